What follows belongs to an exercise in optimizing a design on an open flow for small area, a short achievable clock period and few clock cycles per item; a production flow would make more cautious choices.
Function was checked by simulation only, so behaviour that the tests miss may differ from the original.
Order is by start time. A run may have started before the one above it ended, and the first run may already hold edits.
Some runs may be left out. An edit can pass the tests and still lose a function that they never use.

===== flow/run.sh =====
#!/bin/bash
# synth_recipe.tcl (not shown) runs the flow's synth.tcl, then flattens the netlist and writes it again
# the make line also repeats each setting of config.mk as NAME=value (left out here)
make -C /OpenROAD-flow-scripts/flow DESIGN_CONFIG=/design/flow/config.mk WORK_HOME=/design/flow/orfs CLKGATE_MAP_FILE= SYNTH_SCRIPT=/design/flow/synth_recipe.tcl finish

===== flow/config.mk =====
export PLATFORM = sky130hd
export DESIGN_NAME = frame_interval_statistics_top
export DESIGN_NICKNAME = frame_interval_statistics_top
export VERILOG_FILES = /design/flow/design.v
export SDC_FILE = /design/flow/constraint.sdc
export NUM_CORES = 4
export LEC_CHECK = 0
export CAP_MARGIN = 20
export CORE_MARGIN = 2
export CORE_UTILIZATION = 40
export SLEW_MARGIN = 20

===== flow/constraint.sdc =====
create_clock -name core_clock -period 10.0 [get_ports {clk_i}]
set_input_delay 2.0000 -clock core_clock [delete_from_list [all_inputs] [get_ports {clk_i}]]
set_output_delay 2.0000 -clock core_clock [all_outputs]
set_load 0.01 [all_outputs]

===== flow/design.v =====
package fis_pkg;
  localparam int unsigned COUNT_BITS_DEF = 16;
  localparam int unsigned DT_BITS_DEF    = 24;
  localparam logic [31:0] WINDOW_US_RESET = 32'd1000000;
  localparam logic [63:0] FPS_SCALE       = 64'd256000000;
  typedef enum logic [1:0] {
    ALU_MUL,
    ALU_DIV,
    ALU_SQRT
  } alu_op_e;
  typedef struct packed {
    logic    start;
    alu_op_e op;
  } alu_cmd_t;
  typedef struct packed {
    logic busy;
    logic done;
  } alu_sts_t;
endpackage
import fis_pkg::*;
module fis_alu
(
  input  logic        clk_i,
  input  logic        rst_ni,
  input  logic        cmd_start_i,
  input  logic [1:0]  cmd_op_i,
  input  logic [63:0] opa_i,
  input  logic [63:0] opb_i,
  output logic        busy_o,
  output logic        done_o,
  output logic [63:0] res_o
);
  logic [1:0]  op_q;
  logic [63:0] x_q, x_d;
  logic [63:0] y_q, y_d;
  logic [63:0] acc_q, acc_d;
  logic        ovf_q, ovf_d;
  logic [6:0]  cnt_q;
  logic        busy_q, done_q;
  logic [64:0] rem_sh, rem_sub, mul_sum;
  logic [63:0] sq_trial;
  always_comb begin
    x_d     = x_q;
    y_d     = y_q;
    acc_d   = acc_q;
    ovf_d   = ovf_q;
    rem_sh  = {acc_q, x_q[63]};
    rem_sub = rem_sh - {1'b0, y_q};
    mul_sum = {1'b0, acc_q[62:0], 1'b0} + {1'b0, (y_q[63] ? x_q : 64'd0)};
    sq_trial = acc_q + y_q;
    case (op_q)
      ALU_DIV: begin
        if (rem_sh >= {1'b0, y_q}) begin
          acc_d = rem_sub[63:0];
          x_d   = {x_q[62:0], 1'b1};
        end else begin
          acc_d = rem_sh[63:0];
          x_d   = {x_q[62:0], 1'b0};
        end
      end
      ALU_MUL: begin
        ovf_d = ovf_q | acc_q[63] | mul_sum[64];
        acc_d = mul_sum[63:0];
        y_d   = {y_q[62:0], 1'b0};
      end
      ALU_SQRT: begin
        if (x_q >= sq_trial) begin
          x_d   = x_q - sq_trial;
          acc_d = {1'b0, acc_q[63:1]} + y_q;
        end else begin
          acc_d = {1'b0, acc_q[63:1]};
        end
        y_d = {2'b00, y_q[63:2]};
      end
      default: ;
    endcase
  end
  always_ff @(posedge clk_i or negedge rst_ni) begin
    if (!rst_ni) begin
      op_q   <= ALU_MUL;
      busy_q <= 1'b0;
      done_q <= 1'b0;
      cnt_q  <= '0;
      ovf_q  <= 1'b0;
      x_q    <= '0;
      y_q    <= '0;
      acc_q  <= '0;
    end else begin
      done_q <= 1'b0;
      if (cmd_start_i) begin
        op_q   <= cmd_op_i;
        busy_q <= 1'b1;
        x_q    <= opa_i;
        acc_q  <= '0;
        ovf_q  <= 1'b0;
        if (cmd_op_i == ALU_SQRT) begin
          y_q   <= 64'd1 << 62;
          cnt_q <= 7'd31;
        end else begin
          y_q   <= opb_i;
          cnt_q <= 7'd63;
        end
      end else if (busy_q) begin
        x_q   <= x_d;
        y_q   <= y_d;
        acc_q <= acc_d;
        ovf_q <= ovf_d;
        cnt_q <= cnt_q - 7'd1;
        if (cnt_q == '0) begin
          busy_q <= 1'b0;
          done_q <= 1'b1;
        end
      end
    end
  end
  always_comb begin
    case (op_q)
      ALU_DIV:  res_o = x_q;
      ALU_MUL:  res_o = ovf_q ? '1 : acc_q;
      ALU_SQRT: res_o = acc_q;
      default:  res_o = acc_q;
    endcase
  end
  assign busy_o = busy_q;
  assign done_o = done_q;
endmodule
import fis_pkg::*;
module frame_interval_statistics_top
#(
  parameter int unsigned COUNT_BITS = COUNT_BITS_DEF,
  parameter int unsigned DT_BITS    = DT_BITS_DEF
) (
  input  logic        clk_i,
  input  logic        rst_ni,
  input  logic        cfg_we_i,
  input  logic [31:0] cfg_wdata_i,
  input  logic        in_valid_i,
  output logic        in_ready_o,
  input  logic [31:0] in_time_us_i,
  output logic        out_valid_o,
  input  logic        out_ready_i,
  output logic [23:0] out_dt_us_o,
  output logic        out_dt_valid_o,
  output logic        out_report_o,
  output logic [15:0] out_interval_cnt_o,
  output logic [31:0] out_elapsed_us_o,
  output logic [31:0] out_fps_q8_o,
  output logic [31:0] out_mean_q8_o,
  output logic [31:0] out_stddev_q8_o,
  output logic [23:0] out_min_dt_us_o,
  output logic [23:0] out_max_dt_us_o
);
  localparam int unsigned MW = DT_BITS + 8;
  localparam int unsigned DW = MW + 1;
  localparam logic [31:0] DT_MAX32 = 32'((64'd1 << DT_BITS) - 64'd1);
  localparam logic [COUNT_BITS-1:0] COUNT_MAX = '1;
  typedef enum logic [8:0] {
    S_IDLE = 9'b000000001,
    S_MEAN = 9'b000000010,
    S_M2   = 9'b000000100,
    S_FMUL = 9'b000001000,
    S_FDIV = 9'b000010000,
    S_VAR  = 9'b000100000,
    S_VDIV = 9'b001000000,
    S_SQRT = 9'b010000000,
    S_DONE = 9'b100000000
  } state_e;
  state_e state_q;
  logic [31:0]           window_us_q;
  logic [31:0]           last_q, wstart_q, time_q, elapsed_q;
  logic                  have_ref_q;
  logic [COUNT_BITS-1:0] count_q;
  logic [MW-1:0]         mean_q, dtq_q, adelta_q;
  logic                  dneg_q;
  logic [63:0]           m2_q;
  logic [DT_BITS-1:0]    min_q, max_q, dt_q;
  logic                  dtv_q, rep_q;
  logic [31:0]           fps_q, sd_q;
  logic        cmd_start_q;
  logic [1:0]  cmd_op_q;
  logic [63:0] opa_q, opb_q, res;
  logic        sts_busy, sts_done;
  logic                  out_v_q;
  logic [23:0]           o_dt_q, o_min_q, o_max_q;
  logic                  o_dtv_q, o_rep_q;
  logic [15:0]           o_cnt_q;
  logic [31:0]           o_el_q, o_fps_q, o_mean_q, o_sd_q;
  fis_alu u_alu (
    .clk_i  (clk_i),
    .rst_ni (rst_ni),
    .cmd_start_i (cmd_start_q),
    .cmd_op_i    (cmd_op_q),
    .opa_i  (opa_q),
    .opb_i  (opb_q),
    .busy_o (sts_busy),
    .done_o (sts_done),
    .res_o  (res)
  );
  logic                  in_acc;
  logic [31:0]           diff, dt32;
  logic [DT_BITS-1:0]    dt;
  logic [COUNT_BITS-1:0] n_new;
  logic [MW-1:0]         dtq;
  logic [DW-1:0]         delta, adelta_w;
  logic [31:0]           el_new;
  assign in_acc   = in_valid_i && in_ready_o;
  assign in_ready_o = (state_q == S_IDLE);
  assign diff     = in_time_us_i - last_q;
  assign dt32     = (diff > DT_MAX32) ? DT_MAX32 : diff;
  assign dt       = dt32[DT_BITS-1:0];
  assign n_new    = (count_q == COUNT_MAX) ? COUNT_MAX : count_q + 1'b1;
  assign dtq      = {dt, 8'd0};
  assign delta    = {1'b0, dtq} - {1'b0, mean_q};
  assign adelta_w = delta[DW-1] ? -delta : delta;
  assign el_new   = in_time_us_i - wstart_q;
  logic [DW-1:0] qs, mean_new, delta2, adelta2;
  assign qs       = dneg_q ? -{1'b0, res[MW-1:0]} : {1'b0, res[MW-1:0]};
  assign mean_new = {1'b0, mean_q} + qs;
  assign delta2   = {1'b0, dtq_q} - mean_new;
  assign adelta2  = delta2[DW-1] ? -delta2 : delta2;
  logic [64:0] m2_sum;
  assign m2_sum = {1'b0, m2_q} + {9'd0, res[63:8]};
  logic [63:0] cnt64, mean64, dt64, min64, max64;
  assign cnt64  = 64'(count_q);
  assign mean64 = 64'(mean_q);
  assign dt64   = 64'(dt_q);
  assign min64  = 64'(min_q);
  assign max64  = 64'(max_q);
  always_ff @(posedge clk_i or negedge rst_ni) begin
    if (!rst_ni) begin
      state_q     <= S_IDLE;
      window_us_q <= WINDOW_US_RESET;
      last_q      <= '0;
      wstart_q    <= '0;
      time_q      <= '0;
      elapsed_q   <= '0;
      have_ref_q  <= 1'b0;
      count_q     <= '0;
      mean_q      <= '0;
      dtq_q       <= '0;
      adelta_q    <= '0;
      dneg_q      <= 1'b0;
      m2_q        <= '0;
      min_q       <= '1;
      max_q       <= '0;
      dt_q        <= '0;
      dtv_q       <= 1'b0;
      rep_q       <= 1'b0;
      fps_q       <= '0;
      sd_q        <= '0;
      cmd_start_q <= 1'b0;
      cmd_op_q    <= ALU_MUL;
      opa_q       <= '0;
      opb_q       <= '0;
      out_v_q     <= 1'b0;
      o_dt_q      <= '0;
      o_dtv_q     <= 1'b0;
      o_rep_q     <= 1'b0;
      o_cnt_q     <= '0;
      o_el_q      <= '0;
      o_fps_q     <= '0;
      o_mean_q    <= '0;
      o_sd_q      <= '0;
      o_min_q     <= '0;
      o_max_q     <= '0;
    end else begin
      cmd_start_q <= 1'b0;
      if (cfg_we_i) begin
        window_us_q <= cfg_wdata_i;
      end
      if (out_v_q && out_ready_i) begin
        out_v_q <= 1'b0;
      end
      case (state_q)
        S_IDLE: begin
          if (in_acc) begin
            time_q <= in_time_us_i;
            last_q <= in_time_us_i;
            if (!have_ref_q) begin
              have_ref_q <= 1'b1;
              wstart_q   <= in_time_us_i;
              dt_q       <= '0;
              dtv_q      <= 1'b0;
              rep_q      <= 1'b0;
              state_q    <= S_DONE;
            end else begin
              dt_q      <= dt;
              dtv_q     <= 1'b1;
              count_q   <= n_new;
              elapsed_q <= el_new;
              rep_q     <= (el_new >= window_us_q) || (n_new == COUNT_MAX);
              dtq_q     <= dtq;
              dneg_q    <= delta[DW-1];
              adelta_q  <= adelta_w[MW-1:0];
              if (dt < min_q) min_q <= dt;
              if (dt > max_q) max_q <= dt;
              cmd_start_q <= 1'b1;
              cmd_op_q    <= ALU_DIV;
              opa_q     <= 64'(adelta_w[MW-1:0]);
              opb_q     <= 64'(n_new);
              state_q   <= S_MEAN;
            end
          end
        end
        S_MEAN: begin
          if (sts_done) begin
            mean_q  <= mean_new[MW-1:0];
            cmd_start_q <= 1'b1;
            cmd_op_q    <= ALU_MUL;
            opa_q   <= 64'(adelta_q);
            opb_q   <= 64'(adelta2[MW-1:0]);
            state_q <= S_M2;
          end
        end
        S_M2: begin
          if (sts_done) begin
            m2_q <= m2_sum[64] ? '1 : m2_sum[63:0];
            if (rep_q) begin
              cmd_start_q <= 1'b1;
              cmd_op_q    <= ALU_MUL;
              opa_q   <= cnt64;
              opb_q   <= FPS_SCALE;
              state_q <= S_FMUL;
            end else begin
              state_q <= S_DONE;
            end
          end
        end
        S_FMUL: begin
          if (sts_done) begin
            if (elapsed_q == '0) begin
              fps_q   <= '1;
              state_q <= S_VAR;
            end else begin
              cmd_start_q <= 1'b1;
              cmd_op_q    <= ALU_DIV;
              opa_q   <= res;
              opb_q   <= 64'(elapsed_q);
              state_q <= S_FDIV;
            end
          end
        end
        S_FDIV: begin
          if (sts_done) begin
            fps_q   <= (res[63:32] != '0) ? '1 : res[31:0];
            state_q <= S_VAR;
          end
        end
        S_VAR: begin
          if (count_q > COUNT_BITS'(1)) begin
            cmd_start_q <= 1'b1;
            cmd_op_q    <= ALU_DIV;
            opa_q   <= m2_q;
            opb_q   <= cnt64 - 64'd1;
            state_q <= S_VDIV;
          end else begin
            sd_q    <= '0;
            state_q <= S_DONE;
          end
        end
        S_VDIV: begin
          if (sts_done) begin
            cmd_start_q <= 1'b1;
            cmd_op_q    <= ALU_SQRT;
            opa_q   <= (res[63:56] != '0) ? '1 : {res[55:0], 8'd0};
            state_q <= S_SQRT;
          end
        end
        S_SQRT: begin
          if (sts_done) begin
            sd_q    <= res[31:0];
            state_q <= S_DONE;
          end
        end
        S_DONE: begin
          if (!out_v_q || out_ready_i) begin
            out_v_q  <= 1'b1;
            o_dt_q   <= dt64[23:0];
            o_dtv_q  <= dtv_q;
            o_rep_q  <= rep_q;
            if (rep_q) begin
              o_cnt_q  <= cnt64[15:0];
              o_el_q   <= elapsed_q;
              o_fps_q  <= fps_q;
              o_mean_q <= (mean64[63:32] != '0) ? '1 : mean64[31:0];
              o_sd_q   <= sd_q;
              o_min_q  <= min64[23:0];
              o_max_q  <= max64[23:0];
              wstart_q <= time_q;
              count_q  <= '0;
              mean_q   <= '0;
              m2_q     <= '0;
              min_q    <= '1;
              max_q    <= '0;
            end else begin
              o_cnt_q  <= '0;
              o_el_q   <= '0;
              o_fps_q  <= '0;
              o_mean_q <= '0;
              o_sd_q   <= '0;
              o_min_q  <= '0;
              o_max_q  <= '0;
            end
            state_q <= S_IDLE;
          end
        end
        default: state_q <= S_IDLE;
      endcase
    end
  end
  assign out_valid_o = out_v_q;
  assign out_dt_us_o = o_dt_q;
  assign out_dt_valid_o = o_dtv_q;
  assign out_report_o = o_rep_q;
  assign out_interval_cnt_o = o_cnt_q;
  assign out_elapsed_us_o = o_el_q;
  assign out_fps_q8_o = o_fps_q;
  assign out_mean_q8_o = o_mean_q;
  assign out_stddev_q8_o = o_sd_q;
  assign out_min_dt_us_o = o_min_q;
  assign out_max_dt_us_o = o_max_q;
endmodule

==> results of run 1 <==
==> area by class of cell <==
type                            count  area (um2)  area share
Antenna cell                        1       2.502  0.00002916
Clock buffer                      150        3177     0.03702
Clock inverter                     63       743.2    0.008661
Inverter                          495        1858     0.02165
Multi-Input combinational cell   7601       47790      0.5569
Sequential cell                   968       24270      0.2829
Tap cell                         2495        3122     0.03638
Timing Repair Buffer              540        4850     0.05652
==> path summary, 6_finish.rpt <==
kind                                  from         endpoint  depth (start not counted)
hold reg to reg                  o_dt_q[5]        o_dt_q[5]                          2
setup reg to reg             u_alu.op_q[0]        opb_q[17]                         33
setup / recovery           in_time_us_i[0]        opa_q[30]                         41
hold / removal                   o_dt_q[5]        o_dt_q[5]                          2
min in group asynchronous           rst_ni  u_alu.acc_q[55]                          1
max in group asynchronous           rst_ni        dtq_q[14]                          3
==> cell families after synthesis <==
kind of cell | after synthesis | synth area share
xor gates and xnor gates | 572 | 0.06689
and+or+nand+nor | 3111 | 0.1824
buffers and inverters | 993 | 0.05008
DFF | 968 | 0.3211
muxes | 40 | 0.005431
adders and majority gates | 611 | 0.1020
AOI/OAI and AO/OA | 3267 | 0.2721
==> synth_stat cells (120+ instances only) <==
master,n
o211ai_1,134
nand2_1,1626
clkbuf_1,455
xor2_1,211
a21o_1,350
o21ai_0,901
xnor2_1,355
inv_1,492
nor2_1,602
dfrtp_1,936
a21oi_1,887
nor3_1,120
ha_1,600
nand3_1,138
==> layout by cell type (no fill, tap or decap), types with 59 or more instances in the layout <==
cell type	netlist	final
a21o_1	350	349
a21oi_1	887	884
a221oi_1	61	61
a22oi_1	67	67
a31oi_1	91	91
and2_1	100	98
buf_4	1	246
clkbuf_16	0	113
clkdlybuf4s50_1	0	286
dfrtp_1	936	932
ha_1	600	600
inv_1	492	492
nand2_1	1626	1620
nand2b_1	108	107
nand3_1	138	136
nand4_1	97	97
nor2_1	602	598
nor2b_1	94	93
nor3_1	120	114
o211ai_1	134	134
o21a_1	59	59
o21ai_0	901	901
o21bai_1	92	92
o22a_1	66	66
o22ai_1	81	79
o31ai_1	76	76
xnor2_1	355	355
xor2_1	211	211
==> worst reg2reg max path, delay by kind of cell, from the launching register on <==
kind                     cells  cell delay [ns]
adder cells (fa/ha/maj)      2             0.73
AND/OR/NAND/NOR             10             2.45
buffers and inverters        2             0.30
XOR/XNOR                     4             1.23
AO/OA/AOI/OAI               15             3.48
flip-flops                   1             0.80
==> metal layers <==
layer  track usage  routed length [um]
met2        0.4681              131300
met5             0                  69
met4        0.1365               14430
met3       0.03621               18640
met1        0.3984              126800
==> flip-flops by register name (all words and copies together) (netlist names), 32 cells and up <==
name / count
window_us_q: 32
wstart_q: 32
elapsed_q: 32
u_alu.x_q: 64
opb_q: 33
opa_q: 64
o_sd_q: 32
m2_q: 64
u_alu.y_q: 64
sd_q: 32
adelta_q: 32
fps_q: 32
u_alu.acc_q: 64
o_el_q: 32
time_q: 32
mean_q: 32
o_fps_q: 32
o_mean_q: 32
==> per-stage QoR <==
| step | util | worst slack [ns] | TNS [ns] |
|---|---|---|---|
| CTS | 0.4567 | 0.3173 | 0 |
| global route | 0.4569 | 0.02811 | 0 |
| detailed placement | 0.4359 | -0.4675 | -7.847 |
| finish | 0.4569 | 0.5680 | 0 |
| global placement | 0.4358 | -0.2691 | -2.238 |
| floorplan | - | 0.9259 | 0 |
==> what timing repair did <==
item,4_1_cts,5_1_grt
setup buffers,0,2
gates resized for setup,0,4
endpoints found under the hold margin,0,0
endpoints found under the setup margin,0,17
==> impl_results.md, run 1 <==
- Worst hold-check slack: 0.4747 ns
- CP max stage cell: clkdlybuf4s50_1
- Fin area: 85810 um2
- Post-Place Cells: 12100
- Area grow syn2layout: 13.55%
- Starting density of the core: 0.4024
- Slew @ Worst Pin: 1.095 ns
- Post-synth net total: 10240
- Die X: 438.7 um
- Largest delay share family, worst path: compound AO/OA/AOI/OAI gates
- GRT overflow: 0
- Syn. warnings: 2
- Relative max-transition margin: 0.2671
- Final Hold Viols: 0
- Status: complete, no violations
- First-pass GRT wire length: 437100 um
- Fraction of layout cells with a size suffix above 1: 0.06417
- IO Pins: 289
- Prevailing post-synth register cell: dfrtp_1
- Final ANT Viol Nets: 0
- Latest clock arrival within the worst-skew pair: 0.79 ns
- Max-slew violations: 0
- MaxCap Viol Count: 0
- Post-Syn Area: 75570 um2
- Drt wl/cell: 23.65 um
- Crit-path max FO: 3
- CTS Hold Bufs: 0
- Fin crit period: 9.432 ns
- Placer Congestion: 0.9688
- Total placed instance area: 81850 um2
- Final nets: 10400
- Clock slew at the register clock pins of the worst setup and hold paths: 0.06 ns
- Main area contributors after synthesis: dfrtp_1 (31%), ha_1 (9.9%), nand2_1 (8.1%), o21ai_0 (6.0%), a21oi_1 (5.9%)
- Core box area: 187800 um2
- 1st-iter DRT viols: 6786
- Synth unique cells: 116
- Die area: 192400 um2
- Tot GR Track Use: 0.2943
- Crit end category: flip-flop
- Routed WL: 291200 um
- Pin count of the biggest net entering global routing: 167
- Clock Tree Buf Depth: 3
- Reg2reg setup slack: 0.87 ns
- Non-Filler Instances: 12310
- Post-Synthesis Cells: 9562
- Worst path max stage delay: 0.43 ns
- Area leader, netlist: dfrtp_1
- Via density: 5.859
- TritonCTS clock tree: built
- Synthesized area per cell: 7.903 um2
- Fill cells: 18770
- DRC: 0
- Layout Skew: 0.06860 ns
- Type of origin of the critical path: input pin
- Clock root cell: clkbuf_16
- Worst path required time: 10.67 ns
- Number of global-route vias before repair: 69480
- Data arrival, critical path: 10.10 ns
- Post-synth ARST share: 1.000
- Sequential share of the synthesized area: 0.3211
- Buffers on Ports: 288
- Die extent in y: 438.7 um
- DP HPWL: 221600 um
- CP Buf/Inv Count: 8
- CTS Buf Count: 113
- Drt first pass iters: 18
- Most frequent CP cell: a21oi_1
- Clock sinks: 968
- H-tree depth: 3
- Post-synth EDFFs: 0
- Final setup viols: 0
- Crit path kind: in2reg
- Number of antenna violations at the first check in global routing: 6
- Worst hold-check path type: reg2reg
- Num rows: 159
- Max Freq: 0.1060 GHz
- Yosys top cell area share: 0.3099
- RSZ-0062 raised after global routing: no
- Routed vias: 72150
- Seq cells post-synth: 968
- Fin crit share: 0.9432
Testbench counts, summed over its fixed seeds: cycles 1,703,181, items 12,000.
Power of run 1 is not shown: default switching activity piles up to over one toggle a cycle in this logic, so the estimate is an artifact.
==> run 2, diff against run 1 <==
==> flow/design.v (replaced) <==
package fis_pkg;
  localparam int unsigned COUNT_BITS_DEF = 16;
  localparam int unsigned DT_BITS_DEF    = 24;
  localparam logic [31:0] WINDOW_US_RESET = 32'd1000000;
  localparam logic [31:0] FPS_STEP        = 32'd62500;
endpackage
import fis_pkg::*;
module fis_lzc #(
  parameter int unsigned W  = 32,
  parameter int unsigned LW = 6
) (
  input  logic [W-1:0]  x_i,
  output logic [LW-1:0] lz_o
);
  always_comb begin
    lz_o = LW'(W);
    for (int i = 0; i < W; i++) begin
      if (x_i[i]) lz_o = LW'(W - 1 - i);
    end
  end
endmodule
import fis_pkg::*;
module frame_interval_statistics_top
#(
  parameter int unsigned COUNT_BITS = COUNT_BITS_DEF,
  parameter int unsigned DT_BITS    = DT_BITS_DEF
) (
  input  logic        clk_i,
  input  logic        rst_ni,
  input  logic        cfg_we_i,
  input  logic [31:0] cfg_wdata_i,
  input  logic        in_valid_i,
  output logic        in_ready_o,
  input  logic [31:0] in_time_us_i,
  output logic        out_valid_o,
  input  logic        out_ready_i,
  output logic [23:0] out_dt_us_o,
  output logic        out_dt_valid_o,
  output logic        out_report_o,
  output logic [15:0] out_interval_cnt_o,
  output logic [31:0] out_elapsed_us_o,
  output logic [31:0] out_fps_q8_o,
  output logic [31:0] out_mean_q8_o,
  output logic [31:0] out_stddev_q8_o,
  output logic [23:0] out_min_dt_us_o,
  output logic [23:0] out_max_dt_us_o
);
  localparam int unsigned K     = 4;             
  localparam int unsigned KM    = 4;             
  localparam int unsigned MCH   = (32 + KM - 1) / KM;   
  localparam int unsigned BW    = MCH * KM;      
  logic [31:0] win_q;
  logic        have_ref_q;
  logic [31:0] prev_q;
  logic [31:0] el_q;
  logic [15:0] n_q;
  logic [31:0] fm_q;           
  logic [31:0] mean_q;
  logic [63:0] m2_q;
  logic        m2sat_q;
  logic [23:0] min_q, max_q;
  logic [23:0] dt_q;
  logic        dtv_q, rep_q, mm_q;
  logic        out_v_q;
  logic        rep_busy_q;
  typedef enum logic [2:0] {D_IDLE, D_DELTA, D_MEAN, D_V0, D_VAR1, D_VAR2, D_VEND} dv_mode_e;
  dv_mode_e    dv_mode_q;
  logic [3:0]  dv_cnt_q;
  logic [15:0] dv_r_q;
  logic [31:0] dv_a_q;
  logic [15:0] dv_d_q;
  logic        dv_neg_q;
  logic [31:0] a_q;
  logic [3:0]  mch_q;          
  logic        fin_q;
  logic [31:0] m_a_q;
  logic [BW-1:0] m_b_q;
  logic [63:0] m_p_q;
  logic [3:0]  m_cnt_q;
  logic        m_first_q;
  logic        madd_q;
  logic        f_busy_q;
  logic [4:0]  f_cnt_q;
  logic [31:0] f_r_q;
  logic [31:0] f_q_q;
  logic        s_v_q;
  logic [K-1:0] s_chunk_q;
  logic [32:0] s_r_q;
  logic [31:0] s_root_q;
  logic        sd_done_q;
  logic        v_go_q;         
  logic        acc_ok, in_acc;
  logic [31:0] diff, el_new;
  logic [23:0] dt_new;
  logic        rep_new;
  logic        mult_ok;
  assign mult_ok = fin_q ? (mch_q <= 4'd1) : (m_cnt_q <= 4'd2);
  always_comb begin
    acc_ok = 1'b0;
    if (!out_v_q && !rep_busy_q) begin
      if (dv_mode_q == D_IDLE) acc_ok = 1'b1;
      else if (dv_mode_q == D_MEAN && dv_cnt_q <= 4'd1 && mult_ok) acc_ok = 1'b1;
    end
  end
  assign in_ready_o = acc_ok;
  assign in_acc     = in_valid_i && acc_ok;
  assign diff    = in_time_us_i - prev_q;
  assign dt_new  = (diff[31:24] != 8'd0) ? 24'hFF_FFFF : diff[23:0];
  assign el_new  = el_q + diff;
  assign rep_new = (el_new >= win_q) || (n_q == 16'hFFFE);
  logic [32:0] cs_x, cs_m, cs_y, cs_s, cs_c;
  logic        cs_e;
  logic [33:0] d_sum;
  logic [32:0] d;
  logic        d_neg;
  logic [31:0] a_ones, a_abs;
  logic [5:0]  lz_a, lzs;
  logic [4:0]  bl_n;
  logic [4:0]  lz_n;
  logic [15:0] div_src_n;
  assign cs_x = {1'b0, dt_q, 8'd0};
  assign cs_m = ~{1'b0, mean_q};
  assign cs_y = fin_q ? (dv_neg_q ? {1'b0, dv_a_q} : ~{1'b0, dv_a_q}) : 33'd0;
  assign cs_e = fin_q && !dv_neg_q;
  assign cs_s = cs_x ^ cs_m ^ cs_y;
  assign cs_c = {((cs_x[31:0] & cs_m[31:0]) | (cs_x[31:0] & cs_y[31:0]) | (cs_m[31:0] & cs_y[31:0])), 1'b1};
  assign d_sum = {cs_s, cs_e} + {cs_c, cs_e};
  assign d     = d_sum[33:1];
  assign d_neg = d[32];
  assign a_ones = d[31:0] ^ {32{d_neg}};
  assign a_abs  = a_ones + {31'd0, d_neg};
  fis_lzc #(.W(32), .LW(6)) u_lz_a (.x_i(a_ones), .lz_o(lz_a));
  assign lzs = (d_neg && lz_a != 6'd0) ? lz_a - 6'd1 : lz_a;
  logic [63:0] m2_eff;
  logic [15:0] nm1;
  logic [5:0]  lz_v;
  assign m2_eff = m2sat_q ? 64'hFFFF_FFFF_FFFF_FFFF : m2_q;
  assign nm1    = n_q - 16'd1;
  fis_lzc #(.W(32), .LW(6)) u_lz_v (.x_i(m2_eff[63:32]), .lz_o(lz_v));
  logic        is_var;
  logic [31:0] sh_src;
  logic [5:0]  sh_lz;
  logic [6:0]  sh_v;
  logic [3:0]  sh_cyc;
  logic [5:0]  sh_amt;
  logic [47:0] sh_out;
  assign is_var    = (dv_mode_q == D_V0);
  assign div_src_n = is_var ? nm1 : n_q;
  fis_lzc #(.W(16), .LW(5)) u_lz_n (.x_i(div_src_n), .lz_o(lz_n));
  assign bl_n   = 5'd16 - lz_n;
  assign sh_src = is_var ? m2_eff[63:32] : a_abs;
  assign sh_lz  = is_var ? lz_v : lzs;
  assign sh_v   = 7'd33 - {1'b0, sh_lz} - {2'b0, bl_n};
  assign sh_cyc = sh_v[6] ? 4'd0 : 4'((sh_v + 7'(K - 1)) / 7'(K));
  assign sh_amt = 6'd32 - 6'(sh_cyc * K);
  assign sh_out = {16'd0, sh_src} << sh_amt;
  logic [5:0] a_bl;
  logic [3:0] a_mch;
  assign a_bl  = 6'd32 - lzs;
  assign a_mch = 4'((a_bl + 6'(KM - 1)) / 6'(KM));
  logic [15:0] st_r  [K+1];
  logic [31:0] st_a  [K+1];
  logic [K-1:0] st_q;
  always_comb begin
    st_r[0] = dv_r_q;
    st_a[0] = dv_a_q;
    for (int i = 0; i < K; i++) begin
      logic [16:0] t, u;
      t = {st_r[i], st_a[i][31]};
      u = t - {1'b0, dv_d_q};
      if (!u[16]) begin
        st_r[i+1] = u[15:0];
        st_a[i+1] = {st_a[i][30:0], 1'b1};
        st_q[K-1-i] = 1'b1;
      end else begin
        st_r[i+1] = t[15:0];
        st_a[i+1] = {st_a[i][30:0], 1'b0};
        st_q[K-1-i] = 1'b0;
      end
    end
  end
  logic dv_step_ok;
  assign dv_step_ok = (dv_cnt_q != 4'd1) || mult_ok;
  logic [31:0] q_fin, mean_fin, b_fin;
  logic [BW-1:0] b_sh;
  assign q_fin    = dv_a_q;
  assign mean_fin = dv_neg_q ? mean_q - q_fin : mean_q + q_fin;
  assign b_fin    = a_q - q_fin;
  assign b_sh     = BW'(b_fin) << (KM * (MCH - mch_q));
  logic [KM-1:0] m_chunk;
  logic [63:0]   m_p_next;
  logic [64:0]   m2_sum;
  assign m_chunk  = m_b_q[BW-1 -: KM];
  assign m_p_next = (m_first_q ? 64'd0 : (m_p_q << KM)) + 64'(m_a_q) * 64'(m_chunk);
  assign m2_sum   = {1'b0, m2_q} + {9'd0, m_p_q[63:8]};
  logic [31:0] fr [3];
  logic [31:0] fq [3];
  always_comb begin
    fr[0] = f_r_q;
    fq[0] = f_q_q;
    for (int i = 0; i < 2; i++) begin
      logic [32:0] t, u;
      t = {fr[i], fq[i][31]};
      u = t - {1'b0, el_q};
      if (!u[32]) begin
        fr[i+1] = u[31:0];
        fq[i+1] = {fq[i][30:0], 1'b1};
      end else begin
        fr[i+1] = t[31:0];
        fq[i+1] = {fq[i][30:0], 1'b0};
      end
    end
  end
  logic [32:0] sr [K/2+1];
  logic [31:0] so [K/2+1];
  always_comb begin
    sr[0] = s_r_q;
    so[0] = s_root_q;
    for (int i = 0; i < K/2; i++) begin
      logic [34:0] t, u;
      t = {sr[i], s_chunk_q[K-1-2*i -: 2]};
      u = t - {1'b0, so[i], 2'b01};
      if (!u[34]) begin
        sr[i+1] = u[32:0];
        so[i+1] = {so[i][30:0], 1'b1};
      end else begin
        sr[i+1] = t[32:0];
        so[i+1] = {so[i][30:0], 1'b0};
      end
    end
  end
  logic out_xfer;
  assign out_xfer = out_v_q && out_ready_i;
  always_ff @(posedge clk_i or negedge rst_ni) begin
    if (!rst_ni) begin
      win_q      <= WINDOW_US_RESET;
      have_ref_q <= 1'b0;
      el_q       <= '0;
      n_q        <= '0;
      fm_q       <= '0;
      mean_q     <= '0;
      m2_q       <= '0;
      m2sat_q    <= 1'b0;
      min_q      <= '1;
      max_q      <= '0;
      mm_q       <= 1'b0;
      out_v_q    <= 1'b0;
      rep_busy_q <= 1'b0;
      dv_mode_q  <= D_IDLE;
      dv_cnt_q   <= '0;
      fin_q      <= 1'b0;
      m_cnt_q    <= '0;
      m_first_q  <= 1'b0;
      madd_q     <= 1'b0;
      f_busy_q   <= 1'b0;
      f_cnt_q    <= '0;
      s_v_q      <= 1'b0;
      sd_done_q  <= 1'b0;
      v_go_q     <= 1'b0;
    end else begin
      if (cfg_we_i) win_q <= cfg_wdata_i;
      if (out_xfer) begin
        out_v_q <= 1'b0;
        if (rep_q) begin
          rep_busy_q <= 1'b0;
          v_go_q     <= 1'b0;
          el_q       <= '0;
          n_q        <= '0;
          fm_q       <= '0;
          mean_q     <= '0;
          m2_q       <= '0;
          m2sat_q    <= 1'b0;
          min_q      <= '1;
          max_q      <= '0;
        end
      end
      mm_q <= 1'b0;
      if (in_acc) begin
        prev_q <= in_time_us_i;
        if (!have_ref_q) begin
          have_ref_q <= 1'b1;
          dt_q       <= '0;
          dtv_q      <= 1'b0;
          rep_q      <= 1'b0;
          out_v_q    <= 1'b1;
        end else begin
          dt_q    <= dt_new;
          dtv_q   <= 1'b1;
          rep_q   <= rep_new;
          el_q    <= el_new;
          n_q     <= n_q + 16'd1;
          fm_q    <= fm_q + FPS_STEP;
          mm_q    <= 1'b1;
          if (rep_new) rep_busy_q <= 1'b1;
          else         out_v_q    <= 1'b1;
        end
      end
      if (mm_q) begin
        if (dt_q < min_q) min_q <= dt_q;
        if (dt_q > max_q) max_q <= dt_q;
      end
      fin_q <= 1'b0;
      if (fin_q) begin
        mean_q <= mean_fin;
        m_a_q  <= a_q;
        m_b_q  <= b_sh;
        m_first_q <= 1'b1;
        m_cnt_q <= mch_q;
      end
      madd_q <= 1'b0;
      if (m_cnt_q != 4'd0 && !(fin_q)) begin
        m_p_q     <= m_p_next;
        m_b_q     <= m_b_q << KM;
        m_first_q <= 1'b0;
        m_cnt_q   <= m_cnt_q - 4'd1;
        if (m_cnt_q == 4'd1) madd_q <= 1'b1;
      end else if (m_cnt_q != 4'd0 && fin_q) begin
        m_p_q   <= m_p_next;
        madd_q  <= 1'b1;
      end
      if (madd_q) begin
        m2_q <= m2_sum[63:0];
        if (m2_sum[64]) m2sat_q <= 1'b1;
      end
      case (dv_mode_q)
        D_IDLE: begin
          if (rep_busy_q && !fin_q && m_cnt_q == 4'd0 && !madd_q && !v_go_q) begin
            v_go_q <= 1'b1;
            if (n_q >= 16'd2) begin
              dv_mode_q <= D_V0;
            end else begin
              s_root_q  <= '0;
              sd_done_q <= 1'b1;
            end
          end
        end
        D_DELTA: begin
          dv_neg_q <= d_neg;
          a_q      <= a_abs;
          dv_d_q   <= n_q;
          mch_q    <= (n_q == 16'd1) ? 4'd0 : a_mch;
          dv_r_q   <= sh_out[47:32];
          if (n_q == 16'd1) begin
            dv_a_q   <= a_abs;
            dv_cnt_q <= '0;
          end else begin
            dv_a_q   <= sh_out[31:0];
            dv_cnt_q <= sh_cyc;
          end
          if ((n_q == 16'd1 || sh_cyc == 4'd0) && mult_ok) begin
            fin_q     <= 1'b1;
            dv_mode_q <= D_IDLE;
          end else begin
            dv_mode_q <= D_MEAN;
          end
        end
        D_MEAN: begin
          if (dv_cnt_q == 4'd0) begin
            if (mult_ok) begin
              fin_q     <= 1'b1;
              dv_mode_q <= D_IDLE;
            end
          end else if (dv_step_ok) begin
            dv_r_q   <= st_r[K];
            dv_a_q   <= st_a[K];
            dv_cnt_q <= dv_cnt_q - 4'd1;
            if (dv_cnt_q == 4'd1) begin
              fin_q     <= 1'b1;
              dv_mode_q <= D_IDLE;
            end
          end
        end
        D_V0: begin
          dv_d_q    <= nm1;
          s_r_q     <= '0;
          s_root_q  <= '0;
          if ({8'd0, m2_eff[63:56]} >= nm1) begin
            s_root_q  <= '1;
            sd_done_q <= 1'b1;
            dv_mode_q <= D_IDLE;
          end else if (sh_cyc == 4'd0) begin
            dv_r_q    <= sh_out[47:32];
            dv_a_q    <= m2_eff[31:0];
            dv_cnt_q  <= 4'(32 / K);
            dv_mode_q <= D_VAR2;
          end else begin
            dv_r_q    <= sh_out[47:32];
            dv_a_q    <= sh_out[31:0];
            dv_cnt_q  <= sh_cyc;
            dv_mode_q <= D_VAR1;
          end
        end
        D_VAR1: begin
          dv_r_q   <= st_r[K];
          dv_cnt_q <= dv_cnt_q - 4'd1;
          if (dv_cnt_q == 4'd1) begin
            dv_a_q    <= m2_eff[31:0];
            dv_cnt_q  <= 4'(32 / K);
            dv_mode_q <= D_VAR2;
          end else begin
            dv_a_q    <= st_a[K];
          end
        end
        D_VAR2: begin
          dv_r_q   <= st_r[K];
          dv_a_q   <= st_a[K];
          dv_cnt_q <= dv_cnt_q - 4'd1;
          if (dv_cnt_q == 4'd1) begin
            dv_cnt_q  <= 4'd2;
            dv_mode_q <= D_VEND;
          end
        end
        D_VEND: begin
          dv_cnt_q <= dv_cnt_q - 4'd1;
          if (dv_cnt_q == 4'd1) begin
            dv_mode_q <= D_IDLE;
          end
        end
        default: dv_mode_q <= D_IDLE;
      endcase
      if (in_acc && have_ref_q) dv_mode_q <= D_DELTA;
      s_v_q     <= (dv_mode_q == D_VAR1) || (dv_mode_q == D_VAR2) || (dv_mode_q == D_VEND);
      s_chunk_q <= (dv_mode_q == D_VEND) ? '0 : st_q;
      if (s_v_q) begin
        s_r_q    <= sr[K/2];
        s_root_q <= so[K/2];
        if (dv_mode_q == D_IDLE) sd_done_q <= 1'b1;
      end
      if (dv_mode_q == D_DELTA && rep_q) begin
        if (el_q == 32'd0 || {20'd0, fm_q[31:20]} >= el_q) begin
          f_q_q <= '1;
        end else begin
          f_busy_q <= 1'b1;
          f_cnt_q  <= 5'd15;
          f_r_q    <= {20'd0, fm_q[31:20]};
          f_q_q    <= {fm_q[19:0], 12'd0};
        end
      end else if (f_busy_q) begin
        f_r_q   <= fr[2];
        f_q_q   <= fq[2];
        f_cnt_q <= f_cnt_q - 5'd1;
        if (f_cnt_q == 5'd0) f_busy_q <= 1'b0;
      end
      if (rep_busy_q && sd_done_q && !f_busy_q && !out_v_q) begin
        out_v_q   <= 1'b1;
        sd_done_q <= 1'b0;
      end
    end
  end
  assign out_valid_o        = out_v_q;
  assign out_dt_us_o        = dt_q;
  assign out_dt_valid_o     = dtv_q;
  assign out_report_o       = rep_q;
  assign out_interval_cnt_o = rep_q ? n_q : '0;
  assign out_elapsed_us_o   = rep_q ? el_q : '0;
  assign out_fps_q8_o       = rep_q ? f_q_q : '0;
  assign out_mean_q8_o      = rep_q ? mean_q : '0;
  assign out_stddev_q8_o    = rep_q ? s_root_q : '0;
  assign out_min_dt_us_o    = rep_q ? min_q : '0;
  assign out_max_dt_us_o    = rep_q ? max_q : '0;
endmodule
==> impl_results.md, run 2 <==
- Status: complete, but fails checks
- SO Faults: negative setup slack
- Slew @ Worst Pin: 1.233 ns (+0.1379 ns)
- Most frequent cell after synthesis: nand2_1
- MaxCap Viol Count: 0 (unchanged)
- Core box area: 163100 um2 (-13%)
- Buffers on Ports: 288 (unchanged)
- Main area contributors after synthesis: edfxtp_1 (19%), ha_1 (11%), dfrtp_1 (9.6%), nand2_1 (4.6%), xnor2_1 (4.4%)
- Drt first pass iters: 5 (-13)
- Most frequent CP cell: buf_4
- GRT overflow: 0 (unchanged)
- Post-route setup slack: -0.1893 ns (-0.7573 ns)
- Data arrival, critical path: 10.63 ns (+0.53 ns)
- Post-Syn Area: 65830 um2 (-13%)
- First-pass GRT wire length: 354000 um (-19%)
- IO Pins: 289 (unchanged)
- RSZ-0062 raised after global routing: yes
- CTS Buf Count: 90 (-20%)
- Number of global-route vias before repair: 57420 (-17%)
- Prevailing post-synth register cell: edfxtp_1
- Die extent in y: 409.7 um (-6.6%)
- Fin crit period: 10.19 ns (+0.7573 ns)
- TritonCTS clock tree: built
- Sequential share of the synthesized area: 0.3001 (-0.02091)
- Clock slew at the register clock pins of the worst setup and hold paths: 0.07 ns (about the same)
- Area of the multi-input gates: 43930 um2 (-8.1%)
- Post-synth net total: 8445 (-18%)
- Placer Congestion: 1.001 (+3.3%)
- Max Freq: 0.09814 GHz (-7.4%)
- Num rows: 148 (-6.9%)
- Die X: 409.7 um (-6.6%)
- Worst path max stage delay: 0.39 ns (-0.04 ns)
- Routed WL: 234900 um (-19%)
- Crit-path max FO: 7 (+4)
- Clock root cell: clkbuf_16
- Area grow syn2layout: 17.87%
- CP max stage cell: edfxtp_1
- Die area: 167800 um2 (-13%)
- Syn. warnings: 9 (+7)
- Drt wl/cell: 22.68 um (-4.1%)
- Register area: 19760 um2 (-19%)
- Commonest non-fill, non-tap cell in the layout: nand2_1
- Final setup viols: 18 (+18)
- Relative max-transition margin: 0.1751 (-0.09203)
- Tot GR Track Use: 0.2704 (-0.02392)
- Crit end category: flip-flop
- H-tree depth: 3 (unchanged)
- Finished Core Util: 0.4756 (+0.01868)
- Final nets: 8884 (-15%)
- Worst path required time: 10.44 ns (-0.23 ns)
- Post-Synthesis Cells: 7659 (-20%)
- Most frequent cells in the layout: nand2_1 (802), ha_1 (575), nor2_1 (540), a21oi_1 (501), inv_1 (492)
- Number of antenna violations at the first check in global routing: 14 (+8)
- 1st-iter DRT viols: 5293 (-22%)
- DRC: 0 (unchanged)
- Crit path kind: reg2reg
- Synth unique cells: 115 (-0.86%)
- Post-synth top cells: nand2_1 (810), ha_1 (590), nor2_1 (561)
- Worst hold-check path type: reg2reg
- Clock Tree Buf Depth: 3 (unchanged)
- Largest registers: m2_q: 64 flops, m_p_q: 64 flops, s_r_q: 33 flops
- Final Hold Viols: 0 (unchanged)
- Synthesized area per cell: 8.595 um2 (+8.7%)
- Latest clock arrival within the worst-skew pair: 0.76 ns (-0.03 ns)
- Layout Skew: 0.04007 ns (-0.02854 ns)
- Post-synth ARST share: 0.4034 (-0.5966)
- Max-slew violations: 0 (unchanged)
- Type of origin of the critical path: flip-flop
- Pin count of the biggest net entering global routing: 112 (-33%)
- Seq cells post-synth: 704 (-27%)
- Post-synth EDFFs: 420 (+420)
- Fraction of layout cells with a size suffix above 1: 0.1087 (+0.04456)
- DP HPWL: 179200 um (-19%)
- Via density: 5.795 (-1.1%)
- Routed vias: 60010 (-17%)
- Fin crit share: 1.019 (+0.07573)
- Clock sinks: 704 (-27%)
- Final ANT Viol Nets: 0 (unchanged)
- Starting density of the core: 0.4035 (+0.001087)
- Area leader, netlist: edfxtp_1
- Fill cells: 15670 (-17%)
- Yosys top cell area share: 0.1916 (-0.1183)
[run 2: cell types whose count changed after synthesis, sizes merged, moves of 56 or more]
| cell | delta |
|---|---|
| a21oi | -365 |
| edfxtp | +420 |
| o211ai | -85 |
| fa | +118 |
| mux2 | +80 |
| mux2i | +58 |
| nand2 | -815 |
| o22a | -56 |
| o21ai | -421 |
| clkbuf | -182 |
| a21o | -122 |
| and2 | +176 |
| dfrtp | -683 |
[run 2: logic make-up (layout without fill, tap and decap cells)]
group                    count (synthesis)  after routing  share of synthesized area
AO/OA/AOI/OAI                         2121           2121                     0.2086
XOR/XNOR                               564            564                    0.07713
multiplexers                           178            178                    0.02874
flip-flops                             704            704                     0.3001
AND/OR/NAND/NOR                       2544           2545                     0.1866
other                                    0              3                          0
buffers and inverters                  831           1347                    0.04803
adder cells (fa/ha/maj)                717            717                     0.1508
[run 2: metrics by stage]
stage	TNS (ns)	worst slack [ns]	area [um2]	hold slack (ns)	cells
after floorplan	-0.07846	-0.02977	66100	0.4231	7659
after global placement	-1.718	-0.1893	72870	0.4367	10100
after detailed placement	-6.679	-0.4674	72880	0.4471	10100
after CTS	-0.6333	-0.08402	76750	0.4629	10320
after global routing	-11.34	-0.6424	77580	0.4774	10350
final	-1.908	-0.1893	77590	0.4673	10350
[run 2: path summary, 6_finish.rpt]
kind	from	to	slack, ns	cells after the start
min in group asynchronous	rst_ni	fm_q[1]	1.22	1
min	a_q[0]	m_a_q[0]	0.47	0
max	dv_a_q[31]	dv_r_q[9]	-0.19	61
max reg2reg	dv_a_q[31]	dv_r_q[9]	-0.19	61
min reg2reg	a_q[0]	m_a_q[0]	0.47	0
max in group asynchronous	rst_ni	madd_q	6.67	3
[run 2: layer usage]
metal | wire, um | GRT usage | vias to the layer above
met5 | 112 | 0 | -
met4 | 9713 | 0.09965 | 14
met3 | 13780 | 0.03579 | 442
met2 | 106000 | 0.4322 | 1943
met1 | 105200 | 0.3721 | 29210
li1 | - | - | 28390
[run 2: cell type report]
| class | count | share of cell area |
|---|---|---|
| inverter | 505 | 0.02451 |
| timing repair buffer | 672 | 0.07942 |
| tap | 2175 | 0.03507 |
| clock inverter | 50 | 0.007160 |
| antenna | 3 | 0.00009675 |
| sequential | 704 | 0.2547 |
| multi-input combinational | 6125 | 0.5662 |
| clock buffer | 120 | 0.03288 |
[run 2: repair_timing]
action | 4_1_cts | 5_1_grt
resized for setup | 76 | 98
setup endpoints to repair | 22 | 53
pin swaps | 39 | 65
setup buffers | 40 | 27
gates cloned | 5 | 7
hold buffers | 0 | 0
[run 2: critical path, delay by kind of cell (launching register included)]
family,cells,cell delay [ns]
compound gates,22,3.66
xor+xnor,3,0.57
fa+ha+maj,5,1.29
buf+inv,22,2.80
flops,1,0.39
mux,1,0.36
simple gates,8,0.80
Testbench counts for the RTL of run 2, summed over its fixed seeds: cycles 69,082, items 12,000.
Power of run 2 is left out for the same reason.
==> run 3, diff against run 2 <==
--- a/flow/design.v
+++ b/flow/design.v
@@ -20,4 +20,47 @@
   end
 endmodule
+module fis_add #(
+  parameter int unsigned W    = 32,
+  parameter bit          FAST = 1'b1
+) (
+  input  logic [W-1:0] a_i,
+  input  logic [W-1:0] b_i,
+  input  logic         c_i,
+  output logic [W-1:0] s_o,
+  output logic         c_o
+);
+  logic [W-1:0] g, p, gg;
+  always_comb begin
+    logic [W-1:0] pp, gn, pn;
+    g  = a_i & b_i;
+    p  = a_i ^ b_i;
+    gg = g;
+    gg[0] = g[0] | (p[0] & c_i);
+    if (FAST) begin
+      pp = p;
+      pn = p;
+      for (int s = 1; s < W; s = s * 2) begin
+        gn = gg;
+        pn = pp;
+        for (int i = 0; i < W; i++) begin
+          if ((i / s) % 2 == 1) begin
+            gn[i] = gg[i] | (pp[i] & gg[(i / s) * s - 1]);
+            pn[i] = pp[i] & pp[(i / s) * s - 1];
+          end
+        end
+        gg = gn;
+        pp = pn;
+      end
+    end else begin
+      for (int i = 1; i < W; i++) gg[i] = g[i] | (p[i] & gg[i-1]);
+    end
+  end
+  if (W > 1) begin : g_s
+    assign s_o = p ^ {gg[W-2:0], c_i};
+  end else begin : g_s1
+    assign s_o = p ^ c_i;
+  end
+  assign c_o = gg[W-1];
+endmodule
 import fis_pkg::*;
 module frame_interval_statistics_top
@@ -50,8 +93,10 @@
   localparam int unsigned MCH   = (32 + KM - 1) / KM;   
   localparam int unsigned BW    = MCH * KM;      
+  localparam int unsigned FK    = 2;             
   logic [31:0] win_q;
   logic        have_ref_q;
   logic [31:0] prev_q;
   logic [31:0] el_q;
+  logic [31:0] wstart_q;
   logic [15:0] n_q;
   logic [31:0] fm_q;           
@@ -70,29 +115,37 @@
   logic [31:0] dv_a_q;
   logic [15:0] dv_d_q;
+  logic [17:0] dv_d3_q;        
   logic        dv_neg_q;
   logic [31:0] a_q;
   logic [3:0]  mch_q;          
   logic        fin_q;
-  logic [31:0] m_a_q;
+  logic [31:0]   m_a_q;
   logic [BW-1:0] m_b_q;
-  logic [63:0] m_p_q;
-  logic [3:0]  m_cnt_q;
-  logic        m_first_q;
-  logic        madd_q;
+  logic [63:0]   m_p_q;
+  logic [3:0]    m_cnt_q;
+  logic          m_first_q;
+  logic          madd_q;
   logic        f_busy_q;
   logic [4:0]  f_cnt_q;
   logic [31:0] f_r_q;
   logic [31:0] f_q_q;
-  logic        s_v_q;
+  logic         s_v_q;
   logic [K-1:0] s_chunk_q;
-  logic [32:0] s_r_q;
-  logic [31:0] s_root_q;
-  logic        sd_done_q;
-  logic        v_go_q;         
+  logic [32:0]  s_r_q;
+  logic [31:0]  s_root_q;
+  logic         sd_done_q;
+  logic         v_go_q;         
   logic        acc_ok, in_acc;
   logic [31:0] diff, el_new;
   logic [23:0] dt_new;
-  logic        rep_new;
+  logic        el_ge_win, rep_new;
   logic        mult_ok;
+  logic        unused_co;
+  logic [3:0] m_cnt_d;
+  always_comb begin
+    if (fin_q)                 m_cnt_d = mch_q;
+    else if (m_cnt_q != 4'd0)  m_cnt_d = m_cnt_q - 4'd1;
+    else                       m_cnt_d = 4'd0;
+  end
   assign mult_ok = fin_q ? (mch_q <= 4'd1) : (m_cnt_q <= 4'd2);
   always_comb begin
@@ -105,18 +158,35 @@
   assign in_ready_o = acc_ok;
   assign in_acc     = in_valid_i && acc_ok;
-  assign diff    = in_time_us_i - prev_q;
+  logic diff_co, el_co;
+  fis_add #(.W(32)) u_diff (.a_i(in_time_us_i), .b_i(~prev_q), .c_i(1'b1), .s_o(diff), .c_o(diff_co));
+  fis_add #(.W(32)) u_el   (.a_i(in_time_us_i), .b_i(~wstart_q), .c_i(1'b1), .s_o(el_new), .c_o(el_co));
+  logic [31:0] ws_win;
+  logic        ws_win_co;
+  logic [33:0] el_cmp_b;
+  logic        el_cmp_co;
+  fis_add #(.W(32)) u_wsw  (.a_i(wstart_q), .b_i(win_q), .c_i(1'b0), .s_o(ws_win), .c_o(ws_win_co));
+  fis_add #(.W(34)) u_elc  (.a_i({2'b0, in_time_us_i}), .b_i(~{1'b0, ws_win_co, ws_win}), .c_i(1'b1),
+                            .s_o(el_cmp_b), .c_o(el_cmp_co));
+  assign el_ge_win = el_co ? !el_cmp_b[33] : el_cmp_b[32];
   assign dt_new  = (diff[31:24] != 8'd0) ? 24'hFF_FFFF : diff[23:0];
-  assign el_new  = el_q + diff;
-  assign rep_new = (el_new >= win_q) || (n_q == 16'hFFFE);
+  assign rep_new = el_ge_win || (n_q == 16'hFFFE);
+  logic [15:0] n_inc;
+  logic        n_inc_co;
+  fis_add #(.W(16), .FAST(1'b0)) u_ninc (.a_i(n_q), .b_i(16'd0), .c_i(1'b1), .s_o(n_inc), .c_o(n_inc_co));
+  logic [31:0] fm_inc;
+  logic        fm_inc_co;
+  fis_add #(.W(32), .FAST(1'b0)) u_fm (.a_i(fm_q), .b_i(FPS_STEP), .c_i(1'b0), .s_o(fm_inc), .c_o(fm_inc_co));
+  logic [23:0] mn_s, mx_s;
+  logic        dt_ge_min, max_ge_dt;
+  fis_add #(.W(24), .FAST(1'b0)) u_mn (.a_i(dt_q), .b_i(~min_q), .c_i(1'b1), .s_o(mn_s), .c_o(dt_ge_min));
+  fis_add #(.W(24), .FAST(1'b0)) u_mx (.a_i(max_q), .b_i(~dt_q), .c_i(1'b1), .s_o(mx_s), .c_o(max_ge_dt));
   logic [32:0] cs_x, cs_m, cs_y, cs_s, cs_c;
   logic        cs_e;
-  logic [33:0] d_sum;
   logic [32:0] d;
+  logic        d_co;
   logic        d_neg;
   logic [31:0] a_ones, a_abs;
+  logic        a_co;
   logic [5:0]  lz_a, lzs;
-  logic [4:0]  bl_n;
-  logic [4:0]  lz_n;
-  logic [15:0] div_src_n;
   assign cs_x = {1'b0, dt_q, 8'd0};
   assign cs_m = ~{1'b0, mean_q};
@@ -125,108 +195,126 @@
   assign cs_s = cs_x ^ cs_m ^ cs_y;
   assign cs_c = {((cs_x[31:0] & cs_m[31:0]) | (cs_x[31:0] & cs_y[31:0]) | (cs_m[31:0] & cs_y[31:0])), 1'b1};
-  assign d_sum = {cs_s, cs_e} + {cs_c, cs_e};
-  assign d     = d_sum[33:1];
-  assign d_neg = d[32];
+  fis_add #(.W(33)) u_d (.a_i(cs_s), .b_i(cs_c), .c_i(cs_e), .s_o(d), .c_o(d_co));
+  assign d_neg  = d[32];
   assign a_ones = d[31:0] ^ {32{d_neg}};
-  assign a_abs  = a_ones + {31'd0, d_neg};
+  fis_add #(.W(32)) u_abs (.a_i(a_ones), .b_i(32'd0), .c_i(d_neg), .s_o(a_abs), .c_o(a_co));
   fis_lzc #(.W(32), .LW(6)) u_lz_a (.x_i(a_ones), .lz_o(lz_a));
   assign lzs = (d_neg && lz_a != 6'd0) ? lz_a - 6'd1 : lz_a;
   logic [63:0] m2_eff;
   logic [15:0] nm1;
+  logic        nm1_co;
   logic [5:0]  lz_v;
   assign m2_eff = m2sat_q ? 64'hFFFF_FFFF_FFFF_FFFF : m2_q;
-  assign nm1    = n_q - 16'd1;
+  fis_add #(.W(16), .FAST(1'b0)) u_nm1 (.a_i(n_q), .b_i(16'hFFFF), .c_i(1'b0), .s_o(nm1), .c_o(nm1_co));
   fis_lzc #(.W(32), .LW(6)) u_lz_v (.x_i(m2_eff[63:32]), .lz_o(lz_v));
+  logic [15:0] vsat_s;
+  logic        vsat;
+  fis_add #(.W(16), .FAST(1'b0)) u_vsat (.a_i({8'd0, m2_eff[63:56]}), .b_i(~nm1), .c_i(1'b1),
+                                         .s_o(vsat_s), .c_o(vsat));
   logic        is_var;
+  logic [15:0] div_src_n;
+  logic [4:0]  lz_n;
   logic [31:0] sh_src;
   logic [5:0]  sh_lz;
-  logic [6:0]  sh_v;
+  logic [6:0]  sh_w;
   logic [3:0]  sh_cyc;
-  logic [5:0]  sh_amt;
+  logic [79:0] sh_full;
   logic [47:0] sh_out;
   assign is_var    = (dv_mode_q == D_V0);
   assign div_src_n = is_var ? nm1 : n_q;
   fis_lzc #(.W(16), .LW(5)) u_lz_n (.x_i(div_src_n), .lz_o(lz_n));
-  assign bl_n   = 5'd16 - lz_n;
   assign sh_src = is_var ? m2_eff[63:32] : a_abs;
   assign sh_lz  = is_var ? lz_v : lzs;
-  assign sh_v   = 7'd33 - {1'b0, sh_lz} - {2'b0, bl_n};
-  assign sh_cyc = sh_v[6] ? 4'd0 : 4'((sh_v + 7'(K - 1)) / 7'(K));
-  assign sh_amt = 6'd32 - 6'(sh_cyc * K);
-  assign sh_out = {16'd0, sh_src} << sh_amt;
+  assign sh_w   = 7'd17 + 7'(K - 1) + {2'b0, lz_n} - {1'b0, sh_lz};
+  assign sh_cyc = sh_w[6] ? 4'd0 : 4'(sh_w[5:0] / 6'(K));
+  assign sh_full = {16'd0, sh_src, 32'd0} >> (sh_cyc * K);
+  assign sh_out  = sh_full[47:0];
   logic [5:0] a_bl;
   logic [3:0] a_mch;
   assign a_bl  = 6'd32 - lzs;
   assign a_mch = 4'((a_bl + 6'(KM - 1)) / 6'(KM));
-  logic [15:0] st_r  [K+1];
-  logic [31:0] st_a  [K+1];
+  logic [15:0]  st_r [K/2+1];
+  logic [31:0]  st_a [K/2+1];
   logic [K-1:0] st_q;
-  always_comb begin
-    st_r[0] = dv_r_q;
-    st_a[0] = dv_a_q;
-    for (int i = 0; i < K; i++) begin
-      logic [16:0] t, u;
-      t = {st_r[i], st_a[i][31]};
-      u = t - {1'b0, dv_d_q};
-      if (!u[16]) begin
-        st_r[i+1] = u[15:0];
-        st_a[i+1] = {st_a[i][30:0], 1'b1};
-        st_q[K-1-i] = 1'b1;
-      end else begin
-        st_r[i+1] = t[15:0];
-        st_a[i+1] = {st_a[i][30:0], 1'b0};
-        st_q[K-1-i] = 1'b0;
-      end
-    end
+  assign st_r[0] = dv_r_q;
+  assign st_a[0] = dv_a_q;
+  for (genvar i = 0; i < K/2; i++) begin : g_dv
+    logic [17:0] t, u1, u2, u3;
+    logic        ge1, ge2, ge3;
+    logic [1:0]  qd;
+    assign t = {st_r[i], st_a[i][31:30]};
+    fis_add #(.W(18)) u_s1 (.a_i(t), .b_i(~{2'b0, dv_d_q}), .c_i(1'b1), .s_o(u1), .c_o(ge1));
+    fis_add #(.W(18)) u_s2 (.a_i(t), .b_i(~{1'b0, dv_d_q, 1'b0}), .c_i(1'b1), .s_o(u2), .c_o(ge2));
+    fis_add #(.W(18)) u_s3 (.a_i(t), .b_i(~dv_d3_q), .c_i(1'b1), .s_o(u3), .c_o(ge3));
+    assign qd = ge3 ? 2'd3 : ge2 ? 2'd2 : ge1 ? 2'd1 : 2'd0;
+    assign st_r[i+1] = ge3 ? u3[15:0] : ge2 ? u2[15:0] : ge1 ? u1[15:0] : t[15:0];
+    assign st_a[i+1] = {st_a[i][29:0], qd};
+    assign st_q[K-1-2*i -: 2] = qd;
   end
+  logic [17:0] d3_new;
+  logic        d3_co;
+  fis_add #(.W(18), .FAST(1'b0)) u_d3 (.a_i({2'b0, div_src_n}), .b_i({1'b0, div_src_n, 1'b0}), .c_i(1'b0),
+                                       .s_o(d3_new), .c_o(d3_co));
   logic dv_step_ok;
   assign dv_step_ok = (dv_cnt_q != 4'd1) || mult_ok;
-  logic [31:0] q_fin, mean_fin, b_fin;
+  logic [31:0]   q_fin, mean_fin, b_fin;
+  logic          mean_co, b_co;
   logic [BW-1:0] b_sh;
-  assign q_fin    = dv_a_q;
-  assign mean_fin = dv_neg_q ? mean_q - q_fin : mean_q + q_fin;
-  assign b_fin    = a_q - q_fin;
-  assign b_sh     = BW'(b_fin) << (KM * (MCH - mch_q));
+  assign q_fin = dv_a_q;
+  fis_add #(.W(32)) u_mean (.a_i(mean_q), .b_i(q_fin ^ {32{dv_neg_q}}), .c_i(dv_neg_q),
+                            .s_o(mean_fin), .c_o(mean_co));
+  fis_add #(.W(32)) u_b (.a_i(a_q), .b_i(~q_fin), .c_i(1'b1), .s_o(b_fin), .c_o(b_co));
+  assign b_sh = BW'(b_fin) << (KM * (MCH - mch_q));
   logic [KM-1:0] m_chunk;
-  logic [63:0]   m_p_next;
-  logic [64:0]   m2_sum;
-  assign m_chunk  = m_b_q[BW-1 -: KM];
-  assign m_p_next = (m_first_q ? 64'd0 : (m_p_q << KM)) + 64'(m_a_q) * 64'(m_chunk);
-  assign m2_sum   = {1'b0, m2_q} + {9'd0, m_p_q[63:8]};
-  logic [31:0] fr [3];
-  logic [31:0] fq [3];
+  logic [63:0]   m_ops [KM+1];
+  logic [63:0]   m_cs_s, m_cs_c, m_p_next;
+  logic          m_p_co;
+  assign m_chunk = m_b_q[BW-1 -: KM];
+  assign m_ops[0] = m_first_q ? 64'd0 : (m_p_q << KM);
+  for (genvar i = 0; i < KM; i++) begin : g_pp
+    assign m_ops[i+1] = m_chunk[i] ? (64'(m_a_q) << i) : 64'd0;
+  end
   always_comb begin
-    fr[0] = f_r_q;
-    fq[0] = f_q_q;
-    for (int i = 0; i < 2; i++) begin
-      logic [32:0] t, u;
-      t = {fr[i], fq[i][31]};
-      u = t - {1'b0, el_q};
-      if (!u[32]) begin
-        fr[i+1] = u[31:0];
-        fq[i+1] = {fq[i][30:0], 1'b1};
-      end else begin
-        fr[i+1] = t[31:0];
-        fq[i+1] = {fq[i][30:0], 1'b0};
-      end
+    logic [63:0] s, c, x;
+    s = m_ops[0];
+    c = m_ops[1];
+    for (int i = 2; i <= KM; i++) begin
+      x = m_ops[i];
+      {s, c} = {s ^ c ^ x, ((s & c) | (s & x) | (c & x)) << 1};
     end
+    m_cs_s = s;
+    m_cs_c = c;
+  end
+  fis_add #(.W(64)) u_mp (.a_i(m_cs_s), .b_i(m_cs_c), .c_i(1'b0), .s_o(m_p_next), .c_o(m_p_co));
+  logic [63:0] m2_sum;
+  logic        m2_co;
+  fis_add #(.W(64)) u_m2 (.a_i(m2_q), .b_i({8'd0, m_p_q[63:8]}), .c_i(1'b0), .s_o(m2_sum), .c_o(m2_co));
+  logic [31:0] fr [FK+1];
+  logic [31:0] fq [FK+1];
+  assign fr[0] = f_r_q;
+  assign fq[0] = f_q_q;
+  for (genvar i = 0; i < FK; i++) begin : g_fps
+    logic [32:0] t, u;
+    logic        ge;
+    assign t = {fr[i], fq[i][31]};
+    fis_add #(.W(33)) u_sub (.a_i(t), .b_i(~{1'b0, el_q}), .c_i(1'b1), .s_o(u), .c_o(ge));
+    assign fr[i+1] = ge ? u[31:0] : t[31:0];
+    assign fq[i+1] = {fq[i][30:0], ge};
   end
+  logic [31:0] fsat_s;
+  logic        fsat;
+  fis_add #(.W(32), .FAST(1'b0)) u_fsat (.a_i({20'd0, fm_q[31:20]}), .b_i(~el_q), .c_i(1'b1),
+                                         .s_o(fsat_s), .c_o(fsat));
   logic [32:0] sr [K/2+1];
   logic [31:0] so [K/2+1];
-  always_comb begin
-    sr[0] = s_r_q;
-    so[0] = s_root_q;
-    for (int i = 0; i < K/2; i++) begin
-      logic [34:0] t, u;
-      t = {sr[i], s_chunk_q[K-1-2*i -: 2]};
-      u = t - {1'b0, so[i], 2'b01};
-      if (!u[34]) begin
-        sr[i+1] = u[32:0];
-        so[i+1] = {so[i][30:0], 1'b1};
-      end else begin
-        sr[i+1] = t[32:0];
-        so[i+1] = {so[i][30:0], 1'b0};
-      end
-    end
+  assign sr[0] = s_r_q;
+  assign so[0] = s_root_q;
+  for (genvar i = 0; i < K/2; i++) begin : g_sq
+    logic [34:0] t, u;
+    logic        ge;
+    assign t = {sr[i], s_chunk_q[K-1-2*i -: 2]};
+    fis_add #(.W(35)) u_sub (.a_i(t), .b_i(~{1'b0, so[i], 2'b01}), .c_i(1'b1), .s_o(u), .c_o(ge));
+    assign sr[i+1] = ge ? u[32:0] : t[32:0];
+    assign so[i+1] = {so[i][30:0], ge};
   end
   logic out_xfer;
@@ -236,5 +324,4 @@
       win_q      <= WINDOW_US_RESET;
       have_ref_q <= 1'b0;
-      el_q       <= '0;
       n_q        <= '0;
       fm_q       <= '0;
@@ -265,5 +352,5 @@
           rep_busy_q <= 1'b0;
           v_go_q     <= 1'b0;
-          el_q       <= '0;
+          wstart_q   <= prev_q;
           n_q        <= '0;
           fm_q       <= '0;
@@ -280,4 +367,5 @@
         if (!have_ref_q) begin
           have_ref_q <= 1'b1;
+          wstart_q   <= in_time_us_i;
           dt_q       <= '0;
           dtv_q      <= 1'b0;
@@ -289,6 +377,6 @@
           rep_q   <= rep_new;
           el_q    <= el_new;
-          n_q     <= n_q + 16'd1;
-          fm_q    <= fm_q + FPS_STEP;
+          n_q     <= n_inc;
+          fm_q    <= fm_inc;
           mm_q    <= 1'b1;
           if (rep_new) rep_busy_q <= 1'b1;
@@ -297,29 +385,27 @@
       end
       if (mm_q) begin
-        if (dt_q < min_q) min_q <= dt_q;
-        if (dt_q > max_q) max_q <= dt_q;
+        if (!dt_ge_min) min_q <= dt_q;
+        if (!max_ge_dt) max_q <= dt_q;
       end
       fin_q <= 1'b0;
       if (fin_q) begin
-        mean_q <= mean_fin;
-        m_a_q  <= a_q;
-        m_b_q  <= b_sh;
+        mean_q    <= mean_fin;
+        m_a_q     <= a_q;
+        m_b_q     <= b_sh;
         m_first_q <= 1'b1;
-        m_cnt_q <= mch_q;
       end
-      madd_q <= 1'b0;
-      if (m_cnt_q != 4'd0 && !(fin_q)) begin
-        m_p_q     <= m_p_next;
-        m_b_q     <= m_b_q << KM;
-        m_first_q <= 1'b0;
-        m_cnt_q   <= m_cnt_q - 4'd1;
+      madd_q  <= 1'b0;
+      m_cnt_q <= m_cnt_d;
+      if (m_cnt_q != 4'd0) begin
+        m_p_q <= m_p_next;
         if (m_cnt_q == 4'd1) madd_q <= 1'b1;
-      end else if (m_cnt_q != 4'd0 && fin_q) begin
-        m_p_q   <= m_p_next;
-        madd_q  <= 1'b1;
+        if (!fin_q) begin
+          m_b_q     <= m_b_q << KM;
+          m_first_q <= 1'b0;
+        end
       end
       if (madd_q) begin
-        m2_q <= m2_sum[63:0];
-        if (m2_sum[64]) m2sat_q <= 1'b1;
+        m2_q <= m2_sum;
+        if (m2_co) m2sat_q <= 1'b1;
       end
       case (dv_mode_q)
@@ -339,4 +425,5 @@
           a_q      <= a_abs;
           dv_d_q   <= n_q;
+          dv_d3_q  <= d3_new;
           mch_q    <= (n_q == 16'd1) ? 4'd0 : a_mch;
           dv_r_q   <= sh_out[47:32];
@@ -362,6 +449,6 @@
             end
           end else if (dv_step_ok) begin
-            dv_r_q   <= st_r[K];
-            dv_a_q   <= st_a[K];
+            dv_r_q   <= st_r[K/2];
+            dv_a_q   <= st_a[K/2];
             dv_cnt_q <= dv_cnt_q - 4'd1;
             if (dv_cnt_q == 4'd1) begin
@@ -372,8 +459,9 @@
         end
         D_V0: begin
-          dv_d_q    <= nm1;
-          s_r_q     <= '0;
-          s_root_q  <= '0;
-          if ({8'd0, m2_eff[63:56]} >= nm1) begin
+          dv_d_q   <= nm1;
+          dv_d3_q  <= d3_new;
+          s_r_q    <= '0;
+          s_root_q <= '0;
+          if (vsat) begin
             s_root_q  <= '1;
             sd_done_q <= 1'b1;
@@ -392,5 +480,5 @@
         end
         D_VAR1: begin
-          dv_r_q   <= st_r[K];
+          dv_r_q   <= st_r[K/2];
           dv_cnt_q <= dv_cnt_q - 4'd1;
           if (dv_cnt_q == 4'd1) begin
@@ -399,13 +487,13 @@
             dv_mode_q <= D_VAR2;
           end else begin
-            dv_a_q    <= st_a[K];
+            dv_a_q    <= st_a[K/2];
           end
         end
         D_VAR2: begin
-          dv_r_q   <= st_r[K];
-          dv_a_q   <= st_a[K];
+          dv_r_q   <= st_r[K/2];
+          dv_a_q   <= st_a[K/2];
           dv_cnt_q <= dv_cnt_q - 4'd1;
           if (dv_cnt_q == 4'd1) begin
-            dv_cnt_q  <= 4'd2;
+            dv_cnt_q  <= 4'(8 / K);
             dv_mode_q <= D_VEND;
           end
@@ -428,15 +516,15 @@
       end
       if (dv_mode_q == D_DELTA && rep_q) begin
-        if (el_q == 32'd0 || {20'd0, fm_q[31:20]} >= el_q) begin
+        if (el_q == 32'd0 || fsat) begin
           f_q_q <= '1;
         end else begin
           f_busy_q <= 1'b1;
-          f_cnt_q  <= 5'd15;
+          f_cnt_q  <= 5'(32 / FK - 1);
           f_r_q    <= {20'd0, fm_q[31:20]};
           f_q_q    <= {fm_q[19:0], 12'd0};
         end
       end else if (f_busy_q) begin
-        f_r_q   <= fr[2];
-        f_q_q   <= fq[2];
+        f_r_q   <= fr[FK];
+        f_q_q   <= fq[FK];
         f_cnt_q <= f_cnt_q - 5'd1;
         if (f_cnt_q == 5'd0) f_busy_q <= 1'b0;
==> flow/flow/run.sh (new file) <==
#!/bin/bash
# Layout flow: the standard flow, except that synthesis leaves adders to the
# generic gate mapping and ABC (no full/half adder cell extraction), so that ABC
# sees whole arithmetic paths when it maps for delay. Registers are unchanged.
set -euo pipefail
bash standard.sh ADDER_MAP_FILE= synth > synth.log 2>&1
bash standard.sh finish > finish.log 2>&1
==> flow/standard.sh (new file) <==
#!/bin/bash
# synth_recipe.tcl (not shown) runs the flow's synth.tcl, then flattens the netlist and writes it again
# the make line also repeats each setting of config.mk as NAME=value (left out here)
make -C /OpenROAD-flow-scripts/flow DESIGN_CONFIG=/design/flow/config.mk WORK_HOME=/design/flow/orfs CLKGATE_MAP_FILE= SYNTH_SCRIPT=/design/flow/synth_recipe.tcl "${@:-finish}"
--- a/flow/config.mk
+++ b/flow/config.mk
@@ -6,6 +6,8 @@
 export NUM_CORES = 4
 export LEC_CHECK = 0
+export ABC_AREA = 1
 export CAP_MARGIN = 20
 export CORE_MARGIN = 2
-export CORE_UTILIZATION = 40
+export CORE_UTILIZATION = 55
+export SETUP_SLACK_MARGIN = 3
 export SLEW_MARGIN = 20
removed: flow/run.sh
==> impl_results.md, run 3 <==
- Largest registers: m2_q: 64 flops, m_p_q: 64 flops, s_r_q: 33 flops
- Main area contributors after synthesis: edfxtp_1 (22%), nand2_1 (15%), inv_1 (11%), nor2_1 (8.4%), dfrtp_1 (8.2%)
- Post-route setup slack: 2.789 ns (+2.978 ns)
- Synthesized area per cell: 6.387 um2 (-26%)
- Post-Syn Area: 67580 um2 (+2.7%)
- Status: complete, no violations
- Slew @ Worst Pin: 1.254 ns (+0.02090 ns)
- Fill cells: 10860 (-31%)
- IO Pins: 289 (unchanged)
- Place WS: 1.188 ns (+1.655 ns)
- Diode count: 0 (-3)
- DRC: 0 (unchanged)
- Core box area: 121900 um2 (-25%)
- Synth unique cells: 87 (-24%)
- Die extent in y: 354.5 um (-13%)
- Num rows: 128 (-14%)
- Routed WL: 246800 um (+5.1%)
- CTS Buf Count: 90 (unchanged)
- Type of origin of the critical path: flip-flop
- Crit path kind: reg2reg
- Prevailing post-synth register cell: edfxtp_1
- Commonest non-fill, non-tap cell in the layout: nand2_1
- Max Freq: 0.1387 GHz (+41%)
- Worst hold-check path type: reg2reg
- Fin crit period: 7.211 ns (-2.978 ns)
- Fin crit share: 0.7211 (-0.2978)
- Syn. warnings: 20 (+11)
- Final ANT Viol Nets: 0 (unchanged)
- Drt first pass iters: 6 (+1)
- Largest delay share family, worst path: simple AND/OR/NAND/NOR gates
- Post-synth ARST share: 0.3347 (-0.06875)
- Post-synth net total: 10650 (+26%)
- Final setup viols: 0 (-18)
- 1st-iter DRT viols: 8213 (+55%)
- GRT overflow: 0 (unchanged)
- Worst path required time: 10.58 ns (+0.14 ns)
- Most frequent cell after synthesis: nand2_1
- CP Buf/Inv Count: 11 (-50%)
- Most frequent cells in the layout: nand2_1 (2598), inv_1 (1889), nor2_1 (1476), o21ai_0 (599), edfxtp_1 (501)
- H-tree depth: 3 (unchanged)
- Pin count of the biggest net entering global routing: 129 (+15%)
- Clock root cell: clkbuf_16
- Most frequent CP cell: nand2_1
- Die X: 354.5 um (-13%)
- Clock slew at the register clock pins of the worst setup and hold paths: 0.06 ns (about the same)
- CP max stage cell: edfxtp_1
- Post-synth EDFFs: 501 (+19%)
- Tot GR Track Use: 0.3733 (+0.1029)
- Data arrival, critical path: 7.79 ns (-2.84 ns)
- Crit-path max FO: 7 (unchanged)
- Clock sinks: 753 (+7.0%)
- TritonCTS clock tree: built
- RSZ-0062 raised after global routing: yes
- Sequential share of the synthesized area: 0.3165 (+0.01633)
- Routed vias: 71870 (+20%)
- Starting density of the core: 0.5545 (+0.1510)
- CTS Hold Bufs: 0 (unchanged)
- Number of antenna violations at the first check in global routing: 17 (+3)
- Clock Tree Buf Depth: 3 (unchanged)
- Buffers on Ports: 288 (unchanged)
- Area grow syn2layout: 19.19%
- Latest clock arrival within the worst-skew pair: 0.74 ns (-0.02 ns)
- Yosys top cell area share: 0.2226 (+0.03101)
- Final nets: 11080 (+25%)
- Layout Skew: 0.03920 ns (-0.0008701 ns)
- Die area: 125700 um2 (-25%)
- Seq cells post-synth: 753 (+7.0%)
- First-pass GRT wire length: 366800 um (+3.6%)
- DP HPWL: 182500 um (+1.8%)
- Crit end category: flip-flop
- Fraction of layout cells with a size suffix above 1: 0.1233 (+0.01458)
- Number of global-route vias before repair: 64720 (+13%)
- Relative max-transition margin: 0.1608 (-0.01423)
- Drt wl/cell: 19.42 um (-14%)
- Max-slew violations: 0 (unchanged)
- Post-Synthesis Cells: 10580 (+38%)
- Placer Congestion: 1.023 (+2.2%)
- Via density: 5.654 (-2.4%)
- Post-synth top cells: nand2_1 (2729), inv_1 (1915), nor2_1 (1521)
- Final Hold Viols: 0 (unchanged)
- Setup tns final: 0 ns (+1.908 ns)
- MaxCap Viol Count: 0 (unchanged)
- Area leader, netlist: edfxtp_1
- Worst path max stage delay: 0.50 ns (+0.11 ns)
-- run 3: cell types whose count changed in the layout (fill, tap and decap cells not counted), sizes merged, moves of 220 or more --
| cell | before | now |
|---|---|---|
| nand2 | 812 | 2826 |
| inv | 505 | 1950 |
| nor2 | 562 | 1559 |
| ha | 590 | 0 |
| nand3 | 167 | 581 |
| and2 | 278 | 7 |
| a21o | 228 | 8 |
-- run 3: cell type report --
| type | instances | area (um2) | area share |
|---|---|---|---|
| multi-input cells | 7576 | 40350 | 0.5009 |
| flip-flops and latches | 753 | 21400 | 0.2656 |
| inverters | 1965 | 7518 | 0.09334 |
| repair buffers | 619 | 6153 | 0.07639 |
| clock buffers | 126 | 2595 | 0.03222 |
| well taps | 1625 | 2033 | 0.02524 |
| clock inverters | 44 | 470.5 | 0.005840 |
| repair inverters | 3 | 35.03 | 0.0004349 |
-- run 3: path summary, 6_finish.rpt --
path,from,endpoint,slack (ns),cells past startpoint
min reg2reg,m_cnt_q[2],madd_q,0.48,1
max reg2reg,dv_neg_q,dv_a_q[6],2.79,51
min,m_cnt_q[2],madd_q,0.48,1
max in group asynchronous,rst_ni,win_q[30],7.28,3
min in group asynchronous,rst_ni,m2_q[43],1.11,1
max,dv_neg_q,dv_a_q[6],2.79,51
-- run 3: cells by family (layout without fill, tap and decap cells) --
group,Yosys count,after routing,share of synthesized area
AOI/OAI and AO/OA,1705,1705,0.1465
xor gates and xnor gates,550,550,0.07266
adders and majority gates,9,9,0.001333
buffers and inverters,2257,2757,0.1338
DFF,753,753,0.3165
muxes,28,28,0.004647
and+or+nand+nor,5280,5284,0.3246
-- run 3: worst register-to-register path, delay by kind of cell (launching register included) --
| family | cells | cell delay (ns) |
|---|---|---|
| xor gates and xnor gates | 2 | 0.48 |
| buffers and inverters | 11 | 1.46 |
| DFF | 1 | 0.50 |
| AOI/OAI and AO/OA | 9 | 1.14 |
| and+or+nand+nor | 29 | 3.53 |
-- run 3: routing by layer --
metal  vias up  share of wire  wire length [um]  GRT usage
met5         -        0.00026                63          0
met4        10          0.046             11450     0.1505
met3       572           0.10             24840    0.06550
met2      3404           0.44            108300     0.5811
met1     33480           0.41            102200     0.5146
li1      34400              -                 -          -
-- run 3: repair_timing --
item,CTS,global route
pin swaps,25,198
endpoints found under the hold margin,0,0
gates resized for setup,151,691
setup buffers,71,150
cloned,8,13
setup endpoints to repair,180,201
-- run 3: through the flow --
stage | util | std cells | hold WS [ns] | instance area [um2]
6_report | 0.6609 | 12710 | 0.4767 | 80550
5_1_grt | 0.6609 | 12710 | 0.4879 | 80550
4_1_cts | 0.6248 | 12550 | 0.4690 | 76150
3_5_place_dp | 0.5884 | 12300 | 0.4561 | 71710
3_3_place_gp | 0.5884 | 12300 | 0.4529 | 71710
2_1_floorplan | - | 10580 | 0.4264 | 67590
Testbench counts for the RTL of run 3, summed over its fixed seeds: cycles 69,082, items 12,000.
Power of run 3 is left out for the same reason.
==> run 4, diff against run 3 <==
--- a/flow/design.v
+++ b/flow/design.v
@@ -197,8 +197,19 @@
   fis_add #(.W(33)) u_d (.a_i(cs_s), .b_i(cs_c), .c_i(cs_e), .s_o(d), .c_o(d_co));
   assign d_neg  = d[32];
-  assign a_ones = d[31:0] ^ {32{d_neg}};
-  fis_add #(.W(32)) u_abs (.a_i(a_ones), .b_i(32'd0), .c_i(d_neg), .s_o(a_abs), .c_o(a_co));
-  fis_lzc #(.W(32), .LW(6)) u_lz_a (.x_i(a_ones), .lz_o(lz_a));
-  assign lzs = (d_neg && lz_a != 6'd0) ? lz_a - 6'd1 : lz_a;
+  logic [32:0] ns_y, ns_s, ns_c, nd;
+  logic        ns_e, nd_co;
+  logic [5:0]  lz_p, lz_m;
+  assign ns_y = fin_q ? (dv_neg_q ? ~{1'b0, dv_a_q} : {1'b0, dv_a_q}) : 33'd0;
+  assign ns_e = fin_q && dv_neg_q;
+  assign ns_s = ~cs_m ^ ~cs_x ^ ns_y;
+  assign ns_c = {((~cs_m[31:0] & ~cs_x[31:0]) | (~cs_m[31:0] & ns_y[31:0]) | (~cs_x[31:0] & ns_y[31:0])), 1'b1};
+  fis_add #(.W(33)) u_nd (.a_i(ns_s), .b_i(ns_c), .c_i(ns_e), .s_o(nd), .c_o(nd_co));
+  assign a_ones = d[31:0];
+  assign a_abs  = d_neg ? nd[31:0] : d[31:0];
+  assign a_co   = 1'b0;
+  fis_lzc #(.W(32), .LW(6)) u_lz_p (.x_i(d[31:0]), .lz_o(lz_p));
+  fis_lzc #(.W(32), .LW(6)) u_lz_m (.x_i(nd[31:0]), .lz_o(lz_m));
+  assign lz_a = d_neg ? lz_m : lz_p;
+  assign lzs = lz_a;
   logic [63:0] m2_eff;
   logic [15:0] nm1;
==> impl_results.md, run 4 <==
- Max Freq: 0.1493 GHz (+7.6%)
- Sequential share of the synthesized area: 0.3056 (-0.01090)
- Fraction of layout cells with a size suffix above 1: 0.05667 (-0.06663)
- Drt first pass iters: 6 (unchanged)
- Final nets: 11710 (+5.7%)
- Routed vias: 74720 (+4.0%)
- Syn. warnings: 20 (unchanged)
- Fin crit share: 0.6699 (-0.05120)
- DP HPWL: 183300 um (+0.45%)
- Fill cells: 11960 (+10%)
- Worst path required time: 10.47 ns (-0.11 ns)
- Number of antenna violations at the first check in global routing: 9 (-8)
- H-tree depth: 3 (unchanged)
- Worst hold-check path type: reg2reg
- Seq cells post-synth: 753 (unchanged)
- Num rows: 130 (+1.6%)
- Post-synth EDFFs: 501 (unchanged)
- CP max stage cell: edfxtp_1
- Commonest non-fill, non-tap cell in the layout: nand2_1
- Clock Tree Buf Depth: 3 (unchanged)
- Worst hold-check slack: 0.4845 ns (+0.007839 ns)
- IO Pins: 289 (unchanged)
- Drt wl/cell: 18.32 um (-5.7%)
- Via density: 5.587 (-1.2%)
- Crit end category: flip-flop
- Main area contributors after synthesis: edfxtp_1 (21%), nand2_1 (18%), inv_1 (11%), nor2_1 (8.9%), dfrtp_1 (7.9%)
- Post-synth ARST share: 0.3347 (unchanged)
- Prevailing post-synth register cell: edfxtp_1
- CTS Buf Count: 91 (+1.1%)
- Area grow syn2layout: 12.53%
- Post-synth net total: 11470 (+7.7%)
- 1st-iter DRT viols: 8626 (+5.0%)
- Data arrival, critical path: 7.17 ns (-0.62 ns)
- Post-Synthesis Cells: 11400 (+7.8%)
- Register area: 21390 um2 (about the same)
- Most frequent CP cell: nand2_1
- Latest clock arrival within the worst-skew pair: 0.73 ns (about the same)
- Final setup viols: 0 (unchanged)
- Crit-path max FO: 12 (+5)
- Post-Syn Area: 69990 um2 (+3.6%)
- First-pass GRT wire length: 374700 um (+2.2%)
- GRT overflow: 0 (unchanged)
- Tot GR Track Use: 0.3622 (-0.01104)
- Starting density of the core: 0.5560 (+0.001439)
- Layout Skew: 0.03686 ns (-0.002336 ns)
- Die X: 360.7 um (+1.7%)
- Total placed instance area: 74400 um2 (+3.7%)
- Slew @ Worst Pin: 1.157 ns (-0.09699 ns)
- Clock sinks: 753 (unchanged)
- Crit path kind: reg2reg
- Post-synth top cells: nand2_1 (3269), inv_1 (2004), nor2_1 (1657)
- Area leader, netlist: edfxtp_1
- Buffers on Ports: 288 (unchanged)
- Fin area: 78760 um2 (-2.2%)
- Max-slew violations: 0 (unchanged)
- Final ANT Viol Nets: 0 (unchanged)
- Pin count of the biggest net entering global routing: 117 (-9.3%)
- TritonCTS clock tree: built
- Most frequent cells in the layout: nand2_1 (3256), inv_1 (2000), nor2_1 (1645), o21ai_0 (722), nand3_1 (567)
- Setup tns final: 0 ns (unchanged)
- Synth unique cells: 78 (-10%)
- Synthesized area per cell: 6.138 um2 (-3.9%)
- Clock root cell: clkbuf_16
- Worst path max stage delay: 0.60 ns (+0.10 ns)
- MaxCap Viol Count: 0 (unchanged)
- Placer Congestion: 1.001 (-2.1%)
- Final Hold Viols: 0 (unchanged)
- Routed WL: 245000 um (-0.76%)
- Core box area: 125900 um2 (+3.3%)
- Relative max-transition margin: 0.2204 (+0.05960)
- Die extent in y: 360.7 um (+1.7%)
- Largest registers: m2_q: 64 flops, m_p_q: 64 flops, s_r_q: 33 flops
- Type of origin of the critical path: flip-flop
- Number of global-route vias before repair: 68150 (+5.3%)
- Reg2reg setup slack: 3.30 ns (+0.51 ns)
- RSZ-0062 raised after global routing: no
- Clock slew at the register clock pins of the worst setup and hold paths: 0.07 ns (about the same)
- Most frequent cell after synthesis: nand2_1
- Status: complete, no violations
- Area of the multi-input gates: 40230 um2 (-0.30%)
- DRC: 0 (unchanged)
- Die area: 130100 um2 (+3.5%)
- Fin crit period: 6.699 ns (-0.5120 ns)
- Yosys top cell area share: 0.2149 (-0.007664)
## run 4: logic make-up after synthesis
family	Yosys count	share of synthesized area
AO/OA/AOI/OAI	1793	0.1448
XOR/XNOR	578	0.07350
adder cells (fa/ha/maj)	5	0.0007329
buffers and inverters	2343	0.1288
flip-flops	753	0.3056
multiplexers	32	0.005112
AND/OR/NAND/NOR	5900	0.3415
## run 4: worst paths after layout
kind | start | end | cells after the start
max | dv_a_q[20] | dv_a_q[1] | 41
min | fm_q[0] | fm_q[0] | 2
max reg2reg | dv_a_q[20] | dv_a_q[1] | 41
min reg2reg | fm_q[0] | fm_q[0] | 2
max in group asynchronous | rst_ni | m2_q[50] | 3
min in group asynchronous | rst_ni | mean_q[8] | 1
## run 4: repair_timing
action | 4_1_cts | 5_1_grt
setup endpoints to repair | 139 | 162
pin swaps | 5 | 15
hold buffers | 0 | 0
setup buffers | 0 | 46
cloned | 6 | 10
gates resized for setup | 19 | 117
## run 4: final cells by class
type,count,share of cell area
timing repair inverter,1,0.0001112
clock inverter,57,0.009245
clock buffer,114,0.03158
inverter,2042,0.09814
sequential,753,0.2716
timing repair buffer,427,0.05215
tap,1650,0.02621
antenna,6,0.0001906
multi-input combinational,8322,0.5107
## run 4: per-layer routing
| layer | up-vias | part of all wire | GRT usage |
|---|---|---|---|
| li1 | 36470 | - | - |
| met1 | 34360 | 0.42 | 0.4885 |
| met2 | 3373 | 0.44 | 0.5682 |
| met3 | 506 | 0.10 | 0.07097 |
| met4 | 8 | 0.046 | 0.1498 |
| met5 | - | 0.00021 | 0 |
## run 4: through the flow
step / utilization / cells / setup WS [ns]
2_1_floorplan: - / 11400 / 3.783
4_1_cts: 0.6174 / 13310 / 3.008
5_1_grt: 0.6255 / 13370 / 2.941
6_report: 0.6256 / 13370 / 3.301
3_3_place_gp: 0.5909 / 13130 / 2.360
3_5_place_dp: 0.5909 / 13130 / 2.175
## run 4: critical path, delay by kind of cell (launching register included)
family	cells	cell delay, ns
simple gates	36	5.09
buf+inv	4	0.56
flops	1	0.60
xor+xnor	1	0.18
Testbench counts for the RTL of run 4, summed over its fixed seeds: cycles 67,693, items 12,000.
Power of run 4 is left out for the same reason.
==> run 5, diff against run 4 <==
--- a/flow/design.v
+++ b/flow/design.v
@@ -524,5 +524,8 @@
         s_r_q    <= sr[K/2];
         s_root_q <= so[K/2];
-        if (dv_mode_q == D_IDLE) sd_done_q <= 1'b1;
+        if (dv_mode_q == D_IDLE) begin
+          if (!f_busy_q) out_v_q   <= 1'b1;
+          else           sd_done_q <= 1'b1;
+        end
       end
       if (dv_mode_q == D_DELTA && rep_q) begin
==> impl_results.md, run 5 <==
- Data arrival, critical path: 7.13 ns (-0.04 ns)
- Worst hold-check path type: reg2reg
- Sequential share of the synthesized area: 0.3045 (-0.001121)
- Routed WL: 248700 um (+1.5%)
- Max-slew violations: 0 (unchanged)
- Starting density of the core: 0.5523 (-0.003640)
- MaxCap Viol Count: 0 (unchanged)
- Post-synth EDFFs: 501 (unchanged)
- Buffers on Ports: 288 (unchanged)
- Relative max-transition margin: 0.1716 (-0.04882)
- WHS Path Cells: 1 (-1)
- Syn. warnings: 20 (unchanged)
- Final setup viols: 0 (unchanged)
- Reg2reg setup slack: 3.34 ns (+0.04 ns)
- Die area: 130600 um2 (+0.36%)
- Latest clock arrival within the worst-skew pair: 0.74 ns (about the same)
- Synth unique cells: 82 (+5.1%)
- Pin count of the biggest net entering global routing: 89 (-24%)
- Largest registers: m2_q: 64 flops, m_p_q: 64 flops, s_r_q: 33 flops
- IO Pins: 289 (unchanged)
- Prevailing post-synth register cell: edfxtp_1
- CTS Buf Count: 92 (+1.1%)
- Final nets: 11730 (+0.19%)
- CP max stage cell: edfxtp_1
- Fill cells: 12130 (+1.4%)
- Fin crit share: 0.6660 (-0.003905)
- Status: complete, no violations
- Clock sinks: 753 (unchanged)
- Non-Filler Instances: 13410 (+0.27%)
- Yosys top cell area share: 0.2141 (-0.0007886)
- Area grow syn2layout: 12.35%
- DP HPWL: 187300 um (+2.2%)
- CTS Hold Bufs: 0 (unchanged)
- Via density: 5.644 (+1.0%)
- Worst path max stage delay: 0.66 ns (+0.06 ns)
- H-tree depth: 3 (unchanged)
- Fin crit period: 6.660 ns (-0.03905 ns)
- Worst hold-check slack: 0.4741 ns (-0.01042 ns)
- Post-Synthesis Cells: 11430 (+0.20%)
- Die extent in y: 361.4 um (+0.18%)
- Number of antenna violations at the first check in global routing: 10 (+1)
- Main area contributors after synthesis: edfxtp_1 (21%), nand2_1 (18%), inv_1 (10%), nor2_1 (8.4%), dfrtp_1 (7.9%)
- Number of global-route vias before repair: 69310 (+1.7%)
- Seq cells post-synth: 753 (unchanged)
- Clock Tree Buf Depth: 3 (unchanged)
- Worst path required time: 10.47 ns (about the same)
- Tot GR Track Use: 0.3676 (+0.005369)
- Post-synth top cells: nand2_1 (3299), inv_1 (1955), nor2_1 (1577)
- Final Hold Viols: 0 (unchanged)
- Post-synth ARST share: 0.3347 (unchanged)
- Most frequent cell after synthesis: nand2_1
- Synthesized area per cell: 6.148 um2 (+0.17%)
- Num rows: 131 (+0.77%)
- DRC: 0 (unchanged)
- Max Freq: 0.1502 GHz (+0.59%)
- Most frequent CP cell: nand2_1
- Clock root cell: clkbuf_16
- Die X: 361.4 um (+0.18%)
- Clock slew at the register clock pins of the worst setup and hold paths: 0.06 ns (about the same)
- Type of origin of the critical path: flip-flop
- Worst Hold Path EP: madd_q
- Hold Crit Start: m_cnt_q[1]
- Worst r2r src: dv_a_q[0]
- 1st-iter DRT viols: 8130 (-5.8%)
- Setup tns final: 0 ns (unchanged)
- Post-synth net total: 11500 (+0.20%)
- Fraction of layout cells with a size suffix above 1: 0.05860 (+0.001928)
- Core box area: 127200 um2 (+1.0%)
- Crit path kind: reg2reg
- RSZ-0062 raised after global routing: yes
- Slew @ Worst Pin: 1.230 ns (+0.07246 ns)
- Post-Place Cells: 13160 (+0.22%)
- Most frequent cells in the layout: nand2_1 (3282), inv_1 (1943), nor2_1 (1563), nand3_1 (694), o21ai_0 (677)
- R2R cell count: 43 (+4.9%)
- Layout Skew: 0.03840 ns (+0.001544 ns)
- Area leader, netlist: edfxtp_1
- Final ANT Viol Nets: 0 (unchanged)
- Crit-path max FO: 16 (+4)
- TritonCTS clock tree: built
- Routed vias: 75670 (+1.3%)
- Drt wl/cell: 18.55 um (+1.3%)
- Post-Syn Area: 70250 um2 (+0.37%)
- Crit end category: flip-flop
- Commonest non-fill, non-tap cell in the layout: nand2_1
- Placer Congestion: 1.047 (+4.5%)
- Drt first pass iters: 10 (+4)
- Worst r2r dst: dv_r_q[10]
- First-pass GRT wire length: 380900 um (+1.7%)
- GRT overflow: 0 (unchanged)
## run 5: kinds of logic (layout without fill, tap and decap cells)
logic type,count (synthesis),count (layout),synth area share
compound gates,1788,1788,0.1447
xor+xnor,536,536,0.06757
fa+ha+maj,3,3,0.0004275
buf+inv,2305,2608,0.1288
flops,753,753,0.3045
mux,30,30,0.004773
other cells,0,6,0
simple gates,6012,6022,0.3493
## run 5: per-layer routing
| metal | wire length, um | GRT usage | vias to the layer above |
|---|---|---|---|
| li1 | - | - | 36710 |
| met1 | 104000 | 0.4949 | 34930 |
| met2 | 108900 | 0.5793 | 3471 |
| met3 | 25410 | 0.07321 | 556 |
| met4 | 10360 | 0.1475 | 6 |
| met5 | 39 | 0 | - |
## run 5: stage by stage
stage | setup slack [ns] | area (um2) | utilization
2_1_floorplan | 3.926 | 70250 | -
3_3_place_gp | 2.282 | 74420 | 0.5851
3_5_place_dp | 2.113 | 74420 | 0.5851
4_1_cts | 2.994 | 77940 | 0.6128
5_1_grt | 2.911 | 78920 | 0.6205
6_report | 3.340 | 78930 | 0.6206
## run 5: repair_timing
action | CTS | global route
resized for setup | 22 | 122
gates cloned | 5 | 6
pin swaps | 4 | 15
endpoints found under the setup margin | 94 | 155
setup buffers | 6 | 49
## run 5: area by class of cell
type / instances / area, um2 / share of cell area
multi-input cells: 8379 / 40400 / 0.5118
flip-flops and latches: 753 / 21390 / 0.2711
inverters: 2005 / 7590 / 0.09616
repair buffers: 429 / 4136 / 0.05241
clock buffers: 124 / 2650 / 0.03357
well taps: 1662 / 2079 / 0.02635
clock inverters: 50 / 665.6 / 0.008433
diodes: 6 / 15.01 / 0.0001902
## run 5: how the worst max path moves through the flow
stage	to	slack, ns	start	cells after the start
2_1_floorplan	dt_q[21]	3.93	in_time_us_i[1]	28
3_3_place_gp	dv_a_q[4]	2.28	dv_neg_q	42
3_5_place_dp	dv_a_q[6]	2.11	dv_neg_q	40
4_1_cts	dv_a_q[0]	2.99	dv_a_q[30]	40
5_1_grt	dv_a_q[7]	2.91	dv_neg_q	49
6_report	dv_r_q[10]	3.34	dv_a_q[0]	43
## run 5: critical path: cells and delay by family, from the launching register on
family | cells | cell delay (ns)
DFF | 1 | 0.66
AOI/OAI and AO/OA | 1 | 0.24
and+or+nand+nor | 38 | 4.78
xor gates and xnor gates | 1 | 0.24
buffers and inverters | 3 | 0.49
Testbench counts for the RTL of run 5, summed over its fixed seeds: cycles 67,280, items 12,000.
Power of run 5 is left out for the same reason.
==> run 6, diff against run 5 <==
--- a/flow/config.mk
+++ b/flow/config.mk
@@ -10,4 +10,4 @@
 export CORE_MARGIN = 2
 export CORE_UTILIZATION = 55
-export SETUP_SLACK_MARGIN = 3
+export SETUP_SLACK_MARGIN = 3.6
 export SLEW_MARGIN = 20
==> impl_results.md, run 6 <==
- Status: complete, no violations
- Clock sinks: 753 (unchanged)
- Worst path required time: 10.47 ns (about the same)
- Commonest non-fill, non-tap cell in the layout: nand2_1
- H-tree depth: 3 (unchanged)
- Synthesized area per cell: 6.148 um2 (unchanged)
- Via density: 5.691 (+0.83%)
- Buffers on Ports: 288 (unchanged)
- Crit path kind: reg2reg
- Yosys top cell area share: 0.2141 (unchanged)
- Latest clock arrival within the worst-skew pair: 0.74 ns (about the same)
- Die area: 130600 um2 (unchanged)
- 1st-iter DRT viols: 8665 (+6.6%)
- Place WS: 2.113 ns (unchanged)
- TritonCTS clock tree: built
- Synth unique cells: 82 (unchanged)
- RSZ-0062 raised after global routing: yes
- Slew @ Worst Pin: 1.225 ns (-0.004478 ns)
- Final ANT Viol Nets: 0 (unchanged)
- Clock root cell: clkbuf_16
- Area leader, netlist: edfxtp_1
- Post-Synthesis Cells: 11430 (unchanged)
- Area grow syn2layout: 16.08%
- Crit end category: flip-flop
- Routed WL: 256100 um (+2.9%)
- CTS Hold Bufs: 0 (unchanged)
- Most frequent CP cell: nand2_1
- GRT overflow: 0 (unchanged)
- Fin crit share: 0.6269 (-0.03912)
- Starting density of the core: 0.5523 (unchanged)
- DRC: 0 (unchanged)
- Prevailing post-synth register cell: edfxtp_1
- First-pass GRT wire length: 384400 um (+0.90%)
- Relative max-transition margin: 0.1746 (+0.003017)
- Max Freq: 0.1595 GHz (+6.2%)
- Post-synth ARST share: 0.3347 (unchanged)
- CP max stage cell: edfxtp_1
- Fraction of layout cells with a size suffix above 1: 0.08987 (+0.03126)
- Clock slew at the register clock pins of the worst setup and hold paths: 0.06 ns (about the same)
- Number of antenna violations at the first check in global routing: 11 (+1)
- Seq cells post-synth: 753 (unchanged)
- Routed vias: 77060 (+1.8%)
- Die extent in y: 361.4 um (unchanged)
- IO Pins: 289 (unchanged)
- Setup tns final: 0 ns (unchanged)
- Pin count of the biggest net entering global routing: 89 (unchanged)
- Clock Tree Buf Depth: 3 (unchanged)
- Tot GR Track Use: 0.3714 (+0.003774)
- Syn. warnings: 20 (unchanged)
- Type of origin of the critical path: flip-flop
- Worst path max stage delay: 0.52 ns (-0.14 ns)
- Final nets: 11860 (+1.1%)
- Crit-path max FO: 21 (+5)
- Core box area: 127200 um2 (unchanged)
- CTS Buf Count: 92 (unchanged)
- Post-synth EDFFs: 501 (unchanged)
- Most frequent cells in the layout: nand2_1 (3212), inv_1 (1924), nor2_1 (1520), nand3_1 (665), o21ai_0 (657)
- Drt first pass iters: 13 (+3)
- Die X: 361.4 um (unchanged)
- Largest registers: m2_q: 64 flops, m_p_q: 64 flops, s_r_q: 33 flops
- Final setup viols: 0 (unchanged)
- Number of global-route vias before repair: 69780 (+0.68%)
- Fin crit period: 6.269 ns (-0.3912 ns)
- Max-slew violations: 0 (unchanged)
- Post-synth top cells: nand2_1 (3299), inv_1 (1955), nor2_1 (1577)
- Final Hold Viols: 0 (unchanged)
- Layout Skew: 0.03772 ns (-0.0006840 ns)
- Drt wl/cell: 18.91 um (+1.9%)
- Main area contributors after synthesis: edfxtp_1 (21%), nand2_1 (18%), inv_1 (10%), nor2_1 (8.4%), dfrtp_1 (7.9%)
- DP HPWL: 187300 um (unchanged)
- Worst hold-check path type: reg2reg
- Post-synth net total: 11500 (unchanged)
- Sequential share of the synthesized area: 0.3045 (unchanged)
- Most frequent cell after synthesis: nand2_1
- Fill cells: 11890 (-2.0%)
- Post-route setup slack: 3.731 ns (+0.3912 ns)
- Num rows: 131 (unchanged)
- Data arrival, critical path: 6.74 ns (-0.39 ns)
- MaxCap Viol Count: 0 (unchanged)
- Post-Syn Area: 70250 um2 (unchanged)
- Placer Congestion: 1.047 (unchanged)
==> run 6: final timing paths <==
| check | startpoint | endpoint | slack, ns | cells past startpoint |
|---|---|---|---|---|
| max in group asynchronous | rst_ni | m2_q[48] | 6.72 | 3 |
| min | m_cnt_q[2] | madd_q | 0.47 | 1 |
| max reg2reg | dv_neg_q | dv_a_q[6] | 3.73 | 45 |
| min in group asynchronous | rst_ni | max_q[7] | 1.17 | 1 |
| max | dv_neg_q | dv_a_q[6] | 3.73 | 45 |
| min reg2reg | m_cnt_q[2] | madd_q | 0.47 | 1 |
==> run 6: critical path: cells and delay by family (launching register included) <==
kind | cells | cell delay (ns)
xor+xnor | 1 | 0.18
compound gates | 4 | 0.64
simple gates | 33 | 3.66
buf+inv | 7 | 1.01
flops | 1 | 0.52
==> run 6: metal layers <==
metal / part of all wire / wire length (um) / global-route usage
met4: 0.046 / 11840 / 0.1489
met3: 0.11 / 27730 / 0.07686
met2: 0.44 / 112100 / 0.5858
met5: 0.00080 / 205 / 0.005549
met1: 0.41 / 104200 / 0.4973
==> run 6: kinds of logic (layout without fill, tap and decap cells) <==
family | Yosys count | after routing | synth area share
other cells | 0 | 7 | 0
flops | 753 | 753 | 0.3045
buf+inv | 2305 | 2729 | 0.1288
simple gates | 6012 | 6033 | 0.3493
compound gates | 1788 | 1789 | 0.1447
mux | 30 | 30 | 0.004773
xor+xnor | 536 | 536 | 0.06757
fa+ha+maj | 3 | 3 | 0.0004275
==> run 6: through the flow <==
| step | utilization | hold WS (ns) | std cells | area (um2) |
|---|---|---|---|---|
| after global routing | 0.6411 | 0.4854 | 13540 | 81540 |
| after CTS | 0.6177 | 0.4648 | 13380 | 78570 |
| final | 0.6412 | 0.4746 | 13540 | 81550 |
| after global placement | 0.5851 | 0.4551 | 13160 | 74420 |
| after floorplan | - | 0.4231 | 11430 | 70250 |
| after detailed placement | 0.5851 | 0.4548 | 13160 | 74420 |
==> run 6: final cells by class <==
class	instances	area, um2	area share
inverter	2005	7640	0.09368
clock inverter	50	665.6	0.008162
sequential	753	21390	0.2623
timing repair buffer	549	5293	0.06490
tap	1662	2079	0.02550
antenna	7	17.52	0.0002148
clock buffer	124	2650	0.03250
multi-input combinational	8391	41800	0.5126
timing repair inverter	1	11.26	0.0001381
==> run 6: timing repair <==
action                     4_1_cts  5_1_grt
pin swaps                       14       88
cloned                          11       17
gates resized for setup        114      400
setup buffers                   34      137
setup endpoints to repair      157      177
Power of run 6 is left out for the same reason.
==> run 7, diff against run 6 <==
--- a/flow/design.v
+++ b/flow/design.v
@@ -90,5 +90,5 @@
 );
   localparam int unsigned K     = 4;             
-  localparam int unsigned KM    = 4;             
+  localparam int unsigned KM    = 5;             
   localparam int unsigned MCH   = (32 + KM - 1) / KM;   
   localparam int unsigned BW    = MCH * KM;      
--- a/flow/config.mk
+++ b/flow/config.mk
@@ -10,4 +10,4 @@
 export CORE_MARGIN = 2
 export CORE_UTILIZATION = 55
-export SETUP_SLACK_MARGIN = 3.6
+export SETUP_SLACK_MARGIN = 3
 export SLEW_MARGIN = 20
==> impl_results.md, run 7 <==
- Commonest non-fill, non-tap cell in the layout: nand2_1
- WHS Path Cells: 2 (+1)
- Clock root cell: clkbuf_16
- Die X: 366.4 um (+1.4%)
- Die extent in y: 366.4 um (+1.4%)
- Data arrival, critical path: 7.20 ns (+0.46 ns)
- Slew @ Worst Pin: 1.358 ns (+0.1330 ns)
- CP max stage cell: edfxtp_1
- Fill cells: 12340 (+3.7%)
- Most frequent CP cell: nand2_1
- Latest clock arrival within the worst-skew pair: 0.72 ns (-0.02 ns)
- Fraction of layout cells with a size suffix above 1: 0.06228 (-0.02759)
- Main area contributors after synthesis: edfxtp_1 (21%), nand2_1 (17%), inv_1 (11%), nor2_1 (8.3%), dfrtp_1 (7.7%)
- Max Freq: 0.1486 GHz (-6.8%)
- Worst path max stage delay: 0.50 ns (-0.02 ns)
- DP HPWL: 189000 um (+0.91%)
- Post-synth EDFFs: 504 (+0.60%)
- Sequential share of the synthesized area: 0.2974 (-0.007045)
- Fin crit share: 0.6728 (+0.04597)
- Final Hold Viols: 0 (unchanged)
- Routed vias: 77050 (-0.013%)
- Placer Congestion: 1.041 (-0.53%)
- Fin crit period: 6.728 ns (+0.4596 ns)
- Max-slew violations: 0 (unchanged)
- Type of origin of the critical path: flip-flop
- Synth unique cells: 87 (+6.1%)
- GRT overflow: 0 (unchanged)
- Number of global-route vias before repair: 69940 (+0.23%)
- Post-Synthesis Cells: 11760 (+2.9%)
- Final nets: 12070 (+1.7%)
- Prevailing post-synth register cell: edfxtp_1
- Number of antenna violations at the first check in global routing: 15 (+4)
- CTS Buf Count: 91 (-1.1%)
- H-tree depth: 3 (unchanged)
- Via density: 5.575 (-2.0%)
- Tot GR Track Use: 0.3593 (-0.01205)
- Final setup viols: 0 (unchanged)
- Clock sinks: 756 (+0.40%)
- Relative max-transition margin: 0.08499 (-0.08962)
- Post-synth net total: 11830 (+2.9%)
- Area grow syn2layout: 12.55%
- Post-synth top cells: nand2_1 (3319), inv_1 (2048), nor2_1 (1604)
- Die area: 134200 um2 (+2.8%)
- Area leader, netlist: edfxtp_1
- Worst path required time: 10.47 ns (about the same)
- Setup tns final: 0 ns (unchanged)
- DRC: 0 (unchanged)
- Buffers on Ports: 288 (unchanged)
- Worst hold-check path type: reg2reg
- Synthesized area per cell: 6.141 um2 (-0.12%)
- Most frequent cell after synthesis: nand2_1
- TritonCTS clock tree: built
- Post-synth ARST share: 0.3333 (-0.001328)
- R2R cell count: 39 (-13%)
- RSZ-0062 raised after global routing: no
- Status: complete, no violations
- Crit path kind: reg2reg
- Starting density of the core: 0.5556 (+0.003286)
- Pin count of the biggest net entering global routing: 79 (-11%)
- Syn. warnings: 20 (unchanged)
- IO Pins: 289 (unchanged)
- Most frequent cells in the layout: nand2_1 (3308), inv_1 (2032), nor2_1 (1582), o21ai_0 (794), nand3_1 (600)
- Drt wl/cell: 18.27 um (-3.4%)
- First-pass GRT wire length: 384900 um (+0.14%)
- Seq cells post-synth: 756 (+0.40%)
- Yosys top cell area share: 0.2096 (-0.004585)
- Largest registers: m2_q: 64 flops, m_p_q: 64 flops, m_b_q: 35 flops
- Clock Tree Buf Depth: 3 (unchanged)
- Core box area: 130000 um2 (+2.2%)
- CTS Hold Bufs: 0 (unchanged)
- Clock slew at the register clock pins of the worst setup and hold paths: 0.07 ns (about the same)
- MaxCap Viol Count: 0 (unchanged)
- Layout Skew: 0.03223 ns (-0.005493 ns)
- Final ANT Viol Nets: 0 (unchanged)
- Num rows: 132 (+0.76%)
- Crit-path max FO: 25 (+19%)
- Drt first pass iters: 8 (-5)
- Crit end category: flip-flop
- Post-Syn Area: 72220 um2 (+2.8%)
- Routed WL: 252500 um (-1.4%)
- 1st-iter DRT viols: 8717 (+0.60%)
## run 7: changes by cell type in the layout (fill, tap and decap cells not counted), moves of 28 or more
cell	change
o21ai_0	+137
a21oi_1	-35
nor2_1	+62
nand3_1	-65
inv_1	+108
xnor2_1	+53
nand4_1	+28
o22ai_1	+28
nand2_2	-50
buf_4	-65
xor2_1	+42
nand2_1	+96
## run 7: final cells by class
type                       instances  area (um2)  area share
antenna                            6       15.01   0.0001847
clock buffer                     111        2432     0.02993
clock inverter                    60       688.2    0.008466
inverter                        2094        7958     0.09790
multi-input combinational       8589       42140      0.5184
sequential                       756       21480      0.2643
tap                             1742        2180     0.02682
timing repair buffer             463        4378     0.05386
timing repair inverter             1       8.758   0.0001078
## run 7: per-stage QoR
stage          setup slack, ns  area [um2]  hold WS, ns  std cells    util
2_1_floorplan            3.860       72220       0.4368      11760       -
3_3_place_gp             1.811       76610       0.4511      13550  0.5894
3_5_place_dp             1.672       76620       0.4544      13550  0.5895
4_1_cts                  3.001       80020       0.4707      13740  0.6156
5_1_grt                  2.949       81270       0.5127      13820  0.6253
6_report                 3.272       81280       0.4685      13820  0.6253
## run 7: worst max-delay path, delay by kind of cell (launching register included)
family / cells / cell delay (ns)
buffers and inverters: 3 / 0.59
and+or+nand+nor: 23 / 2.82
DFF: 1 / 0.50
AOI/OAI and AO/OA: 12 / 2.26
xor gates and xnor gates: 1 / 0.25
## run 7: final timing paths
kind	to	slack [ns]	start
min in group asynchronous	max_q[0]	1.18	rst_ni
hold / removal	fm_q[1]	0.47	fm_q[1]
hold reg to reg	fm_q[1]	0.47	fm_q[1]
setup / recovery	dv_a_q[1]	3.27	dv_a_q[31]
max in group asynchronous	m2sat_q	6.76	rst_ni
setup reg to reg	dv_a_q[1]	3.27	dv_a_q[31]
## run 7: metal layers
metal  routed length [um]  up-vias  GRT usage
li1                     -    37770          -
met1               108600    35420     0.5027
met2               107600     3327     0.5498
met3                26380      528    0.07458
met4                 9854       10     0.1247
met5                   67        -          0
## run 7: kinds of logic (layout without fill, tap and decap cells)
family,after synthesis,after routing,share of synthesized area
AND/OR/NAND/NOR,6000,6011,0.3387
flip-flops,756,756,0.2974
XOR/XNOR,613,613,0.07588
adder cells (fa/ha/maj),5,5,0.0006930
multiplexers,42,42,0.006376
AO/OA/AOI/OAI,1916,1917,0.1508
buffers and inverters,2428,2729,0.1300
other,1,7,0.00005193
## run 7: timing repair
action / in CTS / in global routing
endpoints found under the setup margin: 109 / 197
setup buffers: 14 / 64
pin swaps: 5 / 24
gates resized for setup: 30 / 128
cloned: 3 / 11
Testbench counts for the RTL of run 7, summed over its fixed seeds: cycles 64,331, items 12,000.
Power of run 7 is left out for the same reason.
==> run 8, diff against run 7 <==
--- a/flow/design.v
+++ b/flow/design.v
@@ -90,5 +90,5 @@
 );
   localparam int unsigned K     = 4;             
-  localparam int unsigned KM    = 5;             
+  localparam int unsigned KM    = 4;             
   localparam int unsigned MCH   = (32 + KM - 1) / KM;   
   localparam int unsigned BW    = MCH * KM;      
--- a/flow/config.mk
+++ b/flow/config.mk
@@ -10,4 +10,4 @@
 export CORE_MARGIN = 2
 export CORE_UTILIZATION = 55
-export SETUP_SLACK_MARGIN = 3
+export SETUP_SLACK_MARGIN = 4.2
 export SLEW_MARGIN = 20
==> impl_results.md, run 8 <==
- Status: complete, no violations
- Clock slew at the register clock pins of the worst setup and hold paths: 0.06 ns (about the same)
- Slew @ Worst Pin: 1.364 ns (+0.006042 ns)
- DP HPWL: 186600 um (-1.2%)
- TritonCTS clock tree: built
- Max-slew violations: 0 (unchanged)
- Most frequent CP cell: nand2_2
- Drt wl/cell: 19.82 um (+8.5%)
- Place WS: 2.228 ns (+0.5558 ns)
- Drt first pass iters: 13 (+5)
- Clock sinks: 753 (-0.40%)
- Yosys top cell area share: 0.2141 (+0.004585)
- Post-synth top cells: nand2_1 (3299), inv_1 (1955), nor2_1 (1577)
- 1st-iter DRT viols: 9760 (+12%)
- Most frequent cell after synthesis: nand2_1
- Routed WL: 273900 um (+8.5%)
- Clock root cell: clkbuf_16
- Die X: 361.4 um (-1.4%)
- Complex-gate fraction of the synthesized area: 0.1447 (-0.006196)
- Post-Syn Area: 70250 um2 (-2.7%)
- Post-synthesis mux area share: 0.004773 (-0.001603)
- GRT overflow: 0 (unchanged)
- Core box area: 127200 um2 (-2.1%)
- Sequential share of the synthesized area: 0.3045 (+0.007045)
- Die extent in y: 361.4 um (-1.4%)
- First-pass GRT wire length: 397800 um (+3.3%)
- IO Pins: 289 (unchanged)
- Prevailing post-synth register cell: edfxtp_1
- Placer Congestion: 1.047 (+0.53%)
- Main area contributors after synthesis: edfxtp_1 (21%), nand2_1 (18%), inv_1 (10%), nor2_1 (8.4%), dfrtp_1 (7.9%)
- Fin crit period: 6.197 ns (-0.5309 ns)
- Fin crit share: 0.6197 (-0.05309)
- Non-Filler Instances: 13820 (-0.022%)
- Final Hold Viols: 0 (unchanged)
- Final ANT Viol Nets: 0 (unchanged)
- Most frequent cells in the layout: nand2_1 (3006), inv_1 (1899), nor2_1 (1447), o21ai_0 (603), nand3_1 (569)
- Post-synth ARST share: 0.3347 (+0.001328)
- Worst path required time: 10.48 ns (about the same)
- Relative max-transition margin: 0.09053 (+0.005540)
- Final setup viols: 0 (unchanged)
- Starting density of the core: 0.5523 (-0.003286)
- CP max stage cell: edfxtp_1
- Largest registers: m2_q: 64 flops, m_p_q: 64 flops, s_r_q: 33 flops
- Xor-xnor portion of the synthesized cell area: 0.06757 (-0.008312)
- Crit-path max FO: 7 (-72%)
- Synthesized area per cell: 6.148 um2 (+0.12%)
- Latest clock arrival within the worst-skew pair: 0.75 ns (+0.03 ns)
- Area grow syn2layout: 24.72%
- Post-synth EDFFs: 501 (-0.60%)
- Main combinational cell family by area after synthesis: simple AND/OR/NAND/NOR gates
- Synth unique cells: 82 (-5.7%)
- Post-Place Cells: 13160 (-2.9%)
- Data arrival, critical path: 6.68 ns (-0.52 ns)
- Number of global-route vias before repair: 71430 (+2.1%)
- Seq cells post-synth: 753 (-0.40%)
- Layout Skew: 0.05004 ns (+0.01781 ns)
- Tot GR Track Use: 0.3868 (+0.02741)
- RSZ-0062 raised after global routing: yes
- Area leader, netlist: edfxtp_1
- CTS Buf Count: 92 (+1.1%)
- Pin count of the biggest net entering global routing: 116 (+47%)
- Via density: 5.786 (+3.8%)
- Worst path max stage delay: 0.56 ns (+0.06 ns)
- Buffers on Ports: 288 (unchanged)
- Simple-gate area share of the yosys netlist: 0.3493 (+0.01053)
- Num rows: 131 (-0.76%)
- Syn. warnings: 20 (unchanged)
- Type of origin of the critical path: flip-flop
- Final nets: 12140 (+0.61%)
- Finished Core Util: 0.6888 (+0.06351)
- Post-Synthesis Cells: 11430 (-2.8%)
- Die area: 130600 um2 (-2.7%)
- Post-synth net total: 11500 (-2.8%)
- Fraction of layout cells with a size suffix above 1: 0.1556 (+0.09329)
- Post-route setup slack: 3.803 ns (+0.5309 ns)
- MaxCap Viol Count: 0 (unchanged)
- H-tree depth: 3 (unchanged)
- Crit path kind: reg2reg
- Adder-Cell Fraction of Synth Area: 0.0004274 (-0.0002656)
- DRC: 0 (unchanged)
- Crit end category: flip-flop
- Routed vias: 79950 (+3.8%)
- Setup tns final: 0 ns (unchanged)
- Max Freq: 0.1614 GHz (+8.6%)
- Worst hold-check path type: reg2reg
- Number of antenna violations at the first check in global routing: 17 (+2)
- Clock Tree Buf Depth: 3 (unchanged)
- Commonest non-fill, non-tap cell in the layout: nand2_1
==> run 8: path summary, 6_finish.rpt <==
path                       startpoint  cells after the start  slack [ns]   endpoint
max                        dv_a_q[11]                     48        3.80  dv_a_q[0]
min                           fm_q[1]                      2        0.47    fm_q[1]
max reg2reg                dv_a_q[11]                     48        3.80  dv_a_q[0]
min reg2reg                   fm_q[1]                      2        0.47    fm_q[1]
max in group asynchronous      rst_ni                      2        7.35    m2_q[0]
min in group asynchronous      rst_ni                      1        1.17  mean_q[8]
==> run 8: logic make-up after synthesis <==
kind of cell	after synthesis
AO/OA/AOI/OAI	1788
XOR/XNOR	536
adder cells (fa/ha/maj)	3
buffers and inverters	2305
flip-flops	753
multiplexers	30
AND/OR/NAND/NOR	6012
==> run 8: area by class of cell <==
class | instances | area [um2]
timing repair buffer | 804 | 7995
inverter | 2005 | 7721
multi-input combinational | 8406 | 45190
clock inverter | 33 | 370.4
clock buffer | 141 | 2731
sequential | 753 | 21400
timing repair inverter | 7 | 112.6
antenna | 8 | 20.02
tap | 1662 | 2079
fill | 11040 | 39580
==> run 8: timing repair <==
item / in CTS / in global routing
setup buffers: 186 / 230
gates resized for setup: 481 / 958
gates cloned: 37 / 26
pin swaps: 113 / 335
hold buffers: 0 / 0
endpoints found under the setup margin: 197 / 219
==> run 8: per-stage QoR <==
stage               hold WS, ns  area (um2)
floorplan                0.4231       70260
detailed placement       0.4545       74410
finish                   0.4670       87620
global placement         0.4533       74410
CTS                      0.4698       81430
global route             0.5064       87610
==> run 8: metal layers <==
metal	track usage	part of all wire	routed length, um	up-vias
met2	0.6043	0.43	118300	4293
met5	0.005919	0.0013	358	-
met3	0.08980	0.12	33220	1011
met1	0.5115	0.39	107100	37040
li1	-	-	-	37580
met4	0.1683	0.055	14950	28
==> run 8: critical path, delay by kind of cell, from the launching register on <==
kind | cells | cell delay (ns)
simple gates | 34 | 3.52
buf+inv | 12 | 1.42
flops | 1 | 0.56
compound gates | 2 | 0.41
Testbench counts for the RTL of run 8, summed over its fixed seeds: cycles 67,280, items 12,000.
Power of run 8 is left out for the same reason.
==> run 9, diff against run 8 <==
--- a/flow/design.v
+++ b/flow/design.v
@@ -90,5 +90,5 @@
 );
   localparam int unsigned K     = 4;             
-  localparam int unsigned KM    = 4;             
+  localparam int unsigned KM    = 5;             
   localparam int unsigned MCH   = (32 + KM - 1) / KM;   
   localparam int unsigned BW    = MCH * KM;      
--- a/flow/config.mk
+++ b/flow/config.mk
@@ -10,4 +10,4 @@
 export CORE_MARGIN = 2
 export CORE_UTILIZATION = 55
-export SETUP_SLACK_MARGIN = 4.2
+export SETUP_SLACK_MARGIN = 3.6
 export SLEW_MARGIN = 20
==> impl_results.md, run 9 <==
- Status: complete, no violations
- Fill cells: 12110 (+9.7%)
- Max-slew violations: 0 (unchanged)
- Post-synth net total: 11830 (+2.9%)
- CP max stage cell: edfxtp_1
- IO Pins: 289 (unchanged)
- Area grow syn2layout: 15.74%
- Final nets: 12200 (+0.49%)
- Core box area: 130000 um2 (+2.2%)
- Syn. warnings: 20 (unchanged)
- MaxCap Viol Count: 0 (unchanged)
- Buffers on Ports: 288 (unchanged)
- DRC: 0 (unchanged)
- Largest registers: m2_q: 64 flops, m_p_q: 64 flops, m_b_q: 35 flops
- Drt wl/cell: 18.51 um (-6.6%)
- Die area: 134200 um2 (+2.8%)
- 1st-iter DRT viols: 8881 (-9.0%)
- First-pass GRT wire length: 389400 um (-2.1%)
- DP HPWL: 189000 um (+1.3%)
- Starting density of the core: 0.5556 (+0.003286)
- Crit path kind: reg2reg
- Number of antenna violations at the first check in global routing: 17 (unchanged)
- Drt first pass iters: 8 (-5)
- Commonest non-fill, non-tap cell in the layout: nand2_1
- RSZ-0062 raised after global routing: yes
- Post-Synthesis Cells: 11760 (+2.9%)
- TritonCTS clock tree: built
- Worst path max stage delay: 0.65 ns (+0.09 ns)
- Crit-path max FO: 26 (+19)
- Layout Skew: 0.02759 ns (-0.02245 ns)
- Post-synth top cells: nand2_1 (3319), inv_1 (2048), nor2_1 (1604)
- Most frequent cells in the layout: nand2_1 (3252), inv_1 (2016), nor2_1 (1553), o21ai_0 (765), nand3_1 (564)
- Fin crit share: 0.6295 (+0.009776)
- Area leader, netlist: edfxtp_1
- Die X: 366.4 um (+1.4%)
- Post-Syn Area: 72220 um2 (+2.8%)
- Pin count of the biggest net entering global routing: 79 (-32%)
- Worst r2r src: dv_a_q[28]
- Routed vias: 78480 (-1.8%)
- Most frequent CP cell: nand2_1
- Routed WL: 258300 um (-5.7%)
- Main area contributors after synthesis: edfxtp_1 (21%), nand2_1 (17%), inv_1 (11%), nor2_1 (8.3%), dfrtp_1 (7.7%)
- Final setup viols: 0 (unchanged)
- Area of the multi-input gates: 43240 um2 (-4.3%)
- Placer Congestion: 1.041 (-0.53%)
- Worst path required time: 10.48 ns (about the same)
- Slew @ Worst Pin: 1.291 ns (-0.07360 ns)
- Routed wl met3: 28370 um (-15%)
- Type of origin of the critical path: flip-flop
- Post-route setup slack: 3.705 ns (-0.09776 ns)
- Detailed-routing wirelength on met1: 109100 um (+1.9%)
- Place WS: 1.672 ns (-0.5558 ns)
- Final ANT Viol Nets: 0 (unchanged)
- Post-synth ARST share: 0.3333 (-0.001328)
- Final Hold Viols: 0 (unchanged)
- Relative max-transition margin: 0.1305 (+0.03998)
- GRT overflow: 0 (unchanged)
- Die extent in y: 366.4 um (+1.4%)
- Fin crit period: 6.295 ns (+0.09776 ns)
- Top routing layer used: met5
- Crit path launch: dv_a_q[28]
- Yosys top cell area share: 0.2096 (-0.004585)
- Most frequent cell after synthesis: nand2_1
- Sequential share of the synthesized area: 0.2974 (-0.007045)
- Synth unique cells: 87 (+6.1%)
- Latest clock arrival within the worst-skew pair: 0.72 ns (-0.03 ns)
- Metal2 WL: 110100 um (-6.9%)
- Synthesized area per cell: 6.141 um2 (-0.12%)
- CTS Hold Bufs: 0 (unchanged)
- Post-synth EDFFs: 504 (+0.60%)
- Prevailing post-synth register cell: edfxtp_1
- Setup tns final: 0 ns (unchanged)
- Clock Tree Buf Depth: 3 (unchanged)
- Number of global-route vias before repair: 70420 (-1.4%)
- Tot GR Track Use: 0.3639 (-0.02285)
- Hold Crit Start: fm_q[1]
- Register area: 21480 um2 (+0.40%)
- Data arrival, critical path: 6.77 ns (+0.09 ns)
- Clock slew at the register clock pins of the worst setup and hold paths: 0.07 ns (about the same)
- Clock sinks: 756 (+0.40%)
- Max Freq: 0.1589 GHz (-1.6%)
- Worst hold-check path type: reg2reg
- Via density: 5.622 (-2.8%)
- CTS Buf Count: 91 (-1.1%)
- Num rows: 132 (+0.76%)
- Fraction of layout cells with a size suffix above 1: 0.08995 (-0.06562)
- Worst hold-check slack: 0.4679 ns (+0.0009890 ns)
- Clock root cell: clkbuf_16
- Seq cells post-synth: 756 (+0.40%)
- H-tree depth: 3 (unchanged)
- Crit end category: flip-flop
==> run 9: cell types whose count changed after synthesis, sizes merged, moves of 29 or more <==
cell	delta
o21ai	+124
nand3	-96
inv	+87
a21oi	-55
xnor2	+52
nor2	+29
==> run 9: path summary, 6_finish.rpt <==
kind                              to  slack, ns  cells past startpoint
setup / recovery           dv_a_q[1]       3.70                     40
hold reg to reg              fm_q[1]       0.47                      2
max in group asynchronous    m2sat_q       6.75                      3
hold / removal               fm_q[1]       0.47                      2
min in group asynchronous   max_q[0]       1.17                      1
setup reg to reg           dv_a_q[1]       3.70                     40
==> run 9: timing repair <==
action / in CTS / in global routing
gates cloned: 9 / 17
resized for setup: 120 / 372
pin swaps: 15 / 81
endpoints found under the setup margin: 197 / 235
setup buffers: 52 / 147
==> run 9: cells by family after synthesis <==
group	after synthesis	share of synthesized area
AOI/OAI and AO/OA	1916	0.1508
other	1	0.00005193
xor gates and xnor gates	613	0.07588
DFF	756	0.2974
muxes	42	0.006376
and+or+nand+nor	6000	0.3387
buffers and inverters	2428	0.1300
adders and majority gates	5	0.0006930
==> run 9: layer usage <==
| metal | vias to the layer above | global-route usage |
|---|---|---|
| li1 | 38060 | - |
| met1 | 36080 | 0.5098 |
| met2 | 3726 | 0.5570 |
| met3 | 600 | 0.07319 |
| met4 | 14 | 0.1280 |
| met5 | - | 0 |
==> run 9: cell type report <==
class,instances,area share
flip-flops and latches,756,0.2570
well taps,1742,0.02608
diodes,9,0.0002694
clock buffers,111,0.02910
repair buffers,589,0.06625
multi-input cells,8595,0.5173
repair inverters,2,0.0001946
clock inverters,60,0.008233
inverters,2094,0.09553
==> run 9: through the flow <==
| step | instances | instance area (um2) | util |
|---|---|---|---|
| after floorplan | 11760 | 72220 | - |
| after global placement | 13550 | 76610 | 0.5894 |
| after detailed placement | 13550 | 76620 | 0.5895 |
| after CTS | 13780 | 80800 | 0.6216 |
| after global routing | 13950 | 83570 | 0.6429 |
| final | 13960 | 83590 | 0.6431 |
==> run 9: critical path: cells and delay by family (launching register included) <==
family,cells,cell delay [ns]
compound gates,5,1.25
flops,1,0.65
xor+xnor,2,0.34
simple gates,24,2.47
buf+inv,9,1.36
Testbench counts for the RTL of run 9, summed over its fixed seeds: cycles 64,331, items 12,000.
Power of run 9 is left out for the same reason.

## re-timing with driven ports
The flow's constraints put no driver on any port. The routed layouts listed below were extracted and timed again, unchanged, in two steps.
Step 1 (the two cells are an assumption about what drives the block):
set clk [get_ports {clk_i}]
set_driving_cell -lib_cell sky130_fd_sc_hd__clkbuf_16 $clk
set_driving_cell -lib_cell sky130_fd_sc_hd__buf_2 [delete_from_list [all_inputs] $clk]
Step 2 adds t to the input delays and takes it off the output delays; t is the mean of the earliest and latest rising clock arrival at the registers after step 1. Input paths then give back, and output paths get back, about the clock's delay inside the block.
Three values: ideal, step 1, step 2; two values: the first two.
run	shift t [ns]	setup WS [ns]	hold slack, ns	latest minus earliest clock arrival (ns)	worst slew at a driven data input, ns
run 1	0.843	0.568 / 0.633 / -0.209	0.475 / 0.475 / 0.475	0.069 / 0.069	0.07
run 2	0.822	-0.189 / -0.189 / -0.189	0.467 / 0.467 / 0.467	0.041 / 0.041	0.08
run 3	0.796	2.789 / 2.789 / 2.681	0.477 / 0.477 / 0.477	0.039 / 0.039	0.09
run 4	0.793	3.301 / 3.301 / 2.688	0.485 / 0.485 / 0.485	0.037 / 0.036	0.18
run 5	0.811	3.340 / 3.340 / 2.783	0.474 / 0.474 / 0.474	0.039 / 0.039	0.17
run 6	0.806	3.731 / 3.731 / 3.148	0.475 / 0.475 / 0.475	0.039 / 0.039	0.16
run 7	0.789	3.272 / 3.272 / 2.622	0.469 / 0.469 / 0.469	0.034 / 0.034	0.17
run 8	0.810	3.803 / 3.803 / 3.689	0.467 / 0.467 / 0.467	0.054 / 0.054	0.18
run 9	0.794	3.705 / 3.705 / 3.190	0.468 / 0.468 / 0.468	0.028 / 0.028	0.15
With both steps, setup timing fails in run 1, where it was met with ideal ports. The setup slack of run 1, which loses most, moves by +0.065 ns with the drivers and by -0.777 ns with both steps.
